Background: an optimization exercise with open tools, aiming at small area, a short achievable clock period and few clock cycles per item. Do not read the settings as production practice. The RTL was checked by simulation tests, not by an equivalence proof against the original design. Order is by start time. A run may have started before the one above it ended, and the first run may already hold edits. The series may have gaps, and a smaller design here may also do less where the tests do not look. Power is estimated from default activity; no workload was simulated.

==> design/flow/design.v <==
`default_nettype none
package mips_isa_pkg;
  localparam int unsigned OPCODE_W  = 6;
  localparam int unsigned REG_IDX_W = 5;
  localparam int unsigned SHAMT_W   = 5;
  localparam int unsigned FUNCT_W   = 6;
  localparam int unsigned IMM_W     = 16;
  typedef logic [REG_IDX_W-1:0] reg_idx_t;
  typedef enum logic [OPCODE_W-1:0] {
    OP_RTYPE = 6'h00,
    OP_ADDI  = 6'h08,
    OP_LW    = 6'h23,
    OP_SW    = 6'h2b
  } opcode_t;
  typedef enum logic [FUNCT_W-1:0] {
    FN_ADD = 6'h20,
    FN_SUB = 6'h22,
    FN_AND = 6'h24,
    FN_OR  = 6'h25,
    FN_SLT = 6'h2a
  } funct_t;
  typedef struct packed {
    opcode_t            opcode;
    reg_idx_t           rs;
    reg_idx_t           rt;
    reg_idx_t           rd;
    logic [SHAMT_W-1:0] shamt;   
    funct_t             funct;
  } instr_r_t;
  typedef struct packed {
    opcode_t          opcode;
    reg_idx_t         rs;
    reg_idx_t         rt;
    logic [IMM_W-1:0] imm16;
  } instr_i_t;
  typedef union packed {
    instr_r_t r;
    instr_i_t i;
  } instr_t;
endpackage
`default_nettype wire
`default_nettype none
package mips_core_pkg;
  localparam int unsigned XLEN = 32;   
  typedef logic [XLEN-1:0] word_t;
  typedef enum logic [1:0] {
    ALU_OP_ADD   = 2'b00,   
    ALU_OP_SUB   = 2'b01,
    ALU_OP_FUNCT = 2'b10    
  } alu_op_t;
  typedef enum logic [2:0] {
    ALU_AND = 3'b000,
    ALU_OR  = 3'b001,
    ALU_ADD = 3'b010,
    ALU_SUB = 3'b110,
    ALU_SLT = 3'b111
  } alu_ctrl_t;
  typedef enum logic [1:0] {
    FWD_REG   = 2'b00,   
    FWD_EXMEM = 2'b01,   
    FWD_MEMWB = 2'b10    
  } fwd_sel_t;
endpackage
`default_nettype wire
`default_nettype none
module mips_core_top
#(
  parameter int unsigned IMEM_AW = 8,
  parameter int unsigned DMEM_AW = 6
) (
  input  wire logic          clk,
  input  wire logic          rst_n_i,
  input  wire mips_isa_pkg::instr_t        imem_data_i,
  output logic [IMEM_AW-1:0] imem_addr_o,
  output logic               wb_en_o,
  output mips_isa_pkg::reg_idx_t           wb_reg_o,
  output mips_core_pkg::word_t              wb_data_o
);
  logic        stall;      
  logic        ex_wr_q, ex_ld_q, ex_st_q;
  logic [4:0]  ex_d_q;
  logic        mem_wr_q, mem_ld_q, mem_st_q;
  logic [4:0]  mem_d_q;
  logic [31:0] r1_q;       
  logic [31:0] r2_q;       
  logic        wb_v_q;
  logic [4:0]  wb_d_q;
  logic [IMEM_AW-1:0] pc_q;
  logic [31:0]        ir_q;
  logic               ir_v_q;
  logic [31:1]        rs_oh_q, rt_oh_q;    
  logic               byp_s_q, byp_t_q;    
  always_ff @(posedge clk or negedge rst_n_i) begin
    if (!rst_n_i) begin
      pc_q   <= '0;
      ir_v_q <= 1'b0;
    end else if (!stall) begin
      pc_q   <= pc_q + 1'b1;
      ir_v_q <= 1'b1;
    end
  end
  always_ff @(posedge clk) begin
    if (!stall) begin
      ir_q <= imem_data_i;
      for (int i = 1; i < 32; i++) begin
        rs_oh_q[i] <= (imem_data_i[25:21] == 5'(i));
        rt_oh_q[i] <= (imem_data_i[20:16] == 5'(i));
      end
    end
  end
  always_ff @(posedge clk) begin
    if (!stall) begin
      byp_s_q <= mem_wr_q && (mem_d_q == imem_data_i[25:21]);
      byp_t_q <= mem_wr_q && (mem_d_q == imem_data_i[20:16]);
    end else begin
      byp_s_q <= mem_wr_q && (mem_d_q == ir_q[25:21]);
      byp_t_q <= mem_wr_q && (mem_d_q == ir_q[20:16]);
    end
  end
  assign imem_addr_o = pc_q;
  logic [5:0]  op;
  logic [4:0]  rs, rt, rd;
  logic [5:0]  fn;
  logic [15:0] imm;
  assign op  = ir_q[31:26];
  assign rs  = ir_q[25:21];
  assign rt  = ir_q[20:16];
  assign rd  = ir_q[15:11];
  assign fn  = ir_q[5:0];
  assign imm = ir_q[15:0];
  logic is_r, is_addi, is_lw, is_sw;
  assign is_r    = (op == 6'h00);
  assign is_addi = (op == 6'h08);
  assign is_lw   = (op == 6'h23);
  assign is_sw   = (op == 6'h2b);
  logic [4:0] id_dest;
  logic       id_wr;
  assign id_dest = is_r ? rd : rt;
  assign id_wr   = ir_v_q && (is_r || is_addi || is_lw) && (id_dest != 5'd0);
  logic [5:0] nx_op;
  logic [4:0] nx_rs, nx_rt;
  assign nx_op = imem_data_i[31:26];
  assign nx_rs = imem_data_i[25:21];
  assign nx_rt = imem_data_i[20:16];
  always_ff @(posedge clk or negedge rst_n_i) begin
    if (!rst_n_i) stall <= 1'b0;
    else          stall <= !stall && ir_v_q && is_lw && id_wr &&
                           ((id_dest == nx_rs) || ((nx_op == 6'h00) && (id_dest == nx_rt)));
  end
  logic [31:0] rf_q [1:31];
  logic [31:0] rd_s, rd_t, rf_rs, rf_rt;
  always_comb begin
    rd_s = '0;
    rd_t = '0;
    for (int i = 1; i < 32; i++) begin
      rd_s = rd_s | ({32{rs_oh_q[i]}} & rf_q[i]);
      rd_t = rd_t | ({32{rt_oh_q[i]}} & rf_q[i]);
    end
    rf_rs = byp_s_q ? r2_q : rd_s;
    rf_rt = byp_t_q ? r2_q : rd_t;
  end
  always_ff @(posedge clk) begin
    for (int i = 1; i < 32; i++)
      if (wb_v_q && (wb_d_q == 5'(i))) rf_q[i] <= r2_q;
  end
  logic        ex_sub_q, ex_add_q, ex_and_q, ex_or_q, ex_slt_q;
  logic        ex_sa1_q, ex_sa2_q, ex_sa0_q;    
  logic        ex_sb1_q, ex_sb2_q, ex_sb0_q;    
  logic [31:0] ex_a_q, ex_b_q, ex_i_q;
  logic        id_sub, id_and, id_or, id_slt, id_fa1, id_fa2, id_fb1, id_fb2;
  assign id_sub = is_r && (fn == 6'h22);
  assign id_and = is_r && (fn == 6'h24);
  assign id_or  = is_r && (fn == 6'h25);
  assign id_slt = is_r && (fn == 6'h2a);
  assign id_fa1 = ex_wr_q && (ex_d_q == rs);
  assign id_fa2 = mem_wr_q && (mem_d_q == rs) && !id_fa1;
  assign id_fb1 = ex_wr_q && (ex_d_q == rt);
  assign id_fb2 = mem_wr_q && (mem_d_q == rt) && !id_fb1;
  always_ff @(posedge clk or negedge rst_n_i) begin
    if (!rst_n_i) begin
      ex_wr_q <= 1'b0;
      ex_st_q <= 1'b0;
      ex_ld_q <= 1'b0;
    end else begin
      ex_wr_q <= id_wr && !stall;
      ex_st_q <= ir_v_q && is_sw && !stall;
      ex_ld_q <= ir_v_q && is_lw && !stall;
    end
  end
  always_ff @(posedge clk) begin
    ex_sub_q <= id_sub || id_slt;
    ex_add_q <= !id_sub && !id_and && !id_or && !id_slt;
    ex_and_q <= id_and;
    ex_or_q  <= id_or;
    ex_slt_q <= id_slt;
    ex_sa1_q <= id_fa1;
    ex_sa2_q <= id_fa2;
    ex_sa0_q <= !id_fa1 && !id_fa2;
    ex_sb1_q <= is_r && id_fb1;
    ex_sb2_q <= is_r && id_fb2;
    ex_sb0_q <= !(is_r && (id_fb1 || id_fb2));
    ex_d_q   <= id_dest;
    ex_a_q   <= rf_rs;
    ex_b_q   <= is_r ? rf_rt : {{16{imm[15]}}, imm};
    ex_i_q   <= rf_rt;        
  end
  logic ex_si1_q, ex_si2_q, ex_si3_q;
  always_ff @(posedge clk) begin
    ex_si1_q <= id_fb1;
    ex_si2_q <= id_fb2;
  end
  logic [31:0] a, b, bx, sum, alu, sdat;
  logic        slt;
  assign a    = ({32{ex_sa1_q}} & r1_q) | ({32{ex_sa2_q}} & r2_q) | ({32{ex_sa0_q}} & ex_a_q);
  assign b    = ({32{ex_sb1_q}} & r1_q) | ({32{ex_sb2_q}} & r2_q) | ({32{ex_sb0_q}} & ex_b_q);
  assign bx   = ex_sub_q ? ~b : b;
  logic [31:0] pg [0:5];
  logic [31:0] gg [0:5];
  logic [31:0] cy;
  always_comb begin
    pg[0] = a ^ bx;
    gg[0] = a & bx;
    gg[0][0] = gg[0][0] | (pg[0][0] & ex_sub_q);
    for (int l = 0; l < 5; l++) begin
      for (int i = 0; i < 32; i++) begin
        if (i >= (1 << l)) begin
          gg[l+1][i] = gg[l][i] | (pg[l][i] & gg[l][i - (1 << l)]);
          pg[l+1][i] = pg[l][i] & pg[l][i - (1 << l)];
        end else begin
          gg[l+1][i] = gg[l][i];
          pg[l+1][i] = pg[l][i];
        end
      end
    end
    cy = {gg[5][30:0], ex_sub_q};
  end
  assign sum  = pg[0] ^ cy;
  assign slt  = (a[31] ^ b[31]) ? a[31] : sum[31];
  assign alu = ({32{ex_add_q || ex_sub_q && !ex_slt_q}} & sum)
             | ({32{ex_and_q}} & (a & b))
             | ({32{ex_or_q}}  & (a | b))
             | {31'd0, ex_slt_q & slt};
  assign sdat = ex_si1_q ? r1_q : ex_si2_q ? r2_q : ex_i_q;
  logic [31:0] mem_sd_q;
  logic        mem_sf_q;    
  always_ff @(posedge clk or negedge rst_n_i) begin
    if (!rst_n_i) begin
      mem_wr_q <= 1'b0;
      mem_ld_q <= 1'b0;
      mem_st_q <= 1'b0;
    end else begin
      mem_wr_q <= ex_wr_q;
      mem_ld_q <= ex_ld_q;
      mem_st_q <= ex_st_q;
    end
  end
  logic [63:0] wl_q;
  always_ff @(posedge clk) begin
    for (int k = 0; k < 64; k++)
      wl_q[k] <= (ex_ld_q || ex_st_q) && (sum[7:2] == 6'(k));
  end
  always_ff @(posedge clk) begin
    mem_d_q  <= ex_d_q;
    r1_q     <= alu;
    mem_sd_q <= sdat;
    mem_sf_q <= ex_st_q && mem_ld_q && mem_wr_q && ex_si1_q;
  end
  logic [31:0] dmem_q [64];
  logic [31:0] ld, mres, sd;
  always_comb begin
    ld = '0;
    for (int k = 0; k < 64; k++)
      ld = ld | ({32{wl_q[k]}} & dmem_q[k]);
  end
  assign mres = ld | ({32{!mem_ld_q}} & r1_q);
  assign sd   = mem_sf_q ? r2_q : mem_sd_q;
  always_ff @(posedge clk) begin
    for (int k = 0; k < 64; k++)
      if (mem_st_q && wl_q[k]) dmem_q[k] <= sd;
  end
  logic [31:0] wbo_data_q;
  logic [4:0]  wbo_reg_q;
  always_ff @(posedge clk or negedge rst_n_i) begin
    if (!rst_n_i) wb_v_q <= 1'b0;
    else          wb_v_q <= mem_wr_q;
  end
  always_ff @(posedge clk) begin
    wb_d_q <= mem_d_q;
    r2_q   <= mres;
  end
  always_ff @(posedge clk or negedge rst_n_i) begin
    if (!rst_n_i) begin
      wbo_data_q <= '0;
      wbo_reg_q  <= '0;
    end else begin
      wbo_data_q <= mres;
      wbo_reg_q  <= mem_d_q;
    end
  end
  assign wb_en_o   = wb_v_q;
  assign wb_reg_o  = wbo_reg_q;
  assign wb_data_o = wbo_data_q;
endmodule
`default_nettype wire
==> design/flow/run.sh <==
#!/bin/bash
# synth_recipe.tcl (not shown) runs the flow's synth.tcl, then flattens the netlist and writes it again
# the make line also repeats each setting of config.mk as NAME=value (left out here)
make -C /OpenROAD-flow-scripts/flow DESIGN_CONFIG=/design/flow/config.mk WORK_HOME=/design/flow/orfs CLKGATE_MAP_FILE= SYNTH_SCRIPT=/design/flow/synth_recipe.tcl finish
==> design/flow/config.mk <==
export PLATFORM = sky130hd
export DESIGN_NAME = mips_core_top
export DESIGN_NICKNAME = mips_core_top
export VERILOG_FILES = /design/flow/design.v
export SDC_FILE = /design/flow/constraint.sdc
export NUM_CORES = 4
export LEC_CHECK = 0
export CAP_MARGIN = 20
export CORE_MARGIN = 2
export CORE_UTILIZATION = 40
export CTS_CLUSTER_DIAMETER = 80
export CTS_CLUSTER_SIZE = 30
export SETUP_SLACK_MARGIN = 4.0
export SLEW_MARGIN = 20
export TNS_END_PERCENT = 5
==> design/flow/constraint.sdc <==
create_clock -name core_clock -period 7.0 [get_ports {clk}]
set_input_delay 1.4000 -clock core_clock [delete_from_list [all_inputs] [get_ports {clk}]]
set_output_delay 1.4000 -clock core_clock [all_outputs]
set_load 0.01 [all_outputs]
==> results.txt, run 1 <==
- Placed Cells incl. Taps: 12,050
- Clock latency (worst-skew pair): 960 ps
- Cell depth of the worst min-delay path: 0
- Prevailing post-synth register cell: edfxtp_1
- Max_slew headroom: 2.671%
- Post-route setup TNS: 0 ps
- Initial core utilization: 40.19%
- Mapped Avg Cell Area: 16.79 um2
- Vias: 92,860
- Distinct cells, synth: 64
- First-pass GRT wire length: 778,300 um
- Synth top area share: 72.28%
- Worst r2r src: wl_q[0]
- Register area share after synthesis: 77.73%
- Root Driver: clkbuf_16
- Setup violators final: 0
- Max Clock Freq: 267.6 MHz
- Ys async rst share: 1.554%
- Share of cells above drive strength 1: 12.80%
- Min Hold Slack: 396.7 ps
- Clock slew at reported path FFs: 110 ps
- Yosys reg bits: 3,475
- TritonCTS clock tree: built
- Hold crit path type: reg2reg
- Synth area leader: edfxtp_1
- HP Start: ex_d_q[0]
- Io pins: 80
- Synthesized Nets: 7,825
- Routability cong.: 0.9600
- Drt pass-1 iters: 11
- Total congestion overflow: 0
- Main area contributors after synthesis: edfxtp_1 72%, a22oi_1 4.9%, dfxtp_1 4.4%
- Syn Inst Count: 7,757
- Crit start category: flip-flop
- Slowest stage delay, CP: 970 ps
- Crit path kind: reg2reg
- Std-Cell Rows: 209
- # DRC: 0
- Leak: 45.92 nW
- Worst path cell trace: buf_4 -> and2_2 -> buf_4
- Initial antenna violation count: 49
- Port Buffers: 79
- CP most frequent cell: buf_4
- Pwr/cell area: 284.7 mW/mm2
- Synthesized cell area: 0.1302 mm2
- CP endpoint kind: flip-flop
- Worst-case clock buffer depth: 4
- CP Data Required Time: 7500 ps
- WL per Instance: 47.81 um
- Dpl cell area: 0.1379 mm2
- Die Wd: 574.5 um
- RSZ-0062 raised after global routing: yes
- Worst Skew: 129.8 ps
- Capturing point of the worst reg2reg path: dmem_q[0][16]
- Final Hold Fails: 0
- Cell Count, Final, Fillers Out: 12,480
- Synth Warn #: 5
- Hold path endpoint: mem_d_q[0]
- Clk sinks: 3,475
- Drt total wl: 596,700 um
- Max_cap viols: 0
- Fin. max-slew vios: 0
- Cts bufs inserted: 159
- Slowest stage cell, crit path: dfxtp_2
- Worst reg-to-reg setup slack: 3260 ps
- Fin area: 0.1449 mm2
- Core area: 0.3240 mm2
- 1st-iter DRT viols: 21,550
- Finished Core Util: 44.71%
- Vias in the first global route: 85,960
- CP max FO: 20
- Status: finished clean
- Area Overhead vs Synth: 11.25%
- Worst-Margin Slew: 1460 ps
- Reg2reg path depth: 3
- Global Route Usage Sum: 34.90%
- Detail Route Antenna Nets: 0
- H-Tree Depth: 4
- Largest net degree at the start of global routing: 72
- Die H: 574.5 um
- Die area: 0.3301 mm2
- DPL Wire Length: 328,100 um
- EDFF count, synth: 3,134
- VDD IR max: 179.1 uV
- Fin nets: 8,078
- CP arrival: 4240 ps
- Min Clock Period, post-route: 3736 ps
- Period utilization: 53.38%
- Via density: 7.441
-- through the flow --
step	worst slack, ps	total power [mW]
2_1_floorplan	3763	26.75
3_3_place_gp	2738	29.26
3_5_place_dp	2745	29.34
4_1_cts	3469	40.72
5_1_grt	3379	41.83
6_report	3264	41.24
-- cell usage after synthesis, drive strengths merged, types with 4 or more instances --
cell type  number
dfxtp         287
and2           72
nor4           41
or3            10
nand4         302
a211oi          5
nand3         139
a222oi         92
o31ai           4
nand2b         11
nand3b          5
o21ai          81
clkbuf        429
buf            68
dfrtp          54
a21o           38
and3            9
nor3           91
mux2           33
a21oi         162
nor2          225
edfxtp       3134
xor2           41
mux2i          39
a221oi        564
a22oi         858
inv            80
a22o          562
nand2         168
xnor2          64
o21bai          4
ha             33
nor2b          16
-- report_power, final --
group          internal, mW  switching, mW  total, mW  leakage, nW
clock network          4.68           7.06       11.7         2.50
registers              24.2          0.793       25.0         31.9
logic                  1.09           3.36       4.45         11.5
total                  30.0           11.2       41.2         45.9
-- cells in the final DEF (no fill, tap or decap), types with 92 or more instances in the layout --
cell and n:
nand3_1 139, nand2_1 162, a22oi_1 857, a222oi_1 92, edfxtp_1 3134, nand4_1 302
a21oi_1 150, dfxtp_1 201, buf_4 485, nor2_1 188, a22o_1 562, clkbuf_16 161
a221oi_1 563
-- state kept, by name, indices dropped and copies added, names as in the netlist, 8 cells and up --
register,cells
dmem_q,2048
ex_b_q,32
wbo_data_q,32
ex_a_q,32
rs_oh_q,31
pc_q,8
mem_sd_q,32
r2_q,32
r1_q,32
ex_i_q,32
rt_oh_q,31
ir_q,32
wl_q,64
rf_q,992
-- kinds of logic (layout without fill, tap and decap cells) --
| group | Yosys count | in the layout | share of synthesized area [%] |
|---|---|---|---|
| other cells | 0 | 36 | 0 |
| xor+xnor | 105 | 105 | 0.7121 |
| fa+ha+maj | 34 | 34 | 0.3325 |
| simple gates | 1097 | 1099 | 4.319 |
| buf+inv | 577 | 937 | 1.678 |
| compound gates | 2397 | 2397 | 14.64 |
| flops | 3475 | 3475 | 77.73 |
| mux | 72 | 72 | 0.5852 |
-- area by class of cell --
type                            instances  area, um2
Tap cell                             4325       5411
Multi-Input combinational cell       3707      27680
Clock inverter                         74       1013
Sequential cell                      3475     101400
Clock buffer                          196       4169
Timing Repair Buffer                  587       4828
Fill cell                           27980     179100
Inverter                               80      304.0
Antenna cell                           36      90.09
-- worst max-delay path by stage --
stage               cells after the start            end           from  slack [ps]
detailed placement                     14       r1_q[30]       ex_sb2_q        2750
global placement                       12       r1_q[30]        r2_q[4]        2740
floorplan                              14       r1_q[25]       ex_sb1_q        3760
finish                                  3  dmem_q[0][16]        wl_q[0]        3260
CTS                                     1   wb_data_o[9]  wbo_data_q[9]        3470
global route                           13       r1_q[30]       ex_sb0_q        3380
-- metal layers --
| layer | track usage, % | part of all wire (%) | vias up |
|---|---|---|---|
| met5 | 0.1865 | 0.10 | - |
| met2 | 50.73 | 42 | 10360 |
| met1 | 42.41 | 32 | 46540 |
| li1 | - | - | 33020 |
| met4 | 25.32 | 9.3 | 61 |
| met3 | 13.40 | 17 | 2888 |
-- worst max-delay path, delay by kind of cell, from the launching register on --
kind | cells | cell delay (ps)
buf+inv | 2 | 1420
flops | 1 | 970
simple gates | 1 | 770
-- repair_timing --
| item | 4_1_cts | 5_1_grt |
|---|---|---|
| resized for setup | 97 | 45 |
| hold buffers | 0 | 0 |
| setup buffers | 96 | 27 |
| setup endpoints to repair | 416 | 434 |
| pin swaps | 61 | 42 |
| gates cloned | 4 | 1 |
Testbench counts, summed over its fixed seeds: cycles 19,426, instrs 18,432.
==> inputs of run 2 (changes only) <==
--- a/design/flow/design.v
+++ b/design/flow/design.v
@@ -78,3 +78,3 @@
 );
-  logic        stall;      
+  logic        hold;       
   logic        ex_wr_q, ex_ld_q, ex_st_q;
@@ -96,24 +96,17 @@
       ir_v_q <= 1'b0;
-    end else if (!stall) begin
-      pc_q   <= pc_q + 1'b1;
-      ir_v_q <= 1'b1;
-    end
-  end
-  always_ff @(posedge clk) begin
-    if (!stall) begin
-      ir_q <= imem_data_i;
-      for (int i = 1; i < 32; i++) begin
-        rs_oh_q[i] <= (imem_data_i[25:21] == 5'(i));
-        rt_oh_q[i] <= (imem_data_i[20:16] == 5'(i));
-      end
-    end
-  end
-  always_ff @(posedge clk) begin
-    if (!stall) begin
-      byp_s_q <= mem_wr_q && (mem_d_q == imem_data_i[25:21]);
-      byp_t_q <= mem_wr_q && (mem_d_q == imem_data_i[20:16]);
     end else begin
-      byp_s_q <= mem_wr_q && (mem_d_q == ir_q[25:21]);
-      byp_t_q <= mem_wr_q && (mem_d_q == ir_q[20:16]);
-    end
+      if (!hold) pc_q <= pc_q + 1'b1;
+      ir_v_q <= !hold;
+    end
+  end
+  always_ff @(posedge clk) begin
+    ir_q <= imem_data_i;
+    for (int i = 1; i < 32; i++) begin
+      rs_oh_q[i] <= (imem_data_i[25:21] == 5'(i));
+      rt_oh_q[i] <= (imem_data_i[20:16] == 5'(i));
+    end
+  end
+  always_ff @(posedge clk) begin
+    byp_s_q <= mem_wr_q && (mem_d_q == imem_data_i[25:21]);
+    byp_t_q <= mem_wr_q && (mem_d_q == imem_data_i[20:16]);
   end
@@ -144,7 +137,4 @@
   assign nx_rt = imem_data_i[20:16];
-  always_ff @(posedge clk or negedge rst_n_i) begin
-    if (!rst_n_i) stall <= 1'b0;
-    else          stall <= !stall && ir_v_q && is_lw && id_wr &&
-                           ((id_dest == nx_rs) || ((nx_op == 6'h00) && (id_dest == nx_rt)));
-  end
+  assign hold  = is_lw && id_wr &&
+                 ((id_dest == nx_rs) || ((nx_op == 6'h00) && (id_dest == nx_rt)));
   logic [31:0] rf_q [1:31];
@@ -184,5 +174,5 @@
     end else begin
-      ex_wr_q <= id_wr && !stall;
-      ex_st_q <= ir_v_q && is_sw && !stall;
-      ex_ld_q <= ir_v_q && is_lw && !stall;
+      ex_wr_q <= id_wr;
+      ex_st_q <= ir_v_q && is_sw;
+      ex_ld_q <= ir_v_q && is_lw;
     end
@@ -256,6 +246,8 @@
   end
-  logic [63:0] wl_q;
-  always_ff @(posedge clk) begin
-    for (int k = 0; k < 64; k++)
-      wl_q[k] <= (ex_ld_q || ex_st_q) && (sum[7:2] == 6'(k));
+  logic [63:0] wl_q, ws_q;
+  always_ff @(posedge clk) begin
+    for (int k = 0; k < 64; k++) begin
+      wl_q[k] <= ex_ld_q && (sum[7:2] == 6'(k));
+      ws_q[k] <= ex_st_q && (sum[7:2] == 6'(k));
+    end
   end
@@ -278,6 +270,4 @@
     for (int k = 0; k < 64; k++)
-      if (mem_st_q && wl_q[k]) dmem_q[k] <= sd;
-  end
-  logic [31:0] wbo_data_q;
-  logic [4:0]  wbo_reg_q;
+      if (ws_q[k]) dmem_q[k] <= sd;
+  end
   always_ff @(posedge clk or negedge rst_n_i) begin
@@ -290,14 +280,5 @@
   end
-  always_ff @(posedge clk or negedge rst_n_i) begin
-    if (!rst_n_i) begin
-      wbo_data_q <= '0;
-      wbo_reg_q  <= '0;
-    end else begin
-      wbo_data_q <= mres;
-      wbo_reg_q  <= mem_d_q;
-    end
-  end
   assign wb_en_o   = wb_v_q;
-  assign wb_reg_o  = wbo_reg_q;
-  assign wb_data_o = wbo_data_q;
+  assign wb_reg_o  = wb_d_q;
+  assign wb_data_o = r2_q;
 endmodule
==> run 2 against run 1 <==
Compared with the run above:
- synthesized cell count up 0.17%
- routed wire length is 1.7% lower
- synthesized area decreased by 0.64%
- critical path type unchanged
- highest routed layer unchanged
==> results.txt, run 2 <==
- Compound-Gate Fraction of Synth Area: 14.72%
- Largest net degree at the start of global routing: 66
- Cts bufs inserted: 151
- Adder-cell area share of the yosys netlist: 0.3346%
- Synth Warn #: 5
- Final Hold Fails: 0
- Distinct cells, synth: 62
- WL per Instance: 47.46 um
- Worst r2r src: ex_sb1_q
- Initial core utilization: 40.25%
- Worst Skew: 96.48 ps
- Hold crit path type: reg2reg
- Comb pwr share: 10.8%
- Area Overhead vs Synth: 10.52%
- First-pass GRT wire length: 763,000 um
- Worst-case clock buffer depth: 4
- Via density: 7.469
- Total congestion overflow: 0
- Simple-Gate Fraction of Synth Area: 4.334%
- CP endpoint kind: flip-flop
- Register area share after synthesis: 77.74%
- Drt pass-1 iters: 9
- Vias in the first global route: 84,140
- Sw frac: 26.13%
- Synthesized cell area: 0.1294 mm2
- Mux cell area share after synthesis: 0.5658%
- Commonest non-fill, non-tap cells in the layout: 3,040 x edfxtp_1, 872 x a22oi_1, 556 x a22o_1, 556 x a221oi_1, 367 x buf_4
- Most frequent cells after synthesis: 3,040 x edfxtp_1, 872 x a22oi_1, 556 x a221oi_1, 556 x a22o_1, 445 x dfxtp_1
- TritonCTS clock tree: built
- VDD IR max: 302.4 uV
- Clk pwr share: 27.7%
- Die H: 572.7 um
- Io pins: 80
- Slowest stage cell, crit path: xor2_1
- EDFF count, synth: 3,040
- Port Buffers: 79
- Leak: 44.82 nW
- Initial antenna violation count: 23
- Pwr Total: 40.33 mW
- Biggest regs: dmem_q x2048, rf_q x992
- Clock latency (worst-skew pair): 930 ps
- Setup violators final: 0
- H-Tree Depth: 4
- Main area contributors after synthesis: edfxtp_1 71%, dfxtp_1 6.9%, a22oi_1 5.1%
- DPL Wire Length: 320,800 um
- Core area: 0.3214 mm2
- Syn Inst Count: 7,770
- Beginning of the critical path: ex_sb1_q
- Crit path kind: reg2reg
- Std-Cell Rows: 208
- Mapped Avg Cell Area: 16.65 um2
- Synth area leader: edfxtp_1
- Global Route Usage Sum: 34.69%
- Synthesized Nets: 7,838
- Root Driver: clkbuf_16
- Clk sinks: 3,500
- Status: finished clean
- 1st-iter DRT viols: 21,140
- Xor and xnor fraction of the mapped netlist area: 0.6838%
- Multi-input gate area: 0.02750 mm2
- Prevailing post-synth register cell: edfxtp_1
- Worst reg-to-reg setup slack: 3150 ps
- Slowest stage delay, CP: 1030 ps
- CP arrival: 4700 ps
- Min Clock Period, post-route: 3851 ps
- FF/Latch Area: 0.1010 mm2
- Most common cell in the netlist: edfxtp_1
- Max Clock Freq: 259.7 MHz
- Clock slew at reported path FFs: 120 ps
- Worst path bufs/invs: 3
- Vias: 92,320
- CP top delay family: XOR/XNOR gates
- Register bank with the most flops: dmem_q
- Flop pwr share: 61.5%
- HP Start: ex_d_q[1]
- CP max FO: 8
- Period utilization: 55.01%
- Finished Core Util: 44.48%
- Die Wd: 572.7 um
- Share of cells above drive strength 1: 11.90%
- Worst path cell trace: buf_8 -> a222oi_1 -> xnor2_1 -> ha_2 -> buf_6 -> buf_4 -> xor2_1 -> nor2b_1 -> nand2_1 -> nor2_1
- Fillers: 27,750
- Detail Route Antenna Nets: 0
- Ys async rst share: 0.4286%
- Max_cap viols: 0
- Yosys reg bits: 3,500
- Main combinational cell family by area after synthesis: compound AO/OA/AOI/OAI gates
- Post-route setup TNS: 0 ps
- Fin. max-slew vios: 0
- # DRC: 0
- Crit start category: flip-flop
- Fin area: 0.1430 mm2
- Leading cell type in the layout, fill and taps excluded: edfxtp_1
- Switch Pwr: 10.54 mW
- Fin nets: 7,998
- Dpl cell area: 0.1370 mm2
- Die area: 0.3280 mm2
- Synth top area share: 70.57%
- Max reg flops: 2,048
- Worst-Margin Slew: 1363 ps
- Drt total wl: 586,700 um
- Routability cong.: 0.9486
- Internal: 29.79 mW
- CP Data Required Time: 7850 ps
- Cts hold-fix bufs: 0
- Max_slew headroom: 8.850%
- Pwr/cell area: 282.1 mW/mm2
- RSZ-0062 raised after global routing: yes
run 2: repair_timing:
action / CTS / global route
cloned: 1 / 0
setup buffers: 36 / 32
resized for setup: 85 / 59
pin swaps: 25 / 25
setup endpoints to repair: 246 / 247
run 2: cell type report:
class,instances,share of cell area (%)
multi-input combinational,3717,19.23
antenna,31,0.05426
sequential,3500,70.63
clock buffer,213,2.961
inverter,79,0.2074
tap,4305,3.767
clock inverter,35,0.3054
timing repair buffer,481,2.842
run 2: per-stage QoR:
stage	worst slack [ps]	hold slack, ps	cells
floorplan	3468	358.8	7770
global placement	2541	387.6	12010
finish	3149	402.2	12360
global route	3031	419.8	12330
CTS	3240	400.9	12300
detailed placement	2499	384.6	12010
run 2: power by group through the flow:
stage               clock [mW]  sequential (mW)  combinational, mW
global route              11.7             24.8               4.43
CTS                       11.0             24.8               3.87
finish                    11.2             24.8               4.37
floorplan                    0             25.4               1.34
detailed placement           0             25.3               3.76
global placement             0             25.2               3.67
run 2: cells by family after synthesis:
kind of cell / count (synthesis)
muxes: 69
xor gates and xnor gates: 101
AOI/OAI and AO/OA: 2397
adders and majority gates: 34
DFF: 3500
buffers and inverters: 554
and+or+nand+nor: 1115
run 2: layer usage:
metal,global-route usage [%],wire [um]
met5,0,263
met1,43.14,190100
met3,12.17,97970
met2,51.07,246300
met4,23.08,52000
run 2: path summary, 6_finish.rpt:
path,end,depth (start not counted)
hold / removal,mem_d_q[1],0
setup / recovery,wl_q[31],10
setup reg to reg,wl_q[31],10
min in group asynchronous,ir_v_q,1
max in group asynchronous,wb_v_q,1
hold reg to reg,mem_d_q[1],0
Testbench counts for the RTL of run 2, summed over its fixed seeds: cycles 19,426, instrs 18,432.
==> inputs of run 3 (changes only) <==
--- a/design/flow/design.v
+++ b/design/flow/design.v
@@ -246,8 +246,30 @@
   end
-  logic [63:0] wl_q, ws_q;
-  always_ff @(posedge clk) begin
+  logic [7:0]  ap, ag;
+  logic        c2;
+  logic [1:0]  m2;         
+  logic [3:0]  mi [3:7];   
+  logic [63:0] wsel;
+  logic [63:0] wl_q;
+  assign ap = a[7:0] ^ ex_b_q[7:0];
+  assign ag = a[7:0] & ex_b_q[7:0];
+  assign c2 = ag[1] | (ap[1] & ag[0]);
+  assign m2[0] = (c2 == ap[2]);
+  assign m2[1] = (c2 != ap[2]);
+  always_comb begin
+    for (int i = 3; i < 8; i++) begin
+      for (int kk = 0; kk < 4; kk++) begin
+        mi[i][kk] = ((ag[i-1] | (ap[i-1] & !kk[0])) == (ap[i] ^ kk[1]));
+      end
+    end
+  end
+  always_comb begin
     for (int k = 0; k < 64; k++) begin
-      wl_q[k] <= ex_ld_q && (sum[7:2] == 6'(k));
-      ws_q[k] <= ex_st_q && (sum[7:2] == 6'(k));
-    end
+      wsel[k] = m2[k & 1];
+      for (int i = 3; i < 8; i++)
+        wsel[k] = wsel[k] & mi[i][((k >> (i - 2)) & 1) * 2 + ((k >> (i - 3)) & 1)];
+    end
+  end
+  always_ff @(posedge clk) begin
+    for (int k = 0; k < 64; k++)
+      wl_q[k] <= (ex_ld_q || ex_st_q) && wsel[k];
   end
@@ -270,3 +292,3 @@
     for (int k = 0; k < 64; k++)
-      if (ws_q[k]) dmem_q[k] <= sd;
+      if (mem_st_q && wl_q[k]) dmem_q[k] <= sd;
   end
--- a/design/flow/config.mk
+++ b/design/flow/config.mk
@@ -10,4 +10,4 @@
 export CORE_UTILIZATION = 40
-export CTS_CLUSTER_DIAMETER = 80
-export CTS_CLUSTER_SIZE = 30
+export CTS_CLUSTER_DIAMETER = 60
+export CTS_CLUSTER_SIZE = 24
 export SETUP_SLACK_MARGIN = 4.0
==> run 3 against run 2 <==
Compared with the run above:
- routed wire length is 2.3% higher
- cell count is 2.4% higher
- global-route usage is 0.96 points higher
- largest cell class unchanged
- highest routed layer unchanged
==> results.txt, run 3 <==
- EDFF count, synth: 3,040
- Post-route setup TNS: 0 ps
- Hold crit path type: reg2reg
- Prevailing post-synth register cell: edfxtp_1
- Port Buffers: 79
- Worst Skew: 67.78 ps
- First-pass GRT wire length: 780,800 um
- Clock slew at reported path FFs: 100 ps
- Worst-Margin Slew: 1313 ps
- Fin nets: 8,251
- Root Driver: clkbuf_16
- Yosys reg bits: 3,437
- Syn Inst Count: 7,784
- Final Hold Fails: 0
- Vias in the first global route: 86,100
- TritonCTS clock tree: built
- Clk sinks: 3,437
- Sw frac: 27.01%
- Period utilization: 50.61%
- Io pins: 80
- CP Data Required Time: 7520 ps
- Drt pass-1 iters: 11
- Synth top area share: 70.91%
- Capturing point of the worst reg2reg path: dmem_q[46][7]
- # DRC: 0
- Die area: 0.3264 mm2
- Largest net degree at the start of global routing: 65
- Biggest regs: dmem_q x2048, rf_q x992, wl_q x64
- Min Clock Period, post-route: 3542 ps
- VDD IR max: 249.2 uV
- Most common cell in the netlist: edfxtp_1
- Cts bufs inserted: 197
- WL per Instance: 47.43 um
- Most frequent cells after synthesis: 3,040 x edfxtp_1, 854 x a22oi_1, 566 x a221oi_1
- Die Wd: 571.3 um
- Beginning of the critical path: wl_q[46]
- Register bank with the most flops: dmem_q
- Synthesized cell area: 0.1287 mm2
- Internal: 31.71 mW
- Std-Cell Rows: 208
- Vias: 94,120
- Flop pwr share: 56.1%
- Main area contributors after synthesis: edfxtp_1 71%, dfxtp_1 5.9%, a22oi_1 5.0%
- Setup violators final: 0
- Register area share after synthesis: 77.15%
- Mapped Avg Cell Area: 16.54 um2
- Total congestion overflow: 0
- Reg2reg path depth: 3
- Worst-case clock buffer depth: 4
- Detail Route Antenna Nets: 0
- Clk pwr share: 30.3%
- CP arrival: 4060 ps
- Routability cong.: 0.9514
- Leading cell type in the layout, fill and taps excluded: edfxtp_1
- CP endpoint kind: flip-flop
- Synth Warn #: 6
- Leak: 46.82 nW
- Area Overhead vs Synth: 13.93%
- Synth area leader: edfxtp_1
- Fillers: 27,580
- Finished Core Util: 45.74%
- Fin. max-slew vios: 0
- Max reg flops: 2,048
- Synthesized Nets: 7,863
- Share of cells above drive strength 1: 16.17%
- Multi-input gate area: 0.02834 mm2
- Worst reg-to-reg setup slack: 3460 ps
- 1st-iter DRT viols: 21,670
- Max Clock Freq: 282.3 MHz
- Pwr/cell area: 296.3 mW/mm2
- Switch Pwr: 11.74 mW
- Distinct cells, synth: 61
- Clock latency (worst-skew pair): 950 ps
- Commonest non-fill, non-tap cells in the layout: 3,040 x edfxtp_1, 850 x a22oi_1, 566 x a221oi_1
- Critical path endpoint: dmem_q[46][7]
- DPL Wire Length: 318,600 um
- CP max FO: 20
- Comb pwr share: 13.6%
- Max_slew headroom: 11.79%
- Crit path kind: reg2reg
- H-Tree Depth: 4
- Die H: 571.3 um
- Via density: 7.437
- Crit start category: flip-flop
- Max_cap viols: 0
- Core area: 0.3206 mm2
- Initial core utilization: 40.15%
- Global Route Usage Sum: 35.64%
- Status: finished clean
- Ys async rst share: 0.4655%
- FF/Latch Area: 0.09970 mm2
- Initial antenna violation count: 46
- Drt total wl: 600,300 um
- Worst r2r src: wl_q[46]
- RSZ-0062 raised after global routing: yes
run 3: what timing repair did:
item,in CTS,in global routing
resized for setup,383,99
hold buffers,0,0
setup buffers,231,27
pin swaps,76,67
endpoints found under the setup margin,882,892
cloned,18,1
run 3: worst min-delay path by stage:
stage | cells past startpoint | slack [ps] | to | startpoint
global route | 0 | 400 | mem_ld_q | ex_ld_q
finish | 0 | 390 | mem_d_q[3] | ex_d_q[3]
floorplan | 0 | 330 | wb_d_q[0] | mem_d_q[0]
CTS | 0 | 400 | mem_d_q[4] | ex_d_q[4]
detailed placement | 0 | 380 | mem_ld_q | ex_ld_q
global placement | 0 | 370 | mem_ld_q | ex_ld_q
run 3: worst max-delay path, stage by stage (launching register included):
cell,delay [ps]
dfxtp_2,880
buf_4,710
and2_2,720
buf_4,720
run 3: area by class of cell:
type                    instances  share of cell area, %
diodes                         33                0.05630
clock buffers                 242                  3.575
clock inverters               102                 0.7993
inverters                      80                 0.2056
multi-input cells            3772                  19.32
flip-flops and latches       3437                  67.98
well taps                    4305                  3.673
repair buffers                684                  4.389
run 3: logic make-up (layout without fill, tap and decap cells):
family	count (synthesis)	count (layout)	share of synthesized area [%]
compound gates	2403	2403	14.84
other cells	0	33	0
simple gates	1131	1131	4.479
fa+ha+maj	45	45	0.4432
xor+xnor	123	123	0.8368
flops	3437	3437	77.15
mux	70	70	0.5822
buf+inv	575	1108	1.677
run 3: per-layer routing:
metal	share of wire [%]	global-route usage, %
met3	18	15.80
met4	8.5	22.99
met2	41	50.86
met1	32	43.82
met5	0.044	0
run 3: power by group through the flow:
stage                     clock [mW]  sequential [mW]  combinational, mW
after CTS                       13.0             24.4               5.34
after floorplan                    0             25.0               1.36
final                           13.2             24.4               5.89
after global routing            13.7             24.4               5.96
after detailed placement           0             25.2               3.52
after global placement             0             25.1               3.48
run 3: metrics by stage:
step	area [um2]	instances	hold WS [ps]	setup slack [ps]	total power, mW
4_1_cts	145800	12590	396.4	3636	42.77
5_1_grt	146600	12620	401.9	3535	44.08
3_5_place_dp	136200	12000	379.0	2847	28.69
3_3_place_gp	136200	12000	370.5	2778	28.61
6_report	146700	12660	394.1	3458	43.45
2_1_floorplan	128800	7784	329.0	3889	26.36
Testbench counts for the RTL of run 3, summed over its fixed seeds: cycles 19,426, instrs 18,432.
==> inputs of run 4 (changes only) <==
==> design/flow/flow/run.sh (new file) <==
#!/bin/bash
# Own flow: the standard ORFS flow (standard.sh, all steps unchanged)
# with two additions:
#  - the port buffers are buf_4 cells (the default pick is a slow delay cell)
#  - after global routing, one more setup repair over every endpoint below
#    the margin (post_grt.tcl), then legalization and incremental routing
# The make output goes to standard.log; ORFS keeps each step's log under
# orfs/logs.
set -euo pipefail
here=$(cd "$(dirname "$0")" && pwd)
export BUFFER_PORTS_ARGS="-buffer_cell sky130_fd_sc_hd__buf_4"
export POST_GLOBAL_ROUTE_TCL="$here/post_grt.tcl"
export EXTRA_SETUP_MARGIN=3.8
export EXTRA_TNS=100
bash standard.sh > standard.log 2>&1
==> design/flow/flow/post_grt.tcl (new file) <==
# own flow: after global routing, a second setup repair over every endpoint
# below the margin, then legalize and update the global routes
puts "own flow: extra setup repair after global route, margin $::env(EXTRA_SETUP_MARGIN)"
estimate_parasitics -global_routing
report_worst_slack
global_route -start_incremental
repair_timing -setup -setup_margin $::env(EXTRA_SETUP_MARGIN) -repair_tns $::env(EXTRA_TNS) -verbose
detailed_placement
global_route -end_incremental
estimate_parasitics -global_routing
report_worst_slack
==> design/flow/standard.sh (new file) <==
#!/bin/bash
# synth_recipe.tcl (not shown) runs the flow's synth.tcl, then flattens the netlist and writes it again
# the make line also repeats each setting of config.mk as NAME=value (left out here)
make -C /OpenROAD-flow-scripts/flow DESIGN_CONFIG=/design/flow/config.mk WORK_HOME=/design/flow/orfs CLKGATE_MAP_FILE= SYNTH_SCRIPT=/design/flow/synth_recipe.tcl "${@:-finish}"
removed: design/flow/run.sh
==> run 4 against run 3 <==
Compared with the run above:
- core utilization decreased by 0.34 points
- worst hold slack got worse by 85 ps
- synthesized cell count unchanged
- first-iteration DRC count decreased by 2.2%
- combinational power decreased by 5.8%
- sequential share of layout area increased by 0.48 points
- via count decreased by 0.39%
- register-to-register slack improved by 90 ps
- flip-flop and latch count unchanged
- design area decreased by 0.74%
- critical endpoint is now dmem_q[40][15]
- largest power group unchanged
==> results.txt, run 4 <==
- Status: finished clean
- Initial core utilization: 40.15%
- DPL Wire Length: 319,700 um
- Main area contributors after synthesis: edfxtp_1 71%, dfxtp_1 5.9%, a22oi_1 5.0%
- Fin nets: 8,215
- Detail Route Antenna Nets: 0
- Root Driver: clkbuf_16
- Mapped Avg Cell Area: 16.54 um2
- Leak: 46.24 nW
- Via density: 7.434
- Max_slew headroom: 6.497%
- Fin. max-slew vios: 0
- Reg2reg path depth: 4
- Pwr/cell area: 294.4 mW/mm2
- Yosys reg bits: 3,437
- Drt total wl: 591,800 um
- EDFF count, synth: 3,040
- Total congestion overflow: 0
- Worst-Margin Slew: 1392 ps
- Die H: 571.3 um
- Setup violators final: 0
- Core area: 0.3206 mm2
- Max Clock Freq: 289.3 MHz
- Period utilization: 49.38%
- CP arrival: 4020 ps
- Capturing point of the worst reg2reg path: dmem_q[40][15]
- Largest net degree at the start of global routing: 65
- Share of cells above drive strength 1: 15.94%
- Comb pwr share: 13.0%
- First-pass GRT wire length: 769,700 um
- 1st-iter DRT viols: 21,190
- TritonCTS clock tree: built
- Finished Core Util: 45.41%
- Switch Pwr: 11.58 mW
- Leading cell type in the layout, fill and taps excluded: edfxtp_1
- Synthesized Nets: 7,863
- # DRC: 0
- Distinct cells, synth: 61
- Clk pwr share: 30.1%
- Global Route Usage Sum: 34.94%
- Cts bufs inserted: 196
- CP endpoint kind: flip-flop
- CP max FO: 37
- Crit path kind: reg2reg
- Drt pass-1 iters: 13
- Register area share after synthesis: 77.15%
- Hold crit path type: in2async
- Vias: 93,750
- Die Wd: 571.3 um
- Ys async rst share: 0.4655%
- Synthesized cell area: 0.1287 mm2
- Std-Cell Rows: 208
- H-Tree Depth: 4
- Clock slew at reported path FFs: 100 ps
- Synth area leader: edfxtp_1
- Vias in the first global route: 85,570
- Biggest regs: dmem_q x2048, rf_q x992, wl_q x64
- Min Clock Period, post-route: 3457 ps
- Prevailing post-synth register cell: edfxtp_1
- Max reg flops: 2,048
- CP Data Required Time: 7560 ps
- Worst-case clock buffer depth: 4
- Synth top area share: 70.91%
- Io pins: 80
- Clk sinks: 3,437
- Worst reg-to-reg setup slack: 3540 ps
- Max_cap viols: 0
- Cts hold-fix bufs: 0
- Port Buffers: 79
- Area Overhead vs Synth: 13.09%
- Die area: 0.3264 mm2
- VDD IR max: 261.6 uV
- Internal: 31.28 mW
- Post-route setup TNS: 0 ps
- Worst r2r src: mem_st_q
- Worst Skew: 72.81 ps
- Synth Warn #: 6
- Most frequent cells after synthesis: 3,040 x edfxtp_1, 854 x a22oi_1, 566 x a221oi_1
- WL per Instance: 46.93 um
- Most common cell in the netlist: edfxtp_1
- Commonest non-fill, non-tap cells in the layout: 3,040 x edfxtp_1, 851 x a22oi_1, 565 x a22o_1, 565 x a221oi_1, 548 x buf_4
- Sw frac: 27.02%
- Routability cong.: 0.9410
- Clock latency (worst-skew pair): 960 ps
- Crit start category: flip-flop
- Final Hold Fails: 0
- Register bank with the most flops: dmem_q
- Post-CTS resize count: 138
- Flop pwr share: 57.0%
- Syn Inst Count: 7,784
- Post-CTS setup buffers: 148
- Initial antenna violation count: 33
-- run 4: metrics by stage --
stage | setup WS (ps) | total power, mW | hold slack, ps | area [um2] | instances
after floorplan | 3889 | 26.36 | 329.0 | 128800 | 7784
final | 3543 | 42.86 | 309.0 | 145600 | 12610
after global placement | 2866 | 28.55 | 375.5 | 136000 | 12010
after detailed placement | 2892 | 28.65 | 373.5 | 136000 | 12010
after CTS | 3651 | 41.68 | 288.6 | 144000 | 12490
-- run 4: layout make-up --
class                           instances  area, um2
Antenna cell                           33      82.58
Clock buffer                          247       5211
Clock inverter                         88      968.4
Fill cell                           27600     175000
Inverter                               80      301.5
Multi-Input combinational cell       3772      28180
Sequential cell                      3437      99670
Tap cell                             4305       5386
Timing Repair Buffer                  649       5793
-- run 4: logic make-up (layout without fill, tap and decap cells) --
family                     after synthesis  after routing  synth area share (%)
buffers and inverters                  575           1064                 1.677
muxes                                   70             70                0.5822
AOI/OAI and AO/OA                     2403           2403                 14.84
and+or+nand+nor                       1131           1131                 4.479
adders and majority gates               45             45                0.4432
DFF                                   3437           3437                 77.15
other                                    0             33                     0
xor gates and xnor gates               123            123                0.8368
-- run 4: worst max path at each step --
stage	cells after the start	start	endpoint	slack, ps
3_5_place_dp	12	ex_sb1_q	r1_q[30]	2890
4_1_cts	2	r2_q[27]	wb_data_o[27]	3650
2_1_floorplan	13	ex_sa1_q	r1_q[30]	3890
3_3_place_gp	12	ex_sb1_q	r1_q[30]	2870
6_report	4	mem_st_q	dmem_q[40][15]	3540
-- run 4: worst max-delay path, stage by stage, from the launching register on --
cell and delay (ps):
dfrtp_1 350, buf_4 400, buf_4 610, and2_2 740, buf_4 730
-- run 4: power groups by stage --
stage	registers [mW]	clock network, mW	logic (mW)
finish	24.4	12.9	5.55
CTS	24.3	12.8	4.57
detailed placement	25.1	0	3.54
floorplan	25.0	0	1.36
global placement	25.1	0	3.47
-- run 4: routing by layer --
metal	routed length [um]	vias up	global-route usage [%]	part of all wire (%)
met4	49030	32	22.37	8.3
met5	523	-	0.2352	0.088
met3	105800	2773	14.42	18
met1	192600	47000	43.57	33
li1	-	33270	-	-
met2	243900	10670	50.01	41
==> inputs of run 5 (changes only) <==
--- a/design/flow/design.v
+++ b/design/flow/design.v
@@ -158,3 +158,4 @@
   logic        ex_sb1_q, ex_sb2_q, ex_sb0_q;    
-  logic [31:0] ex_a_q, ex_b_q, ex_i_q;
+  logic [31:0] ex_a_q, ex_b_q;
+  logic [7:0]  ex_imm_q;      
   logic        id_sub, id_and, id_or, id_slt, id_fa1, id_fa2, id_fb1, id_fb2;
@@ -188,14 +189,9 @@
     ex_sa0_q <= !id_fa1 && !id_fa2;
-    ex_sb1_q <= is_r && id_fb1;
-    ex_sb2_q <= is_r && id_fb2;
-    ex_sb0_q <= !(is_r && (id_fb1 || id_fb2));
+    ex_sb1_q <= (is_r || is_sw) && id_fb1;
+    ex_sb2_q <= (is_r || is_sw) && id_fb2;
+    ex_sb0_q <= !((is_r || is_sw) && (id_fb1 || id_fb2));
     ex_d_q   <= id_dest;
     ex_a_q   <= rf_rs;
-    ex_b_q   <= is_r ? rf_rt : {{16{imm[15]}}, imm};
-    ex_i_q   <= rf_rt;        
-  end
-  logic ex_si1_q, ex_si2_q, ex_si3_q;
-  always_ff @(posedge clk) begin
-    ex_si1_q <= id_fb1;
-    ex_si2_q <= id_fb2;
+    ex_b_q   <= (is_r || is_sw) ? rf_rt : {{16{imm[15]}}, imm};
+    ex_imm_q <= imm[7:0];
   end
@@ -232,3 +228,3 @@
              | {31'd0, ex_slt_q & slt};
-  assign sdat = ex_si1_q ? r1_q : ex_si2_q ? r2_q : ex_i_q;
+  assign sdat = b;
   logic [31:0] mem_sd_q;
@@ -252,4 +248,4 @@
   logic [63:0] wl_q;
-  assign ap = a[7:0] ^ ex_b_q[7:0];
-  assign ag = a[7:0] & ex_b_q[7:0];
+  assign ap = a[7:0] ^ ex_imm_q;
+  assign ag = a[7:0] & ex_imm_q;
   assign c2 = ag[1] | (ap[1] & ag[0]);
@@ -279,3 +275,3 @@
     mem_sd_q <= sdat;
-    mem_sf_q <= ex_st_q && mem_ld_q && mem_wr_q && ex_si1_q;
+    mem_sf_q <= ex_st_q && mem_ld_q && mem_wr_q && ex_sb1_q;
   end
==> design/flow/run.sh (new file) <==
#!/bin/bash
# synth_recipe.tcl (not shown) runs the flow's synth.tcl, then flattens the netlist and writes it again
# the make line also repeats each setting of config.mk as NAME=value (left out here)
make -C /OpenROAD-flow-scripts/flow DESIGN_CONFIG=/design/flow/config.mk WORK_HOME=/design/flow/orfs CLKGATE_MAP_FILE= SYNTH_SCRIPT=/design/flow/synth_recipe.tcl finish
removed: design/flow/flow/run.sh
removed: design/flow/flow/post_grt.tcl
removed: design/flow/standard.sh
==> run 5 against run 4 <==
Compared with the run above:
- the layout now fails its checks (antenna violations)
- first-iteration DRC count grew 3.9%
- clock power barely moved
- cell count shrank 1.9%
- routed wire length increased by 0.38%
- total power is 2.3% lower
- design area shrank 0.50%
- sequential power decreased by 2%
- synthesized area shrank 0.87%
- critical endpoint is now r1_q[30]
- largest cell class unchanged
- largest power group unchanged
==> results.txt, run 5 <==
- Core area: 0.3178 mm2
- Std-Cell Rows: 207
- Worst Skew: 56.23 ps
- Max_slew headroom: 8.180%
- Ys async rst share: 0.4691%
- Share of cells above drive strength 1: 15.41%
- Register area share after synthesis: 77.42%
- Violated checks: antenna violations
- Synthesized cell area: 0.1276 mm2
- Clock slew at reported path FFs: 90 ps
- Yosys reg bits: 3,411
- WL per Instance: 48.04 um
- # DRC: 0
- DPL Wire Length: 313,100 um
- Vias in the first global route: 84,860
- Mapped Avg Cell Area: 16.65 um2
- Leading cell type in the layout, fill and taps excluded: edfxtp_1
- Die area: 0.3236 mm2
- VDD IR max: 251.5 uV
- Root Driver: clkbuf_16
- CP arrival: 4510 ps
- Max reg flops: 2,048
- Leak: 45.97 nW
- H-Tree Depth: 4
- Fin. max-slew vios: 0
- Slowest stage delay, CP: 490 ps
- Clk sinks: 3,411
- Worst-case clock buffer depth: 4
- Hold crit path type: reg2reg
- CP endpoint kind: flip-flop
- Largest net degree at the start of global routing: 65
- Hold path endpoint: ex_imm_q[7]
- Detail Route Antenna Nets: 1
- Vias: 93,340
- TritonCTS clock tree: built
- Crit path kind: reg2reg
- Prevailing post-synth register cell: edfxtp_1
- Drt total wl: 594,100 um
- Period utilization: 51.87%
- Global Route Usage Sum: 35.32%
- Synth area leader: edfxtp_1
- Max_cap viols: 0
- Synth top area share: 71.54%
- Biggest regs: dmem_q x2048, rf_q x992, wl_q x64
- Die Wd: 568.8 um
- Initial core utilization: 40.16%
- Port Buffers: 79
- Final WS setup: 3369 ps
- Worst r2r src: ex_sa1_q
- Worst-Margin Slew: 1377 ps
- Setup violators final: 0
- Crit start category: flip-flop
- Main area contributors after synthesis: edfxtp_1 72%, dfxtp_1 5.6%, a22oi_1 5.2%
- Pre-CTS setup slack: 2880 ps
- Initial antenna violation count: 57
- Slowest stage cell, crit path: or4b_4
- Fin nets: 8,085
- Commonest non-fill, non-tap cells in the layout: 3,040 x edfxtp_1, 880 x a22oi_1, 562 x a221oi_1
- CP max FO: 3
- Post-route setup TNS: 0 ps
- Area Overhead vs Synth: 13.51%
- Reg2reg path depth: 14
- HP Start: ir_q[7]
- Worst reg-to-reg setup slack: 3370 ps
- Status: finished with violations
- Routability cong.: 0.9206
- Cts bufs inserted: 194
- Final Hold Fails: 0
- Via density: 7.548
- Die H: 568.8 um
- Io pins: 80
- Capturing point of the worst reg2reg path: r1_q[30]
- Min Clock Period, post-route: 3631 ps
- EDFF count, synth: 3,040
- First-pass GRT wire length: 771,500 um
- Fillers: 27,040
- 1st-iter DRT viols: 22,000
- Max Clock Freq: 275.4 MHz
- Synthesized Nets: 7,743
- Cell depth of the worst min-delay path: 0
- Drt pass-1 iters: 8
- Distinct cells, synth: 66
- Most common cell in the netlist: edfxtp_1
- Pwr/cell area: 289.1 mW/mm2
- Synth Warn #: 6
- Syn Inst Count: 7,664
- Worst path cell trace: buf_12 -> a222oi_1 -> nand2b_1 -> a21boi_4 -> fa_2 -> a211oi_2 -> o21ai_2 -> o2111ai_4 -> a211oi_2 -> o41ai_2 -> buf_4 -> a21oi_2 -> or4b_4 -> nand3_2
- Total congestion overflow: 0
- CP Data Required Time: 7880 ps
- RSZ-0062 raised after global routing: yes
- Clock latency (worst-skew pair): 960 ps
- CP most frequent cell: a211oi_2
- Register bank with the most flops: dmem_q
- Most frequent cells after synthesis: 3,040 x edfxtp_1, 880 x a22oi_1, 565 x a221oi_1
==> run 5: changes by cell type in the layout (fill, tap and decap cells not counted), sizes merged, moves of 19 or more <==
cell,before,now
buf,631,541
a222oi,88,46
a21oi,169,128
clkdlybuf4s50,0,35
mux2i,37,6
a22oi,854,881
dfxtp,381,355
nand3,141,161
bufbuf,3,22
==> run 5: cell type report <==
cell class | instances | area [um2] | area share [%]
clock buffers | 248 | 5258 | 3.630
clock inverters | 88 | 959.7 | 0.6625
multi-input cells | 3706 | 27680 | 19.11
repair buffers | 620 | 6145 | 4.242
diodes | 41 | 102.6 | 0.07083
inverters | 73 | 279.0 | 0.1926
well taps | 4180 | 5230 | 3.611
flip-flops and latches | 3411 | 99200 | 68.48
==> run 5: worst max path at each step <==
stage,from,endpoint,slack [ps],cells past startpoint
2_1_floorplan,ex_sb1_q,r1_q[20],3640,13
3_3_place_gp,imem_data_i[19],pc_q[1],2880,8
3_5_place_dp,imem_data_i[17],pc_q[1],2880,8
4_1_cts,r2_q[30],wb_data_o[30],3480,2
5_1_grt,ex_sa1_q,r1_q[30],3260,16
6_report,ex_sa1_q,r1_q[30],3370,14
==> run 5: what timing repair did <==
| action | in CTS | in global routing |
|---|---|---|
| setup endpoints to repair | 821 | 840 |
| cloned | 22 | 4 |
| setup buffers | 141 | 42 |
| pin swaps | 46 | 43 |
| hold buffers | 0 | 0 |
| resized for setup | 368 | 114 |
==> run 5: routing by layer <==
layer	wire length, um	global-route usage [%]
met4	49870	22.10
met5	620	0.5355
met2	243400	50.58
met1	192900	43.89
met3	107200	15.06
==> run 5: where the power goes <==
part | leakage (nW) | total (mW) | internal [mW] | switching (mW)
sequential | 30.6 | 23.8 | 23.3 | 0.494
clock | 3.03 | 12.9 | 5.75 | 7.16
combinational | 12.4 | 5.21 | 1.92 | 3.29
==> run 5: worst max-delay path, delay by kind of cell (launching register included) <==
family / cells / cell delay, ps
buf+inv: 2 / 300
flops: 1 / 360
compound gates: 8 / 1810
simple gates: 3 / 720
fa+ha+maj: 1 / 380
==> run 5: kinds of logic after synthesis <==
kind of cell             count (synthesis)  synth area share (%)
flip-flops                            3411                 77.42
buffers and inverters                  547                 1.615
multiplexers                            42                0.3736
adder cells (fa/ha/maj)                 45                0.4471
XOR/XNOR                               115                0.7893
AND/OR/NAND/NOR                       1133                 4.576
AO/OA/AOI/OAI                         2371                 14.78
==> run 5: through the flow <==
step / hold WS, ps / utilization, % / total power [mW] / cells / instance area (um2)
finish: 360.8 / 45.58 / 41.88 / 12370 / 144900
global route: 362.0 / 45.55 / 42.47 / 12330 / 144800
CTS: 359.6 / 45.26 / 41.20 / 12280 / 143800
detailed placement: 342.7 / 42.51 / 27.50 / 11780 / 135100
global placement: 353.0 / 42.50 / 27.43 / 11780 / 135100
floorplan: 329.0 / - / 25.49 / 7664 / 127700
Testbench counts for the RTL of run 5, summed over its fixed seeds: cycles 19,426, instrs 18,432.
==> inputs of run 6 (changes only) <==
--- a/design/flow/design.v
+++ b/design/flow/design.v
@@ -81,3 +81,3 @@
   logic [4:0]  ex_d_q;
-  logic        mem_wr_q, mem_ld_q, mem_st_q;
+  logic        mem_wr_q, mem_ld_q;
   logic [4:0]  mem_d_q;
@@ -235,3 +235,2 @@
       mem_ld_q <= 1'b0;
-      mem_st_q <= 1'b0;
     end else begin
@@ -239,3 +238,2 @@
       mem_ld_q <= ex_ld_q;
-      mem_st_q <= ex_st_q;
     end
@@ -247,3 +245,4 @@
   logic [63:0] wsel;
-  logic [63:0] wl_q;
+  logic [63:0] wl_q;       
+  logic [63:0] ws_q;       
   assign ap = a[7:0] ^ ex_imm_q;
@@ -268,4 +267,6 @@
   always_ff @(posedge clk) begin
-    for (int k = 0; k < 64; k++)
-      wl_q[k] <= (ex_ld_q || ex_st_q) && wsel[k];
+    for (int k = 0; k < 64; k++) begin
+      wl_q[k] <= ex_ld_q && wsel[k];
+      ws_q[k] <= ex_st_q && wsel[k];
+    end
   end
@@ -288,3 +289,3 @@
     for (int k = 0; k < 64; k++)
-      if (mem_st_q && wl_q[k]) dmem_q[k] <= sd;
+      if (ws_q[k]) dmem_q[k] <= sd;
   end
==> design/flow/flow/run.sh (new file) <==
#!/bin/bash
# Own flow: the standard ORFS flow (standard.sh, all steps unchanged)
# with two additions:
#  - the port buffers are buf_4 cells (the default pick is a slow delay cell)
#  - after global routing, one more setup repair over every endpoint below
#    the margin (post_grt.tcl), then legalization and incremental routing
# The make output goes to standard.log; ORFS keeps each step's log under
# orfs/logs.
set -euo pipefail
here=$(cd "$(dirname "$0")" && pwd)
export BUFFER_PORTS_ARGS="-buffer_cell sky130_fd_sc_hd__buf_4"
export POST_GLOBAL_ROUTE_TCL="$here/post_grt.tcl"
export EXTRA_SETUP_MARGIN=3.8
export EXTRA_TNS=100
bash standard.sh > standard.log 2>&1
==> design/flow/flow/post_grt.tcl (new file) <==
# own flow: after global routing, a second setup repair over every endpoint
# below the margin, then legalize and update the global routes
puts "own flow: extra setup repair after global route, margin $::env(EXTRA_SETUP_MARGIN)"
estimate_parasitics -global_routing
report_worst_slack
global_route -start_incremental
repair_timing -setup -setup_margin $::env(EXTRA_SETUP_MARGIN) -repair_tns $::env(EXTRA_TNS) -verbose
detailed_placement
global_route -end_incremental
estimate_parasitics -global_routing
report_worst_slack
==> design/flow/standard.sh (new file) <==
#!/bin/bash
# synth_recipe.tcl (not shown) runs the flow's synth.tcl, then flattens the netlist and writes it again
# the make line also repeats each setting of config.mk as NAME=value (left out here)
make -C /OpenROAD-flow-scripts/flow DESIGN_CONFIG=/design/flow/config.mk WORK_HOME=/design/flow/orfs CLKGATE_MAP_FILE= SYNTH_SCRIPT=/design/flow/synth_recipe.tcl "${@:-finish}"
removed: design/flow/run.sh
==> run 6 against run 5 <==
Compared with the run above:
- the run now finishes clean
- worst hold slack got worse by 31 ps
- total power fell by 1.8%
- setup slack improved by 280 ps
- routed wire length fell by 0.59%
- design area fell by 0.17%
- clock skew rose by 2.1 ps
- global-route usage fell by 0.43 points
- flip-flop and latch count rose by 63
- register-to-register slack improved by 280 ps
- critical path type unchanged
==> results.txt, run 6 <==
- Main area contributors after synthesis: edfxtp_1 71%, dfxtp_1 6.5%, a22oi_1 5.1%
- Fillers: 27,470
- Pre-CTS setup slack: 2931 ps
- Die Wd: 571.5 um
- Worst-Margin Slew: 1357 ps
- Synthesized Nets: 7,822
- Core area: 0.3209 mm2
- Leading cell type in the layout, fill and taps excluded: edfxtp_1
- Switch Pwr: 10.68 mW
- Mapped Avg Cell Area: 16.64 um2
- First-pass GRT wire length: 766,100 um
- Total congestion overflow: 0
- Worst Skew: 58.31 ps
- Capturing point of the worst reg2reg path: r2_q[5]
- Global Route Usage Sum: 34.89%
- Setup violators final: 0
- Max reg flops: 2,048
- DPL Wire Length: 318,500 um
- Most frequent cells after synthesis: 3,040 x edfxtp_1, 878 x a22oi_1, 564 x a221oi_1, 564 x a22o_1, 419 x dfxtp_1
- Std-Cell Rows: 208
- 1st-iter DRT viols: 21,820
- Syn Inst Count: 7,743
- Clk sinks: 3,474
- Clock slew at reported path FFs: 100 ps
- CP arrival: 3990 ps
- Vias: 92,620
- Die area: 0.3266 mm2
- Max_slew headroom: 8.820%
- Register bank with the most flops: dmem_q
- Hold crit path type: in2async
- # DRC: 0
- Biggest regs: dmem_q x2048, rf_q x992
- Final Hold Fails: 0
- Pwr/cell area: 284.5 mW/mm2
- Drt pass-1 iters: 9
- TritonCTS clock tree: built
- Synth Warn #: 6
- Critical path endpoint: r2_q[5]
- Most common cell in the netlist: edfxtp_1
- Synth top area share: 70.86%
- Beginning of the critical path: wl_q[32]
- Clk pwr share: 31.2%
- Yosys reg bits: 3,474
- Initial core utilization: 40.15%
- Prevailing post-synth register cell: edfxtp_1
- Post-CTS resize count: 102
- Crit start category: flip-flop
- Cts hold-fix bufs: 0
- Crit path kind: reg2reg
- Synthesized cell area: 0.1288 mm2
- Area Overhead vs Synth: 12.25%
- Post-route setup TNS: 0 ps
- Distinct cells, synth: 68
- Fin. max-slew vios: 0
- Max Clock Freq: 298.2 MHz
- Max_cap viols: 0
- Initial antenna violation count: 38
- Drt total wl: 590,600 um
- Worst-case clock buffer depth: 4
- WL per Instance: 47.30 um
- Comb pwr share: 10.0%
- Internal: 30.46 mW
- Worst reg-to-reg setup slack: 3650 ps
- CP Data Required Time: 7640 ps
- Flop pwr share: 58.8%
- Commonest non-fill, non-tap cells in the layout: 3,040 x edfxtp_1, 869 x a22oi_1, 564 x a22o_1
- Detail Route Antenna Nets: 0
- Via density: 7.419
- H-Tree Depth: 4
- Routability cong.: 0.9451
- EDFF count, synth: 3,040
- Cts bufs inserted: 195
- Fin nets: 8,091
- CP endpoint kind: flip-flop
- Leak: 45.49 nW
- Largest net degree at the start of global routing: 65
- VDD IR max: 250.9 uV
- Min Clock Period, post-route: 3353 ps
- Sw frac: 25.96%
- Share of cells above drive strength 1: 14.95%
- Period utilization: 47.90%
- CP max FO: 15
- Io pins: 80
- Post-CTS setup buffers: 76
- Register area share after synthesis: 77.67%
- Synth area leader: edfxtp_1
- Finished Core Util: 45.06%
- Die H: 571.5 um
- Reg2reg path depth: 6
- Root Driver: clkbuf_16
- Status: finished clean
- Final WS setup: 3647 ps
- Ys async rst share: 0.4318%
- Worst r2r src: wl_q[32]
- Port Buffers: 79
- Vias in the first global route: 84,550
- Clock latency (worst-skew pair): 950 ps
==> run 6: changes by cell type after synthesis, moves of 6 or more <==
cell / change
and2_1: -61
clkbuf_1: -22
dfxtp_1: +64
nand2_1: +13
nand3_1: +6
nand4_1: -6
nor2_1: +71
xnor2_1: -7
==> run 6: kinds of logic after synthesis <==
group | synth area share (%)
DFF | 77.67
muxes | 0.3370
xor gates and xnor gates | 0.7683
AOI/OAI and AO/OA | 14.75
and+or+nand+nor | 4.509
buffers and inverters | 1.531
adders and majority gates | 0.4429
==> run 6: critical path, stage by stage (launching register included) <==
cell,delay (ps)
dfxtp_2,510
buf_4,370
buf_4,340
a221oi_1,350
nand4_1,170
nor4_2,790
nand4_1,520
==> run 6: how the worst min path moves through the flow <==
stage / to / slack, ps / cells after the start
2_1_floorplan: wb_d_q[0] / 330 / 0
3_3_place_gp: mem_d_q[0] / 390 / 0
3_5_place_dp: mem_d_q[4] / 390 / 0
4_1_cts: ex_wr_q / 290 / 1
6_report: ex_wr_q / 330 / 1
==> run 6: power groups by stage <==
| stage | sequential (mW) | combinational (mW) | clock (mW) |
|---|---|---|---|
| floorplan | 24.7 | 1.17 | 0 |
| global placement | 24.6 | 3.21 | 0 |
| detailed placement | 24.7 | 3.26 | 0 |
| CTS | 24.2 | 3.49 | 12.8 |
| finish | 24.2 | 4.11 | 12.9 |
==> run 6: final cells by class <==
class                           count  area (um2)  share of cell area (%)
Timing Repair Buffer              529        4546                   3.143
Antenna cell                       24       60.06                 0.04153
Sequential cell                  3474      100400                   69.46
Multi-Input combinational cell   3744       27750                   19.19
Clock buffer                      251        5205                   3.599
Clock inverter                     90       945.9                  0.6541
Inverter                           68       262.8                  0.1817
Tap cell                         4305        5386                   3.725
==> run 6: metrics by stage <==
stage                     hold WS, ps  instance area [um2]  power (mW)  std cells
after floorplan                 329.0               129000       25.89       7743
after detailed placement        385.6               136400       27.92      12010
after CTS                       291.6               143600       40.43      12420
after global placement          386.1               136400       27.86      12010
final                           329.4               144600       41.14      12490
==> run 6: metal layers <==
| metal | routed length, um | track usage, % | vias to the layer above |
|---|---|---|---|
| met5 | 408 | 0 | - |
| met4 | 53390 | 23.85 | 34 |
| met3 | 99890 | 12.86 | 2879 |
| met2 | 245900 | 51.06 | 10270 |
| met1 | 191000 | 42.97 | 46460 |
| li1 | - | - | 32980 |
Testbench counts for the RTL of run 6, summed over its fixed seeds: cycles 19,426, instrs 18,432.
==> inputs of run 7 (changes only) <==
--- a/design/flow/design.v
+++ b/design/flow/design.v
@@ -223,3 +223,3 @@
   assign sum  = pg[0] ^ cy;
-  assign slt  = (a[31] ^ b[31]) ? a[31] : sum[31];
+  assign slt  = (a[31] ^ b[31]) ? a[31] : !cy[31];
   assign alu = ({32{ex_add_q || ex_sub_q && !ex_slt_q}} & sum)
==> run 7 against run 6 <==
Compared with the run above:
- clock-buffer cell count is 1 lower
- non-clock buffer count fell by 59
- clock power hardly changed
- routed wire length is 1.4% lower
- register-to-register slack worse by 97 ps
==> results.txt, run 7 <==
- Synth top area share: 70.95%
- Largest net degree at the start of global routing: 65
- Yosys reg bits: 3,474
- Cts bufs inserted: 198
- Post-route setup TNS: 0 ps
- Synth area leader: edfxtp_1
- Period utilization: 49.29%
- DPL Wire Length: 303,700 um
- Slowest stage delay, CP: 410 ps
- Hold crit path type: in2async
- WL per Instance: 46.94 um
- Min Clock Period, post-route: 3450 ps
- CP max FO: 5
- # DRC: 0
- Leak: 45.16 nW
- Most common cell in the netlist: edfxtp_1
- EDFF count, synth: 3,040
- Clk sinks: 3,474
- Max Clock Freq: 289.8 MHz
- Worst-case clock buffer depth: 4
- Total congestion overflow: 0
- Io pins: 80
- Adder-cell area share of the yosys netlist: 0.4435%
- Initial antenna violation count: 35
- Root Driver: clkbuf_16
- Dpl cell area: 0.1361 mm2
- Mux cell area share after synthesis: 0.3666%
- Compound-Gate Fraction of Synth Area: 14.69%
- Slowest stage cell, crit path: dfxtp_4
- Final Hold Fails: 0
- Xor and xnor fraction of the mapped netlist area: 0.8237%
- Core area: 0.3206 mm2
- Register bank with the most flops: dmem_q
- Internal: 30.52 mW
- Max reg flops: 2,048
- Fillers: 27,630
- Post-CTS setup buffers: 29
- Fin area: 0.1441 mm2
- Leading cell type in the layout, fill and taps excluded: edfxtp_1
- Worst reg-to-reg setup slack: 3550 ps
- Crit path kind: reg2reg
- Drt pass-1 iters: 11
- Main combinational cell family by area after synthesis: compound AO/OA/AOI/OAI gates
- Switch Pwr: 10.48 mW
- Fin. max-slew vios: 0
- Sw frac: 25.55%
- Capturing point of the worst reg2reg path: r1_q[0]
- Port Buffers: 79
- Syn Inst Count: 7,710
- Beginning of the critical path: ex_sb1_q
- Die H: 571.1 um
- Pwr/cell area: 284.4 mW/mm2
- Cts hold-fix bufs: 0
- Status: finished clean
- Commonest non-fill, non-tap cells in the layout: 3,040 x edfxtp_1, 869 x a22oi_1, 562 x a22o_1
- Biggest regs: dmem_q x2048, rf_q x992
- First-pass GRT wire length: 756,300 um
- Register area share after synthesis: 77.76%
- Worst path cell trace: buf_12 -> a22oi_2 -> nand2_2 -> xnor2_1 -> ha_1 -> and4_4 -> or3b_4 -> a31oi_4 -> nor4_4 -> o21a_1 -> o31ai_4 -> a211oi_2 -> a21oi_2 -> o21ai_1
- Clock slew at reported path FFs: 100 ps
- Pwr Total: 41.00 mW
- Routability cong.: 0.9336
- Main area contributors after synthesis: edfxtp_1 71%, dfxtp_1 6.5%, a22oi_1 5.1%
- Die area: 0.3262 mm2
- Distinct cells, synth: 74
- Vias: 92,560
- Prevailing post-synth register cell: edfxtp_1
- CP top delay family: compound AO/OA/AOI/OAI gates
- Setup violators final: 0
- Crit start category: flip-flop
- Std-Cell Rows: 208
- Via density: 7.461
- Pre-CTS setup slack: 2465 ps
- Synthesized Nets: 7,789
- Synth Warn #: 6
- Simple-Gate Fraction of Synth Area: 4.371%
- Final WS setup: 3550 ps
- Max_slew headroom: 10.57%
- Worst path bufs/invs: 1
- Worst r2r src: ex_sb1_q
- Die Wd: 571.1 um
- Most frequent cells after synthesis: 3,040 x edfxtp_1, 880 x a22oi_1, 562 x a221oi_1, 562 x a22o_1, 419 x dfxtp_1
- CP Data Required Time: 7800 ps
- Share of cells above drive strength 1: 14.14%
- Fin nets: 8,005
- Mapped Avg Cell Area: 16.69 um2
- Ys async rst share: 0.4318%
- Comb pwr share: 9.4%
- Drt total wl: 582,300 um
- CP endpoint kind: flip-flop
- Flop pwr share: 58.8%
- Clk pwr share: 31.8%
- Detail Route Antenna Nets: 0
- Post-CTS resize count: 63
- Finished Core Util: 44.96%
- Global Route Usage Sum: 34.48%
- TritonCTS clock tree: built
- Worst-Margin Slew: 1341 ps
- Clock latency (worst-skew pair): 950 ps
- Max_cap viols: 0
- Reg2reg path depth: 14
- Synthesized cell area: 0.1287 mm2
- VDD IR max: 206.4 uV
- Worst Skew: 64.48 ps
- Vias in the first global route: 84,020
- CP arrival: 4250 ps
- H-Tree Depth: 4
- Initial core utilization: 40.13%
- 1st-iter DRT viols: 23,040
- Area Overhead vs Synth: 12.04%
run 7: metal layers:
metal	part of all wire (%)	GRT usage [%]	vias to the layer above
met3	19	14.49	2564
met4	7.8	20.06	20
met5	0.091	0.4703	-
li1	-	-	32680
met1	34	45.09	46420
met2	40	47.73	10870
run 7: kinds of logic after synthesis:
group	Yosys count
and+or+nand+nor	1130
DFF	3474
adders and majority gates	45
muxes	40
buffers and inverters	528
xor gates and xnor gates	121
AOI/OAI and AO/OA	2372
run 7: cell type report:
| class | instances | area (um2) | area share, % |
|---|---|---|---|
| Antenna cell | 33 | 82.58 | 0.05729 |
| Clock buffer | 250 | 5296 | 3.674 |
| Clock inverter | 92 | 1031 | 0.7153 |
| Inverter | 74 | 282.8 | 0.1962 |
| Multi-Input combinational cell | 3708 | 27430 | 19.03 |
| Sequential cell | 3474 | 100500 | 69.69 |
| Tap cell | 4305 | 5386 | 3.737 |
| Timing Repair Buffer | 470 | 4179 | 2.899 |
run 7: worst max path at each step:
stage,to,slack [ps],cells past startpoint
3_3_place_gp,r1_q[0],2420,12
4_1_cts,wb_data_o[27],3590,2
2_1_floorplan,pc_q[6],3820,8
6_report,r1_q[0],3550,14
3_5_place_dp,r1_q[0],2460,12
run 7: stage by stage:
step,hold WS [ps],instances
floorplan,330.6,7710
global placement,362.9,11960
detailed placement,370.5,11960
CTS,305.8,12330
finish,348.9,12410
run 7: power groups by stage:
stage | combinational, mW | clock [mW] | sequential [mW]
detailed placement | 3.29 | 0 | 24.5
floorplan | 1.15 | 0 | 24.7
CTS | 3.37 | 12.9 | 24.1
finish | 3.83 | 13.0 | 24.1
global placement | 3.23 | 0 | 24.5
Testbench counts for the RTL of run 7, summed over its fixed seeds: cycles 19,426, instrs 18,432.
==> inputs of run 8 (changes only) <==
--- a/design/flow/config.mk
+++ b/design/flow/config.mk
@@ -9,3 +9,3 @@
 export CORE_MARGIN = 2
-export CORE_UTILIZATION = 40
+export CORE_UTILIZATION = 45
 export CTS_CLUSTER_DIAMETER = 60
==> run 8 against run 7 <==
Compared with the run above:
- routed wire length up 1.9%
- still clean
- core utilization up 5.4 points
- combinational power up 1%
- critical endpoint is now ex_b_q[7]
- die area down 11%
- highest routed layer unchanged
- non-clock buffer count down 39
==> results.txt, run 8 <==
- Status: finished clean
- Via density: 7.905
- Initial antenna violation count: 50
- First-pass GRT wire length: 771,200 um
- Vias: 93,690
- Share of cells above drive strength 1: 13.75%
- H-Tree Depth: 4
- Max_slew headroom: 13.38%
- Drt pass-1 iters: 13
- Leak: 45.09 nW
- Synthesized cell area: 0.1287 mm2
- Period utilization: 48.23%
- Fillers: 23,190
- Comb pwr share: 9.4%
- WL per Instance: 50.08 um
- Worst Skew: 77.03 ps
- Multi-input gate area: 0.02739 mm2
- Fin nets: 7,968
- Cts hold-fix bufs: 0
- Worst-Margin Slew: 1299 ps
- Clk sinks: 3,474
- Register area share after synthesis: 77.76%
- Leading cell type in the layout, fill and taps excluded: edfxtp_1
- Yosys reg bits: 3,474
- CP arrival: 4010 ps
- Die Wd: 538.7 um
- Port Buffers: 79
- Most common cell in the netlist: edfxtp_1
- Core area: 0.2847 mm2
- Synth top area share: 70.95%
- Worst-case clock buffer depth: 4
- Total congestion overflow: 0
- Fin. max-slew vios: 0
- Prevailing post-synth register cell: edfxtp_1
- Area Overhead vs Synth: 11.46%
- Worst r2r src: rt_oh_q[4]
- Drt total wl: 593,600 um
- Std-Cell Rows: 196
- EDFF count, synth: 3,040
- Flop pwr share: 58.2%
- DPL Wire Length: 308,100 um
- Dpl cell area: 0.1351 mm2
- VDD IR max: 214.5 uV
- Synth Warn #: 6
- Post-CTS resize count: 87
- Crit path kind: reg2reg
- Die H: 538.7 um
- Switch Pwr: 10.62 mW
- Largest net degree at the start of global routing: 65
- 1st-iter DRT viols: 24,020
- CP endpoint kind: flip-flop
- Initial core utilization: 45.19%
- Crit start category: flip-flop
- Register bank with the most flops: dmem_q
- Most frequent cells after synthesis: 3,040 x edfxtp_1, 880 x a22oi_1, 562 x a221oi_1, 562 x a22o_1, 419 x dfxtp_1
- Reg2reg path depth: 6
- Pwr/cell area: 289.3 mW/mm2
- Routability cong.: 0.9307
- Commonest non-fill, non-tap cells in the layout: 3,040 x edfxtp_1, 877 x a22oi_1, 562 x a22o_1, 562 x a221oi_1, 377 x buf_4
- Max reg flops: 2,048
- Min Clock Period, post-route: 3376 ps
- FF/Latch Area: 0.1005 mm2
- Synthesized Nets: 7,789
- Fin area: 0.1434 mm2
- Ys async rst share: 0.4318%
- Main area contributors after synthesis: edfxtp_1 71%, dfxtp_1 6.5%, a22oi_1 5.1%
- Io pins: 80
- Max Clock Freq: 296.2 MHz
- Worst reg-to-reg setup slack: 3620 ps
- # DRC: 0
- CP Data Required Time: 7630 ps
- Root Driver: clkbuf_16
- Capturing point of the worst reg2reg path: ex_b_q[7]
- Clock slew at reported path FFs: 100 ps
- Hold crit path type: in2async
- Biggest regs: dmem_q x2048, rf_q x992
- Clock latency (worst-skew pair): 940 ps
- Synth area leader: edfxtp_1
- Final Hold Fails: 0
- Sw frac: 25.60%
- Cts bufs inserted: 200
- Mapped Avg Cell Area: 16.69 um2
- Distinct cells, synth: 74
- Internal: 30.86 mW
- Post-CTS setup buffers: 37
- Setup violators final: 0
- Clk pwr share: 32.4%
- Post-route setup TNS: 0 ps
- Vias in the first global route: 84,690
- Syn Inst Count: 7,710
- TritonCTS clock tree: built
- Global Route Usage Sum: 39.52%
- CP max FO: 31
- Max_cap viols: 0
- Die area: 0.2902 mm2
- Detail Route Antenna Nets: 0
==> run 8: cell counts after synthesis <==
No cell type changed its count.
==> run 8: power by group through the flow <==
stage | logic, mW | clock network, mW | registers [mW]
after floorplan | 1.15 | 0 | 24.7
after global placement | 3.26 | 0 | 24.6
after detailed placement | 3.31 | 0 | 24.6
after CTS | 3.42 | 13.3 | 24.1
final | 3.88 | 13.4 | 24.2
==> run 8: worst max-delay path, stage by stage, from the launching register on <==
cell and delay (ps):
dfxtp_4 370, buf_4 460, a22o_1 360, a221oi_1 210
nand4_1 120, o32ai_1 1040, o21ai_0 520
==> run 8: cell families after synthesis <==
| kind of cell | share of synthesized area [%] |
|---|---|
| flip-flops | 77.76 |
| adder cells (fa/ha/maj) | 0.4435 |
| AO/OA/AOI/OAI | 14.69 |
| XOR/XNOR | 0.8237 |
| multiplexers | 0.3666 |
| AND/OR/NAND/NOR | 4.371 |
| buffers and inverters | 1.540 |
==> run 8: how the worst max path moves through the flow <==
stage                     cells past startpoint  slack [ps]             from            end
after floorplan                               8        3820  imem_data_i[27]        pc_q[6]
after global placement                       12        2850         ex_sub_q       r1_q[31]
after detailed placement                     12        2840         ex_sub_q        r1_q[0]
after CTS                                     2        3610         r2_q[24]  wb_data_o[24]
final                                         6        3620       rt_oh_q[4]      ex_b_q[7]
==> run 8: per-stage QoR <==
stage | instances | util [%] | worst slack (ps) | power, mW | hold slack [ps]
floorplan | 7710 | - | 3817 | 25.90 | 330.6
global placement | 11390 | 47.44 | 2853 | 27.82 | 390.9
detailed placement | 11390 | 47.44 | 2843 | 27.88 | 395.6
CTS | 11780 | 50.02 | 3612 | 40.83 | 336.6
finish | 11850 | 50.37 | 3624 | 41.48 | 350.7
==> run 8: cell type report <==
| class | instances | area share [%] |
|---|---|---|
| clock buffers | 247 | 3.708 |
| repair buffers | 431 | 2.652 |
| well taps | 3762 | 3.282 |
| inverters | 74 | 0.1972 |
| diodes | 52 | 0.09074 |
| flip-flops and latches | 3474 | 70.06 |
| multi-input cells | 3708 | 19.10 |
| clock inverters | 104 | 0.9074 |
==> run 8: routing by layer <==
layer / up-vias / wire [um] / GRT usage, %
li1: 32660 / - / -
met1: 46790 / 198300 / 52.39
met2: 11390 / 236300 / 54.16
met3: 2839 / 111400 / 16.34
met4: 18 / 47400 / 23.32
met5: - / 129 / 0.3288
==> inputs of run 9 (changes only) <==
--- a/design/flow/design.v
+++ b/design/flow/design.v
@@ -85,2 +85,3 @@
   logic [31:0] r2_q;       
+  logic [31:0] rfw_q;      
   logic        wb_v_q;
@@ -153,3 +154,3 @@
     for (int i = 1; i < 32; i++)
-      if (wb_v_q && (wb_d_q == 5'(i))) rf_q[i] <= r2_q;
+      if (wb_v_q && (wb_d_q == 5'(i))) rf_q[i] <= rfw_q;
   end
@@ -299,5 +300,9 @@
   end
+  always_ff @(posedge clk or negedge rst_n_i) begin
+    if (!rst_n_i) rfw_q <= '0;
+    else          rfw_q <= mres;
+  end
   assign wb_en_o   = wb_v_q;
   assign wb_reg_o  = wb_d_q;
-  assign wb_data_o = r2_q;
+  assign wb_data_o = rfw_q;
 endmodule
--- a/design/flow/config.mk
+++ b/design/flow/config.mk
@@ -9,3 +9,3 @@
 export CORE_MARGIN = 2
-export CORE_UTILIZATION = 45
+export CORE_UTILIZATION = 40
 export CTS_CLUSTER_DIAMETER = 60
==> run 9 against run 8 <==
Compared with the run above:
- routed wire length shrank 0.52%
- core utilization down 5.4 points
- flip-flop and latch count increased by 32
- fmax shrank 3.3%
- cell count increased by 4.9%
- clock skew shrank 11 ps
- sequential share of layout area shrank 0.11 points
- clock power about the same
- via count is 1.3% lower
- highest routed layer unchanged
- critical path type unchanged
- largest power group unchanged
- non-clock buffer count up 48
==> results.txt, run 9 <==
- Worst r2r src: wl_q[13]
- Register area share after synthesis: 77.90%
- First-pass GRT wire length: 765,000 um
- Synth area leader: edfxtp_1
- Std-Cell Rows: 208
- CP max FO: 19
- Post-CTS resize count: 96
- Main area contributors after synthesis: edfxtp_1 71%, dfxtp_1 6.5%, a22oi_1 5.1%
- Area Overhead vs Synth: 11.78%
- Period utilization: 49.87%
- 1st-iter DRT viols: 21,510
- Prevailing post-synth register cell: edfxtp_1
- Clock slew at reported path FFs: 100 ps
- H-Tree Depth: 4
- Initial antenna violation count: 48
- Worst-Margin Slew: 1367 ps
- Mapped Avg Cell Area: 16.72 um2
- Commonest non-fill, non-tap cells in the layout: 3,040 x edfxtp_1, 876 x a22oi_1, 562 x a22o_1
- Adder-cell area share of the yosys netlist: 0.4407%
- Leading cell type in the layout, fill and taps excluded: edfxtp_1
- Register bank with the most flops: dmem_q
- Clock latency (worst-skew pair): 960 ps
- Vias in the first global route: 83,860
- # DRC: 0
- Drt pass-1 iters: 10
- Synth top area share: 70.51%
- Ys async rst share: 1.341%
- EDFF count, synth: 3,040
- Synthesized Nets: 7,821
- WL per Instance: 47.51 um
- Biggest regs: dmem_q x2048, rf_q x992
- CP arrival: 4090 ps
- Fin nets: 8,046
- Final Hold Fails: 0
- Most common cell in the netlist: edfxtp_1
- TritonCTS clock tree: built
- VDD IR max: 262.7 uV
- Compound-Gate Fraction of Synth Area: 14.60%
- Worst path cell trace: buf_4 -> a22o_1 -> a221oi_1 -> nand4_1 -> nor4_1 -> nand4_1
- Cell Count, Final, Fillers Out: 12,430
- Vias: 92,460
- Status: finished clean
- Crit path kind: reg2reg
- Leak: 45.50 nW
- Post-route setup TNS: 0 ps
- Beginning of the critical path: wl_q[13]
- Slowest stage delay, CP: 630 ps
- Clk sinks: 3,506
- Mux cell area share after synthesis: 0.3644%
- Routability cong.: 0.9516
- Max reg flops: 2,048
- Slowest stage cell, crit path: dfxtp_2
- Die H: 572.9 um
- CP most frequent cell: nand4_1
- Total congestion overflow: 0
- Synth Warn #: 6
- Synthesized cell area: 0.1295 mm2
- Share of cells above drive strength 1: 14.08%
- Hold crit path type: reg2reg
- Worst Skew: 66.49 ps
- CP endpoint kind: flip-flop
- HP Start: ex_d_q[0]
- Port Buffers: 79
- Yosys reg bits: 3,506
- Max_cap viols: 0
- Io pins: 80
- CP Data Required Time: 7600 ps
- Fin. max-slew vios: 0
- Cts bufs inserted: 198
- Main combinational cell family by area after synthesis: compound AO/OA/AOI/OAI gates
- Max_slew headroom: 8.864%
- Setup violators final: 0
- Initial core utilization: 40.25%
- DPL Wire Length: 314,500 um
- Core area: 0.3217 mm2
- Pwr Total: 41.61 mW
- Pwr/cell area: 287.5 mW/mm2
- Worst-case clock buffer depth: 4
- Post-CTS setup buffers: 31
- Min Clock Period, post-route: 3491 ps
- Via density: 7.440
- Crit start category: flip-flop
- Simple-Gate Fraction of Synth Area: 4.344%
- Xor and xnor fraction of the mapped netlist area: 0.8186%
- Largest net degree at the start of global routing: 65
- Max Clock Freq: 286.5 MHz
- Placed Cells incl. Taps: 11,980
- Global Route Usage Sum: 34.39%
- Detail Route Antenna Nets: 0
- Distinct cells, synth: 74
- Die Wd: 572.9 um
- Drt total wl: 590,500 um
- Most frequent cells after synthesis: 3,040 x edfxtp_1, 880 x a22oi_1, 562 x a221oi_1, 562 x a22o_1, 419 x dfxtp_1
- Die area: 0.3282 mm2
- Syn Inst Count: 7,742
- Root Driver: clkbuf_16
- Cts hold-fix bufs: 0
-- run 9: cell count changes after synthesis, sizes merged --
cell | previous run | this run
dfrtp | 15 | 47
buf | 81 | 73
clkbuf | 373 | 381
-- run 9: logic make-up (layout without fill, tap and decap cells) --
| kind of cell | Yosys count | after routing |
|---|---|---|
| other | 0 | 22 |
| and+or+nand+nor | 1130 | 1130 |
| xor gates and xnor gates | 121 | 121 |
| muxes | 40 | 40 |
| buffers and inverters | 528 | 887 |
| DFF | 3506 | 3506 |
| adders and majority gates | 45 | 45 |
| AOI/OAI and AO/OA | 2372 | 2372 |
-- run 9: metrics by stage --
| stage | hold WS [ps] | area (um2) | worst slack, ps | utilization, % |
|---|---|---|---|---|
| floorplan | 330.6 | 129500 | 3817 | - |
| global placement | 386.2 | 136700 | 2746 | 42.49 |
| detailed placement | 387.3 | 136700 | 2859 | 42.49 |
| CTS | 399.9 | 143600 | 3725 | 44.65 |
| finish | 401.2 | 144700 | 3509 | 44.99 |
-- run 9: metal layers --
| layer | track usage [%] | part of all wire (%) | vias up |
|---|---|---|---|
| met2 | 49.84 | 42 | 10330 |
| li1 | - | - | 32810 |
| met1 | 42.89 | 33 | 46590 |
| met5 | 0.08711 | 0.072 | - |
| met4 | 21.36 | 8.1 | 56 |
| met3 | 13.84 | 18 | 2680 |
-- run 9: path summary, 6_finish.rpt --
check,end,slack [ps],depth (start not counted)
min,mem_d_q[0],400,0
max reg2reg,rfw_q[13],3510,6
max,rfw_q[13],3510,6
max in group asynchronous,rfw_q[6],5710,1
min reg2reg,mem_d_q[0],400,0
min in group asynchronous,ir_v_q,500,1
-- run 9: power by group --
part	internal [mW]	switching, mW	total [mW]
clock	5.89	7.25	13.1
sequential	23.9	0.802	24.7
combinational	1.06	2.72	3.78
-- run 9: final cells by class --
cell class                 instances  area [um2]
fill                           27850      177000
sequential                      3506      101200
multi-input combinational       3708       27460
tap                             4305        5386
clock buffer                     252        5328
timing repair buffer             479        3989
clock inverter                    82       975.9
inverter                          74       282.8
antenna                           22       55.05
-- run 9: critical path: cells and delay by family (launching register included) --
family / cells / cell delay [ps]
compound gates: 2 / 580
buf+inv: 1 / 500
flops: 1 / 630
simple gates: 3 / 1410
Testbench counts for the RTL of run 9, summed over its fixed seeds: cycles 19,426, instrs 18,432.
==> inputs of run 10 (changes only) <==
--- a/design/flow/design.v
+++ b/design/flow/design.v
@@ -85,3 +85,2 @@
   logic [31:0] r2_q;       
-  logic [31:0] rfw_q;      
   logic        wb_v_q;
@@ -154,3 +153,3 @@
     for (int i = 1; i < 32; i++)
-      if (wb_v_q && (wb_d_q == 5'(i))) rf_q[i] <= rfw_q;
+      if (wb_v_q && (wb_d_q == 5'(i))) rf_q[i] <= r2_q;
   end
@@ -224,3 +223,3 @@
   assign sum  = pg[0] ^ cy;
-  assign slt  = (a[31] ^ b[31]) ? a[31] : !cy[31];
+  assign slt  = (a[31] ^ b[31]) ? a[31] : sum[31];
   assign alu = ({32{ex_add_q || ex_sub_q && !ex_slt_q}} & sum)
@@ -300,9 +299,5 @@
   end
-  always_ff @(posedge clk or negedge rst_n_i) begin
-    if (!rst_n_i) rfw_q <= '0;
-    else          rfw_q <= mres;
-  end
   assign wb_en_o   = wb_v_q;
   assign wb_reg_o  = wb_d_q;
-  assign wb_data_o = rfw_q;
+  assign wb_data_o = r2_q;
 endmodule
--- a/design/flow/config.mk
+++ b/design/flow/config.mk
@@ -9,3 +9,3 @@
 export CORE_MARGIN = 2
-export CORE_UTILIZATION = 40
+export CORE_UTILIZATION = 45
 export CTS_CLUSTER_DIAMETER = 60
==> run 10 against run 9 <==
Compared with the run above:
- synthesized cell count hardly changed
- global-route usage is 4.7 points higher
- largest cell class unchanged
- clock-buffer cell count is 2 lower
- non-clock buffer count grew 31
- highest routed layer unchanged
- largest power group unchanged
- clock skew decreased by 1.1 ps
- critical endpoint is now r2_q[14]
- sequential share of layout area is 0.19 points lower
- still clean
- critical path depth is 1 lower
- total power is 0.44% lower
- flip-flop and latch count is 32 lower
==> results.txt, run 10 <==
- Initial core utilization: 45.21%
- Total congestion overflow: 0
- Max_slew headroom: 5.861%
- Crit start category: flip-flop
- Largest net degree at the start of global routing: 65
- VDD IR max: 220.7 uV
- Area Overhead vs Synth: 11.77%
- Drt total wl: 589,800 um
- Mapped Avg Cell Area: 16.64 um2
- Share of cells above drive strength 1: 14.75%
- Die Wd: 539.0 um
- Most common cell in the netlist: edfxtp_1
- First-pass GRT wire length: 766,600 um
- Synthesized Nets: 7,822
- Fillers: 23,300
- Synth Warn #: 6
- Die H: 539.0 um
- Drt pass-1 iters: 8
- FF/Latch Area: 0.1005 mm2
- 1st-iter DRT viols: 21,290
- Io pins: 80
- Fin. max-slew vios: 0
- Synth area leader: edfxtp_1
- Main area contributors after synthesis: edfxtp_1 71%, dfxtp_1 6.5%, a22oi_1 5.1%
- Vias in the first global route: 84,650
- Syn Inst Count: 7,743
- EDFF count, synth: 3,040
- H-Tree Depth: 4
- CP max FO: 19
- DPL Wire Length: 318,500 um
- Multi-input gate area: 0.02777 mm2
- CP arrival: 4130 ps
- CP Data Required Time: 7650 ps
- Pwr/cell area: 287.7 mW/mm2
- Post-route setup TNS: 0 ps
- Leak: 45.50 nW
- Pwr Total: 41.42 mW
- Fin nets: 8,077
- Worst Skew: 65.36 ps
- Ys async rst share: 0.4318%
- Hold crit path type: in2async
- Register area share after synthesis: 77.67%
- Distinct cells, synth: 68
- Synthesized cell area: 0.1288 mm2
- Commonest non-fill, non-tap cells in the layout: 3,040 x edfxtp_1, 869 x a22oi_1, 564 x a22o_1, 564 x a221oi_1, 454 x buf_4
- Initial antenna violation count: 27
- Setup violators final: 0
- Leading cell type in the layout, fill and taps excluded: edfxtp_1
- Max_cap viols: 0
- Worst-case clock buffer depth: 4
- Min Clock Period, post-route: 3479 ps
- Clock slew at reported path FFs: 100 ps
- Period utilization: 49.69%
- Register bank with the most flops: dmem_q
- Global Route Usage Sum: 39.13%
- Post-CTS setup buffers: 70
- Via density: 7.792
- TritonCTS clock tree: built
- Clk sinks: 3,474
- Clock latency (worst-skew pair): 960 ps
- # DRC: 0
- Routability cong.: 0.9470
- Detail Route Antenna Nets: 0
- Root Driver: clkbuf_16
- CP endpoint kind: flip-flop
- Die area: 0.2906 mm2
- Max reg flops: 2,048
- Cts bufs inserted: 200
- Post-CTS resize count: 87
- Most frequent cells after synthesis: 3,040 x edfxtp_1, 878 x a22oi_1, 564 x a221oi_1, 564 x a22o_1, 419 x dfxtp_1
- Status: finished clean
- Worst-Margin Slew: 1401 ps
- Yosys reg bits: 3,474
- Worst reg-to-reg setup slack: 3520 ps
- Cts hold-fix bufs: 0
- Prevailing post-synth register cell: edfxtp_1
- Synth top area share: 70.86%
- Port Buffers: 79
- Vias: 92,860
- Std-Cell Rows: 196
- Biggest regs: dmem_q x2048, rf_q x992
- Crit path kind: reg2reg
- WL per Instance: 49.49 um
- Core area: 0.2850 mm2
- Final Hold Fails: 0
- Max Clock Freq: 287.5 MHz
## run 10: cell count changes after synthesis, sizes merged, moves of 6 or more
| cell | change |
|---|---|
| a21oi | -11 |
| buf | +8 |
| dfrtp | -32 |
| a21o | +6 |
| and3 | +8 |
| inv | -6 |
## run 10: worst max-delay path, cell delays in order (launching register included)
cell and delay (ps):
dfxtp_2 620, buf_4 460, a221oi_1 350, nand4_1 140
nor4_1 960, nand4_1 580
## run 10: metrics by stage
step	utilization, %	hold WS, ps	std cells	setup slack [ps]	instance area, um2
final	50.53	298.4	11920	3521	144000
after CTS	50.14	295.8	11860	3663	142900
after detailed placement	47.54	386.6	11440	2920	135500
after global placement	47.54	392.1	11440	2893	135500
after floorplan	-	329.0	7743	3958	129000
## run 10: worst paths after layout
path | start | endpoint | cells past startpoint
worst max-delay path | wl_q[12] | r2_q[14] | 5
worst min-delay path | rst_n_i | pc_q[0] | 1
worst max register to register | wl_q[12] | r2_q[14] | 5
worst min register to register | ex_d_q[4] | mem_d_q[4] | 0
max in group asynchronous | rst_n_i | mem_ld_q | 1
min in group core_clock | ex_d_q[4] | mem_d_q[4] | 0
## run 10: routing by layer
layer | vias up | track usage (%) | share of wire, %
li1 | 32910 | - | -
met1 | 46470 | 48.37 | 32
met2 | 10390 | 57.23 | 42
met3 | 3054 | 14.33 | 17
met4 | 36 | 26.83 | 9.3
met5 | - | 0.1315 | 0.052
## run 10: layout make-up
| cell class | count | share of cell area, % |
|---|---|---|
| Tap cell | 3762 | 3.269 |
| Sequential cell | 3474 | 69.77 |
| Clock inverter | 97 | 0.8299 |
| Antenna cell | 13 | 0.02259 |
| Inverter | 68 | 0.1807 |
| Multi-Input combinational cell | 3744 | 19.29 |
| Timing Repair Buffer | 510 | 2.998 |
| Clock buffer | 250 | 3.642 |
## run 10: where the power goes
group | total [mW] | internal, mW | switching [mW]
clock | 13.3 | 5.97 | 7.29
combinational | 3.87 | 1.12 | 2.75
sequential | 24.3 | 23.6 | 0.703
## run 10: kinds of logic (layout without fill, tap and decap cells)
| group | count (synthesis) | count (layout) | synth area share [%] |
|---|---|---|---|
| AO/OA/AOI/OAI | 2385 | 2385 | 14.75 |
| XOR/XNOR | 113 | 113 | 0.7683 |
| adder cells (fa/ha/maj) | 45 | 45 | 0.4429 |
| buffers and inverters | 525 | 925 | 1.531 |
| flip-flops | 3474 | 3474 | 77.67 |
| multiplexers | 39 | 39 | 0.3370 |
| other | 0 | 13 | 0 |
| AND/OR/NAND/NOR | 1162 | 1162 | 4.509 |
Testbench counts for the RTL of run 10, summed over its fixed seeds: cycles 19,426, instrs 18,432.

==> what the ideal ports hide <==
No port has a modelled driver above. Below, the same layouts with a new extraction and two added sets of constraints.
Step 1 assumes that a clkbuf_16 drives the clock port and a buf_2 every other input.
Step 2, shift: input delay + t, output delay - t, t = (earliest + latest rising clock arrival at the registers) / 2. This alone moves slack from input paths to output paths.
a / b / c = ideal ports / drivers / drivers and shift; a / b = the first two.
| run | shift t [ns] | setup WS [ns] | worst setup path after step 2 |
|---|---|---|---|
| run 1 | 1.003 | 3.264 / 3.264 / 3.264 | register to register |
| run 2 | 1.003 | 3.149 / 3.108 / 2.955 | input to register |
| run 3 | 1.037 | 3.458 / 3.458 / 3.262 | input to register |
| run 4 | 1.034 | 3.543 / 3.543 / 3.543 | register to register |
| run 5 | 1.042 | 3.369 / 3.369 / 3.163 | input to register |
| run 6 | 1.037 | 3.647 / 3.647 / 3.349 | input to register |
| run 7 | 1.028 | 3.550 / 3.550 / 3.252 | input to register |
| run 8 | 1.006 | 3.624 / 3.624 / 3.493 | input to register |
| run 9 | 1.042 | 3.509 / 3.509 / 3.437 | input to register |
| run 10 | 1.025 | 3.521 / 3.521 / 3.359 | input to register |
